Context: an optimization exercise on an open-source flow, tuned for small area, a short achievable clock period and few clock cycles. The choices shown serve that exercise and are no tape-out recipe.
Where RTL was checked, it was by simulation tests only, not by an equivalence proof against the original.
Runs are listed by start time; runs that overlapped did not see each other's results, and the first one shown may already differ from the original design.
The series may have gaps, and a smaller design here may also do less where the tests do not look.
Function not checked in run 2: the RTL went through the layout flow alone.
No activity file was given, so power comes from the tool's default toggle rates.

==> design.v <==
`default_nettype none
package pipePkg;
    localparam int wordWidth    = 32;
    localparam int regAddrWidth = 5;
    typedef enum logic [6:0] {
        opNone   = 7'b0000000,
        opLoad   = 7'b0000011,
        opImm    = 7'b0010011,
        opStore  = 7'b0100011,
        opReg    = 7'b0110011,
        opBranch = 7'b1100011
    } opcodeE;
    typedef enum logic [1:0] {
        aluAdd = 2'd0,
        aluSub = 2'd1,
        aluAnd = 2'd2,
        aluOr  = 2'd3
    } aluOpE;
    typedef enum logic [1:0] {
        fwdNone = 2'd0,  
        fwdMem  = 2'd1,  
        fwdWb   = 2'd2   
    } fwdSelE;
    typedef struct packed {
        logic  regWrite;
        logic  memRead;
        logic  memWrite;
        logic  branch;
        logic  branchNe;    
        logic  aluSrcImm;
        logic  memToReg;
        aluOpE aluOp;
    } ctrlT;
    typedef struct packed {
        logic [wordWidth-1:0] pc;
        logic [wordWidth-1:0] instr;
    } ifIdT;
    typedef struct packed {
        ctrlT                    ctrl;
        logic [wordWidth-1:0]    pc;
        logic [wordWidth-1:0]    rs1Val;
        logic [wordWidth-1:0]    rs2Val;
        logic [wordWidth-1:0]    imm;
        logic [regAddrWidth-1:0] rs1;
        logic [regAddrWidth-1:0] rs2;
        logic [regAddrWidth-1:0] rd;
    } idExT;
    typedef struct packed {
        logic                    regWrite;
        logic                    memRead;
        logic                    memWrite;
        logic [wordWidth-1:0]    aluResult;
        logic [wordWidth-1:0]    storeData;
        logic [regAddrWidth-1:0] rs2;
        logic [regAddrWidth-1:0] rd;
    } exMemT;
    typedef struct packed {
        logic                    regWrite;
        logic                    memToReg;
        logic [wordWidth-1:0]    loadData;
        logic [wordWidth-1:0]    aluResult;
        logic [regAddrWidth-1:0] rd;
    } memWbT;
endpackage
`default_nettype wire
`timescale 1ns/1ns
`default_nettype none
module fetchStage #(
    parameter int imemWords = 64
) (
    input  wire logic                                 clock,
    input  wire logic                                 reset,
    input  wire logic                                 run,
    input  wire logic                                 progWrite,
    input  wire logic [$clog2(imemWords)-1:0]         progAddr,
    input  wire logic [pipePkg::wordWidth-1:0]        progData,
    input  wire logic                                 stall,
    input  wire logic                                 redirect,
    input  wire logic [pipePkg::wordWidth-1:0]        target,
    output pipePkg::ifIdT                             ifId
);
    localparam int imemAddrWidth = $clog2(imemWords);
    logic [pipePkg::wordWidth-1:0] imem [imemWords];
    logic [pipePkg::wordWidth-1:0] pc;
    logic [pipePkg::wordWidth-1:0] instr;
    always_ff @(posedge clock) begin
        if (progWrite && !run) begin  
            imem[progAddr] <= progData;
        end
    end
    assign instr = imem[pc[imemAddrWidth+1:2]];  
    always_ff @(posedge clock) begin
        if (reset || !run) begin
            pc <= '0;
        end else if (redirect) begin
            pc <= target;
        end else if (!stall) begin
            pc <= pc + 32'd4;
        end
    end
    always_ff @(posedge clock) begin
        if (reset || !run || redirect) begin
            ifId <= '0;  
        end else if (!stall) begin
            ifId.pc    <= pc;
            ifId.instr <= instr;
        end
    end
endmodule
`default_nettype wire
`timescale 1ns/1ns
`default_nettype none
module decodeStage (
    input  wire logic                                 clock,
    input  wire logic                                 reset,
    input  wire pipePkg::ifIdT                        ifId,
    input  wire logic                                 redirect,
    input  wire logic                                 wbWrite,
    input  wire logic [pipePkg::regAddrWidth-1:0]     wbRd,
    input  wire logic [pipePkg::wordWidth-1:0]        wbData,
    output pipePkg::idExT                             idEx,
    output logic                                      stall
);
    localparam int immExt = pipePkg::wordWidth - 12;
    logic [pipePkg::wordWidth-1:0]    instr;
    logic [2:0]                       funct3;
    logic [pipePkg::regAddrWidth-1:0] rs1;
    logic [pipePkg::regAddrWidth-1:0] rs2;
    logic [pipePkg::regAddrWidth-1:0] rd;
    pipePkg::opcodeE                  opcode;
    pipePkg::ctrlT                    ctrl;
    logic [pipePkg::wordWidth-1:0]    imm;
    logic [pipePkg::wordWidth-1:0]    rs1Val;
    logic [pipePkg::wordWidth-1:0]    rs2Val;
    logic [pipePkg::wordWidth-1:0]    regs [2**pipePkg::regAddrWidth];
    logic                             usesRs1;
    logic                             checkRs2;
    assign instr  = ifId.instr;
    assign funct3 = instr[14:12];
    assign rs1    = instr[19:15];
    assign rs2    = instr[24:20];
    assign rd     = instr[11:7];
    always_comb begin
        case (instr[6:0])
            pipePkg::opLoad:   opcode = pipePkg::opLoad;
            pipePkg::opStore:  opcode = pipePkg::opStore;
            pipePkg::opBranch: opcode = pipePkg::opBranch;
            pipePkg::opImm:    opcode = pipePkg::opImm;
            pipePkg::opReg:    opcode = pipePkg::opReg;
            default:           opcode = pipePkg::opNone;
        endcase
    end
    always_comb begin
        ctrl = '0;
        case (opcode)
            pipePkg::opLoad: begin
                ctrl.regWrite  = 1'b1;
                ctrl.memRead   = 1'b1;
                ctrl.aluSrcImm = 1'b1;
                ctrl.memToReg  = 1'b1;
            end
            pipePkg::opStore: begin
                ctrl.memWrite  = 1'b1;
                ctrl.aluSrcImm = 1'b1;
            end
            pipePkg::opBranch: begin
                ctrl.branch   = (funct3[2:1] == 2'b00);  
                ctrl.branchNe = funct3[0];
            end
            pipePkg::opImm: begin
                ctrl.aluSrcImm = 1'b1;
                ctrl.regWrite  = (funct3 == 3'b000) || (funct3 == 3'b111);
                ctrl.aluOp     = (funct3 == 3'b111) ? pipePkg::aluAnd : pipePkg::aluAdd;
            end
            pipePkg::opReg: begin
                ctrl.regWrite = 1'b1;
                case (funct3)
                    3'b000:  ctrl.aluOp = instr[30] ? pipePkg::aluSub : pipePkg::aluAdd;
                    3'b110:  ctrl.aluOp = pipePkg::aluOr;
                    3'b111:  ctrl.aluOp = pipePkg::aluAnd;
                    default: ctrl.regWrite = 1'b0;  
                endcase
            end
            default: ctrl = '0;
        endcase
    end
    always_comb begin
        case (opcode)
            pipePkg::opLoad,
            pipePkg::opImm:    imm = {{immExt{instr[31]}}, instr[31:20]};
            pipePkg::opStore:  imm = {{immExt{instr[31]}}, instr[31:25], instr[11:7]};
            pipePkg::opBranch: imm = {{(immExt-1){instr[31]}}, instr[31], instr[7],
                                      instr[30:25], instr[11:8], 1'b0};
            default:           imm = '0;
        endcase
    end
    always_ff @(posedge clock) begin
        if (wbWrite && wbRd != '0) begin
            regs[wbRd] <= wbData;
        end
    end
    function automatic logic [pipePkg::wordWidth-1:0] readReg(
        input logic [pipePkg::regAddrWidth-1:0] idx
    );
        if (idx == 5'd0) begin
            readReg = 32'd0;
        end else if (wbWrite && wbRd == idx) begin
            readReg = wbData;  
        end else begin
            readReg = regs[idx];
        end
    endfunction
    always_comb begin
        rs1Val = readReg(rs1);
        rs2Val = readReg(rs2);
    end
    assign usesRs1  = (opcode != pipePkg::opNone);
    assign checkRs2 = (opcode == pipePkg::opReg) || (opcode == pipePkg::opBranch);
    assign stall = idEx.ctrl.memRead && (idEx.rd != '0) &&
                   ((usesRs1 && idEx.rd == rs1) || (checkRs2 && idEx.rd == rs2));
    always_ff @(posedge clock) begin
        if (reset || stall || redirect) begin
            idEx <= '0;
        end else begin
            idEx.ctrl   <= ctrl;
            idEx.pc     <= ifId.pc;
            idEx.rs1Val <= rs1Val;
            idEx.rs2Val <= rs2Val;
            idEx.imm    <= imm;
            idEx.rs1    <= rs1;
            idEx.rs2    <= rs2;
            idEx.rd     <= rd;
        end
    end
endmodule
`default_nettype wire
`timescale 1ns/1ns
`default_nettype none
module executeStage (
    input  wire logic                                 clock,
    input  wire logic                                 reset,
    input  wire pipePkg::idExT                        idEx,
    input  wire pipePkg::exMemT                       exMemFb,
    input  wire logic                                 wbWrite,
    input  wire logic [pipePkg::regAddrWidth-1:0]     wbRd,
    input  wire logic [pipePkg::wordWidth-1:0]        wbData,
    output pipePkg::exMemT                            exMem,
    output logic                                      redirect,
    output logic [pipePkg::wordWidth-1:0]             target
);
    pipePkg::fwdSelE               fwdA;
    pipePkg::fwdSelE               fwdB;
    logic [pipePkg::wordWidth-1:0] opA;
    logic [pipePkg::wordWidth-1:0] opB;
    logic [pipePkg::wordWidth-1:0] aluB;
    logic [pipePkg::wordWidth-1:0] aluResult;
    function automatic pipePkg::fwdSelE pickSource(
        input logic [pipePkg::regAddrWidth-1:0] rs
    );
        if (exMemFb.regWrite && !exMemFb.memRead && exMemFb.rd != 5'd0 && exMemFb.rd == rs) begin
            pickSource = pipePkg::fwdMem;
        end else if (wbWrite && wbRd != 5'd0 && wbRd == rs) begin
            pickSource = pipePkg::fwdWb;
        end else begin
            pickSource = pipePkg::fwdNone;
        end
    endfunction
    function automatic logic [pipePkg::wordWidth-1:0] applyFwd(
        input pipePkg::fwdSelE               sel,
        input logic [pipePkg::wordWidth-1:0] regVal
    );
        case (sel)
            pipePkg::fwdMem: applyFwd = exMemFb.aluResult;
            pipePkg::fwdWb:  applyFwd = wbData;
            default:         applyFwd = regVal;
        endcase
    endfunction
    always_comb begin
        fwdA = pickSource(idEx.rs1);
        fwdB = pickSource(idEx.rs2);
        opA  = applyFwd(fwdA, idEx.rs1Val);
        opB  = applyFwd(fwdB, idEx.rs2Val);
    end
    assign aluB = idEx.ctrl.aluSrcImm ? idEx.imm : opB;
    always_comb begin
        case (idEx.ctrl.aluOp)
            pipePkg::aluSub: aluResult = opA - aluB;
            pipePkg::aluAnd: aluResult = opA & aluB;
            pipePkg::aluOr:  aluResult = opA | aluB;
            default:         aluResult = opA + aluB;
        endcase
    end
    assign redirect = idEx.ctrl.branch && ((opA == opB) != idEx.ctrl.branchNe);
    assign target   = idEx.pc + idEx.imm;
    always_ff @(posedge clock) begin
        if (reset || redirect) begin
            exMem <= '0;  
        end else begin
            exMem.regWrite  <= idEx.ctrl.regWrite;
            exMem.memRead   <= idEx.ctrl.memRead;
            exMem.memWrite  <= idEx.ctrl.memWrite;
            exMem.aluResult <= aluResult;
            exMem.storeData <= opB;
            exMem.rs2       <= idEx.rs2;
            exMem.rd        <= idEx.rd;
        end
    end
endmodule
`default_nettype wire
`timescale 1ns/1ns
`default_nettype none
module memoryStage #(
    parameter int dmemWords = 64
) (
    input  wire logic                                 clock,
    input  wire logic                                 reset,
    input  wire pipePkg::exMemT                       exMem,
    input  wire pipePkg::memWbT                       memWbFb,
    output pipePkg::memWbT                            memWb,
    output logic                                      wbWrite,
    output logic [pipePkg::regAddrWidth-1:0]          wbRd,
    output logic [pipePkg::wordWidth-1:0]             wbData,
    output logic                                      storeValid,
    output logic [pipePkg::wordWidth-1:0]             storeAddr,
    output logic [pipePkg::wordWidth-1:0]             storeData
);
    localparam int dmemAddrWidth = $clog2(dmemWords);
    logic [pipePkg::wordWidth-1:0] dmem [dmemWords];
    logic [dmemAddrWidth-1:0]      index;
    logic                          storeFwd;
    logic [pipePkg::wordWidth-1:0] storeWord;
    logic [pipePkg::wordWidth-1:0] loadWord;
    assign index    = exMem.aluResult[dmemAddrWidth+1:2];  
    assign storeFwd = exMem.memWrite && memWbFb.regWrite && memWbFb.rd != '0 &&
                      memWbFb.rd == exMem.rs2;
    assign storeWord = storeFwd ? wbData : exMem.storeData;
    assign loadWord  = dmem[index];
    always_ff @(posedge clock) begin
        if (exMem.memWrite) begin
            dmem[index] <= storeWord;
        end
    end
    assign storeValid = exMem.memWrite;
    assign storeAddr  = exMem.aluResult;
    assign storeData  = storeWord;
    always_ff @(posedge clock) begin
        if (reset) begin
            memWb <= '0;
        end else begin
            memWb.regWrite  <= exMem.regWrite;
            memWb.memToReg  <= exMem.memRead;
            memWb.loadData  <= loadWord;
            memWb.aluResult <= exMem.aluResult;
            memWb.rd        <= exMem.rd;
        end
    end
    assign wbWrite = memWbFb.regWrite;
    assign wbRd    = memWbFb.rd;
    assign wbData  = memWbFb.memToReg ? memWbFb.loadData : memWbFb.aluResult;
endmodule
`default_nettype wire
`timescale 1ns/1ns
`default_nettype none
module pipeTop #(
    parameter int imemWords = 64,
    parameter int dmemWords = 64
) (
    input  wire logic                                 clock,
    input  wire logic                                 reset,
    input  wire logic                                 run,
    input  wire logic                                 progWrite,
    input  wire logic [$clog2(imemWords)-1:0]         progAddr,
    input  wire logic [pipePkg::wordWidth-1:0]        progData,
    output logic                                      storeValid,
    output logic [pipePkg::wordWidth-1:0]             storeAddr,
    output logic [pipePkg::wordWidth-1:0]             storeData
);
    pipePkg::ifIdT                    ifId;
    pipePkg::idExT                    idEx;
    pipePkg::exMemT                   exMem;
    pipePkg::memWbT                   memWb;
    logic                             stall;
    logic                             redirect;
    logic [pipePkg::wordWidth-1:0]    target;
    logic                             wbWrite;
    logic [pipePkg::regAddrWidth-1:0] wbRd;
    logic [pipePkg::wordWidth-1:0]    wbData;
    fetchStage #(
        .imemWords (imemWords)
    ) fetchStage_inst (
        .clock     (clock),
        .reset     (reset),
        .run       (run),
        .progWrite (progWrite),
        .progAddr  (progAddr),
        .progData  (progData),
        .stall     (stall),
        .redirect  (redirect),
        .target    (target),
        .ifId      (ifId)
    );
    decodeStage decodeStage_inst (
        .clock    (clock),
        .reset    (reset),
        .ifId     (ifId),
        .redirect (redirect),
        .wbWrite  (wbWrite),
        .wbRd     (wbRd),
        .wbData   (wbData),
        .idEx     (idEx),
        .stall    (stall)
    );
    executeStage executeStage_inst (
        .clock    (clock),
        .reset    (reset),
        .idEx     (idEx),
        .exMemFb  (exMem),
        .wbWrite  (wbWrite),
        .wbRd     (wbRd),
        .wbData   (wbData),
        .exMem    (exMem),
        .redirect (redirect),
        .target   (target)
    );
    memoryStage #(
        .dmemWords (dmemWords)
    ) memoryStage_inst (
        .clock      (clock),
        .reset      (reset),
        .exMem      (exMem),
        .memWbFb    (memWb),
        .memWb      (memWb),
        .wbWrite    (wbWrite),
        .wbRd       (wbRd),
        .wbData     (wbData),
        .storeValid (storeValid),
        .storeAddr  (storeAddr),
        .storeData  (storeData)
    );
endmodule
`default_nettype wire
==> run.sh <==
#!/bin/bash
# synth_recipe.tcl (not shown) runs the flow's synth.tcl, then flattens the netlist and writes it again
# the make line also repeats each setting of config.mk as NAME=value (left out here)
make -C /OpenROAD-flow-scripts/flow DESIGN_CONFIG=/design/flow/config.mk WORK_HOME=/design/flow/orfs CLKGATE_MAP_FILE= SYNTH_SCRIPT=/design/flow/synth_recipe.tcl finish
==> config.mk <==
export PLATFORM = sky130hd
export DESIGN_NAME = pipeTop
export DESIGN_NICKNAME = pipeTop
export VERILOG_FILES = /design/flow/design.v
export SDC_FILE = /design/flow/constraint.sdc
export NUM_CORES = 4
export LEC_CHECK = 0
export CAP_MARGIN = 20
export CORE_MARGIN = 2
export CORE_UTILIZATION = 45
export SLEW_MARGIN = 20
export SYNTH_MEMORY_MAX_BITS = 8192
==> constraint.sdc <==
create_clock -name core_clock -period 10.0 [get_ports {clock}]
set_input_delay 2.0000 -clock core_clock [delete_from_list [all_inputs] [get_ports {clock}]]
set_output_delay 2.0000 -clock core_clock [all_outputs]
set_load 0.01 [all_outputs]
==> key figures, run 1 <==
CTS
  • Post-CTS Setup Bufs: 0
  • H-tree depth: 6
  • Clk sinks: 5424
  • Clk Latency, worst-skew pair: 1.09 ns
  • CTS tree: built
  • # hold bufs at CTS: 0
  • Clock Path Buffers: 4
  • Clock transition at the registers of the reported paths: 0.06 ns
  • Cts repair resizes: 0
  • CTS buffer count: 566
  • Clock tree root driver cell: clkbuf_16

Floorplanning
  • Core ar.: 478000 µm²
  • Site row count: 254
  • I/O pins: 107
  • Initial Utilization: 45.1%
  • DIE HEIGHT: 697 µm
  • DIE WIDTH: 697 µm
  • Die area: 485000 µm²

Finish
  • Area growth from synthesis to layout: 13.0%
  • Share of cells above drive strength 1: 23.1%
  • Nets: 11500
  • Leading cell type in the layout, fill and taps excluded: edfxtp_1
  • Commonest cells after routing, fill and taps aside: edfxtp_1 (5120), mux4_2 (1250), a22oi_1 (810), clkbuf_16 (577), buf_4 (374)

Synthesis
  • Mapped Avg Cell Area: 19.4 µm²
  • Sequential element share of the synthesized area: 74.0%
  • Post-Synthesis Cell Area: 216000 µm²
  • Post-synth top flop: edfxtp_1
  • Gate Count Post-Synth: 11104
  • Synthesized flop and latch total: 5424
  • Post-synth ARST share: 0%
  • Number of synthesized flops with an enable pin: 5120
  • Synth warn: 4
  • Yosys cell types: 92

Worst setup path
  • Crit path cell chain: buf_4, mux2i_1, inv_1, nor3_1, nor2_1, a221o_1, nor3_1, nor4bb_1, buf_4, nor2b_1, nand2_1, o21ai_0, xnor2_1, ha_1, nand4_1, a2111oi_0, o32ai_1, o21ai_1, or3_1, a31oi_1, a211o_1, nor3_1
  • Slowest CP cell: dfxtp_2
  • Req. time, crit path: 10.95 ns
  • Crit. Startpoint: memoryStage_inst.memWb[69]$_SDFF_PP0_
  • Setup crit end: executeStage_inst.exMem[73]$_SDFF_PP0_
  • Slowest stage delay, CP: 0.66 ns
  • CP Capture Type: register
  • FF-to-FF setup slack: 2.12 ns
  • Worst reg2reg path depth: 22
  • CP dominant cell by count: nor3_1
  • Arrival @ worst endpoint: 8.83 ns
  • Reg-to-Reg Start: memoryStage_inst.memWb[69]$_SDFF_PP0_
  • Setup CP Type: reg2reg
  • Max FO, Critical Path: 35
  • CP startpoint kind: register
  • R2R Path End: executeStage_inst.exMem[73]$_SDFF_PP0_

Timing
  • Fin. Hold Viols: 0
  • Worst hold slack: 0.407 ns
  • Final clock skew: 0.0835 ns
  • Worst Tran Pin Value: 1.21 ns
  • Final Max Tran Viols: 0
  • Setup TNS: 0 ns
  • Min Clock Period, post-route: 7.88 ns
  • RSZ-0062 raised after global routing: no
  • Final WS setup: 2.12 ns
  • Final Setup Violations: 0
  • Max_slew headroom: 19.5%
  • Fmax: 0.127 GHz
  • Final Cycle Share: 78.8%

Routing
  • Initial DRC count: 14748
  • Vias: 117757
  • Via density: 6.45
  • Antenna viol nets, final: 0
  • DR WL/cell: 35.3 µm
  • DRT Wirelength: 645 mm
  • Initial DRT Pass Iterations: 8
  • Number of remaining DRC errors: 0

Power and ir drop
  • Leakage: 74.7 nW
  • Pwr Density: 208 nW/µm²
  • Peak supply drop: 195 µV

Global routing
  • Total track usage: 26.2%
  • Largest net degree at the start of global routing: 132
  • Overflow after GRT: 0
  • Initial antenna violation count: 37
  • Vias in the first global route: 118639
  • First-pass GRT wire length: 903 mm

Status
  • Status: timing/DRC/antenna clean

Placed design
  • Buffers on Ports: 106
  • Dpl hpwl: 356 mm
  • RePlAce Congestion: 0.888
  • Place WS: 2.39 ns

Worst hold path
  • Min-Delay Path Class: reg2reg

Flow run
  • Max Cap Viol: 0
[worst max-delay path, delay by kind of cell, from the launching register on]
family / cells / cell delay [ns]
and+or+nand+nor: 9 / 2.43
AOI/OAI and AO/OA: 7 / 2.40
buffers and inverters: 3 / 1.22
DFF: 1 / 0.66
muxes: 1 / 0.45
adders and majority gates: 1 / 0.42
xor gates and xnor gates: 1 / 0.12
[cells in the mapped netlist (135+ instances only)]
cell type	count	area (µm²)
mux2i_1	206	2060
a31oi_1	141	882
buf_1	135	507
nor2_1	366	1370
edfxtp_1	5120	154000
a21oi_1	248	1240
nand2_1	231	867
mux4_2	1250	28200
nand4_1	157	982
dfxtp_1	304	6090
clkbuf_1	561	2110
a221oi_1	151	1320
o21ai_0	173	866
a22oi_1	810	6080
[worst min-delay path by stage]
stage                                          start                                endpoint  slack (ns)  depth (start not counted)
2_1_floorplan  decodeStage_inst.idEx[149]$_SDFF_PP0_  executeStage_inst.exMem[74]$_SDFF_PP0_        0.39                          2
3_3_place_gp   decodeStage_inst.idEx[149]$_SDFF_PP0_  executeStage_inst.exMem[74]$_SDFF_PP0_        0.40                          2
3_5_place_dp   decodeStage_inst.idEx[151]$_SDFF_PP0_  executeStage_inst.exMem[76]$_SDFF_PP0_        0.40                          2
4_1_cts        decodeStage_inst.idEx[151]$_SDFF_PP0_  executeStage_inst.exMem[76]$_SDFF_PP0_        0.41                          2
5_1_grt        decodeStage_inst.idEx[151]$_SDFF_PP0_  executeStage_inst.exMem[76]$_SDFF_PP0_        0.43                          2
6_report       decodeStage_inst.idEx[151]$_SDFF_PP0_  executeStage_inst.exMem[76]$_SDFF_PP0_        0.41                          2
[kinds of logic after synthesis]
group	synth area share, %
adder cells (fa/ha/maj)	0.382
buffers and inverters	1.66
AND/OR/NAND/NOR	2.54
XOR/XNOR	0.535
flip-flops	74.0
AO/OA/AOI/OAI	6.55
other	0.00174
multiplexers	14.3
[layer usage]
metal  vias up  part of all wire [%]  wire length, µm  track usage, %
met5         -                 0.027              175               0
met4        26                   4.0            25900            9.56
met3      1181                   9.5            61000            4.78
met2      6309                    48           307000            42.0
met1     62824                    39           251000            36.1
li1      47417                     -                -               -
[report_power, final]
part / leakage [nW] / internal, mW / switching, mW / total, mW
Clock: 8.49 / 11.3 / 8.75 / 20.0
Sequential: 49.3 / 25.1 / 0.199 / 25.3
Combinational: 16.9 / 1.70 / 3.84 / 5.54
Total: 74.7 / 38.1 / 12.8 / 50.9
[state kept, by name, indices dropped and copies added (netlist names)]
signal and cells:
fetchStage_inst.ifId 40, executeStage_inst.exMem 77, decodeStage_inst.regs 1024, memoryStage_inst.dmem 2048
memoryStage_inst.memWb 71, fetchStage_inst.pc 8, decodeStage_inst.idEx 108, fetchStage_inst.imem 2048
[layout make-up]
class                   instances  area [µm²]
well taps                    6400        8010
diodes                         20        50.0
clock buffers                 729       15100
flip-flops and latches       5424      160000
inverters                      93         357
repair buffers                484        4180
fillers                     37681      234000
clock inverters               275        2270
multi-input cells            4837       54200
[per-stage QoR]
stage	util (%)	area [µm²]	total power, mW	instances
2_1_floorplan	-	216000	28.7	11135
3_3_place_gp	47.3	226000	31.2	17234
3_5_place_dp	47.4	226000	31.2	17236
4_1_cts	51.0	244000	51.1	18240
5_1_grt	51.0	244000	52.2	18244
6_report	51.0	244000	50.9	18262
Testbench counts, summed over its fixed seeds: cycles 124,306.
==> run 2: changes to the inputs <==
==> design.v (replaced) <==
`default_nettype none
package pipePkg;
    localparam logic [1:0] majAddi  = 2'b00;
    localparam logic [1:0] majAndi  = 2'b01;
    localparam logic [1:0] majStore = 2'b10;
    localparam logic [1:0] majOther = 2'b11;
    localparam logic [2:0] subNop  = 3'b000;
    localparam logic [2:0] subLoad = 3'b001;
    localparam logic [2:0] subReg  = 3'b010;
    localparam logic [2:0] subJump = 3'b011;
    localparam logic [2:0] subBeq  = 3'b100;
    localparam logic [2:0] subBne  = 3'b101;
    localparam logic [1:0] aluAdd = 2'd0;
    localparam logic [1:0] aluSub = 2'd1;
    localparam logic [1:0] aluAnd = 2'd2;
    localparam logic [1:0] aluOr  = 2'd3;
    function automatic logic [23:0] predecode(input logic [31:0] d, input logic [5:0] addr);
        logic [23:0] w;
        logic [5:0]  off;
        logic [5:0]  tgt;
        w   = {majOther, subNop, 19'd0};
        off = {d[27:25], d[11:9]};
        tgt = addr + off;
        case (d[6:0])
            7'b0010011: begin
                if (d[14:12] == 3'b000)
                    w = {majAddi, d[31:20], d[11:7], d[19:15]};
                else if (d[14:12] == 3'b111)
                    w = {majAndi, d[31:20], d[11:7], d[19:15]};
            end
            7'b0000011: w = {majOther, subLoad, 1'b0, d[27:20], d[11:7], d[19:15]};
            7'b0100011: w = {majStore, d[31:25], d[11:7], d[24:20], d[19:15]};
            7'b0110011: begin
                if (d[14:12] == 3'b000)
                    w = {majOther, subReg, 2'b00, (d[30] ? aluSub : aluAdd), d[11:7], d[24:20], d[19:15]};
                else if (d[14:12] == 3'b110)
                    w = {majOther, subReg, 2'b00, aluOr, d[11:7], d[24:20], d[19:15]};
                else if (d[14:12] == 3'b111)
                    w = {majOther, subReg, 2'b00, aluAnd, d[11:7], d[24:20], d[19:15]};
            end
            7'b1100011: begin
                if (d[14:13] == 2'b00 && off != 6'd1) begin
                    if (d[19:15] == d[24:20]) begin
                        if (!d[12]) w = {majOther, subJump, 3'b000, tgt, 10'd0};
                    end else begin
                        w = {majOther, (d[12] ? subBne : subBeq), 3'b000, tgt, d[24:20], d[19:15]};
                    end
                end
            end
            default: ;
        endcase
        predecode = w;
    endfunction
endpackage
`default_nettype wire
`timescale 1ns/1ns
`default_nettype none
module pipeTop #(
    parameter int imemWords = 64,
    parameter int dmemWords = 64
) (
    input  wire logic                                 clock,
    input  wire logic                                 reset,
    input  wire logic                                 run,
    input  wire logic                                 progWrite,
    input  wire logic [$clog2(imemWords)-1:0]         progAddr,
    input  wire logic [31:0]                          progData,
    output logic                                      storeValid,
    output logic [31:0]                               storeAddr,
    output logic [31:0]                               storeData
);
    logic        pendValid;
    logic [5:0]  pendAddr;
    logic [31:0] pendData;
    logic [23:0] pendWord;
    logic [23:0] imem [64];
    always_ff @(posedge clock) begin
        pendValid <= progWrite && !run;
        pendAddr  <= progAddr;
        pendData  <= progData;
    end
    assign pendWord = pipePkg::predecode(pendData, pendAddr);
    always_ff @(posedge clock) begin
        if (pendValid) imem[pendAddr] <= pendWord;
    end
    logic [5:0]  pc;
    logic        dValid;
    logic [23:0] dIr;
    logic [5:0]  dPc1;
    logic        eValid;
    logic        eWr;
    logic        eLoad;
    logic        eStore;
    logic        eBr;
    logic [4:0]  eRd;
    logic [1:0]  eAluOp;
    logic        eUseImm;
    logic [11:0] eImm;
    logic [31:0] eA;
    logic [31:0] eB;
    logic        eFwdA;
    logic        eFwdB;
    logic [5:0]  eFixPc;
    logic        mValid;
    logic        mWr;
    logic        mLoad;
    logic        mStore;
    logic [4:0]  mRd;
    logic [31:0] mAlu;
    logic [31:0] mSd;
    logic [31:0] regs [32];
    logic [31:0] dmem [64];
    logic [23:0] fWord;
    logic        fPredT;
    logic [5:0]  fPc1;
    logic [5:0]  fNext;
    logic        stall;
    logic        mispredict;
    assign fWord  = (pendValid && pendAddr == pc) ? pendWord : imem[pc];
    assign fPredT = (fWord[23:22] == pipePkg::majOther) &&
                    (fWord[21:19] == pipePkg::subJump || fWord[21:19] == pipePkg::subBne);
    assign fPc1   = pc + 6'd1;
    assign fNext  = fPredT ? fWord[15:10] : fPc1;
    logic [1:0]  dMaj;
    logic [2:0]  dSub;
    logic [4:0]  dRs1;
    logic [4:0]  dRs2;
    logic [4:0]  dRd;
    logic        dOther;
    logic        dAddi;
    logic        dAndi;
    logic        dStore;
    logic        dLoad;
    logic        dReg;
    logic        dBeq;
    logic        dBne;
    logic        dUsesRs1;
    logic        dUsesRs2;
    logic        dWr;
    logic [1:0]  dAluOp;
    logic [31:0] dRs1Val;
    logic [31:0] dRs2Val;
    logic [31:0] mResult;
    logic        dFwdA;
    logic        dFwdB;
    assign dMaj   = dIr[23:22];
    assign dSub   = dIr[21:19];
    assign dRs1   = dIr[4:0];
    assign dRs2   = dIr[9:5];
    assign dOther = (dMaj == pipePkg::majOther);
    assign dAddi  = (dMaj == pipePkg::majAddi);
    assign dAndi  = (dMaj == pipePkg::majAndi);
    assign dStore = (dMaj == pipePkg::majStore);
    assign dLoad  = dOther && (dSub == pipePkg::subLoad);
    assign dReg   = dOther && (dSub == pipePkg::subReg);
    assign dBeq   = dOther && (dSub == pipePkg::subBeq);
    assign dBne   = dOther && (dSub == pipePkg::subBne);
    assign dRd    = dReg ? dIr[14:10] : dIr[9:5];
    assign dUsesRs1 = dAddi || dAndi || dStore || dLoad || dReg || dBeq || dBne;
    assign dUsesRs2 = dStore || dReg || dBeq || dBne;
    assign dWr      = (dAddi || dAndi || dLoad || dReg) && (dRd != 5'd0);
    assign dAluOp   = dReg ? dIr[16:15] : (dAndi ? pipePkg::aluAnd : pipePkg::aluAdd);
    assign mResult = mLoad ? dmem[mAlu[7:2]] : mAlu;
    assign dRs1Val = (dRs1 == 5'd0) ? 32'd0 :
                     (mValid && mWr && mRd == dRs1) ? mResult : regs[dRs1];
    assign dRs2Val = (dRs2 == 5'd0) ? 32'd0 :
                     (mValid && mWr && mRd == dRs2) ? mResult : regs[dRs2];
    assign dFwdA = eValid && eWr && eRd == dRs1;
    assign dFwdB = eValid && eWr && eRd == dRs2;
    assign stall = dValid && eValid && eLoad && eWr &&
                   ((dUsesRs1 && eRd == dRs1) || (dUsesRs2 && !dStore && eRd == dRs2));
    logic [31:0] opA;
    logic [31:0] opB;
    logic [31:0] aluB;
    logic [31:0] sum;
    logic [31:0] aluRes;
    logic [31:0] stData;
    logic        sub;
    assign opA    = eFwdA ? mAlu : eA;
    assign opB    = eFwdB ? mAlu : eB;
    assign aluB   = eUseImm ? {{20{eImm[11]}}, eImm} : opB;
    assign sub    = (eAluOp == pipePkg::aluSub);
    assign sum    = opA + (aluB ^ {32{sub}}) + {31'd0, sub};
    assign stData = eFwdB ? mResult : eB;
    always_comb begin
        case (eAluOp)
            pipePkg::aluAnd: aluRes = opA & aluB;
            pipePkg::aluOr:  aluRes = opA | aluB;
            default:         aluRes = sum;
        endcase
    end
    assign mispredict = eValid && eBr && (opA == opB);
    always_ff @(posedge clock) begin
        if (reset || !run) begin
            pc     <= 6'd0;
            dValid <= 1'b0;
            eValid <= 1'b0;
            mValid <= 1'b0;
        end else begin
            mValid <= eValid;
            if (mispredict) begin
                pc     <= eFixPc;
                dValid <= 1'b0;
                eValid <= 1'b0;
            end else if (stall) begin
                eValid <= 1'b0;
            end else begin
                pc     <= fNext;
                dValid <= 1'b1;
                eValid <= dValid;
            end
        end
    end
    always_ff @(posedge clock) begin
        if (!stall) begin
            dIr  <= fWord;
            dPc1 <= fPc1;
        end
    end
    always_ff @(posedge clock) begin
        eWr     <= dWr;
        eLoad   <= dLoad;
        eStore  <= dStore;
        eBr     <= dBeq || dBne;
        eRd     <= dRd;
        eAluOp  <= dAluOp;
        eUseImm <= !dReg;
        eImm    <= dIr[21:10];
        eA      <= dRs1Val;
        eB      <= dRs2Val;
        eFwdA   <= dFwdA;
        eFwdB   <= dFwdB;
        eFixPc  <= dBne ? dPc1 : dIr[15:10];
    end
    always_ff @(posedge clock) begin
        mWr    <= eWr;
        mLoad  <= eLoad;
        mStore <= eStore;
        mRd    <= eRd;
        mAlu   <= aluRes;
        mSd    <= stData;
    end
    always_ff @(posedge clock) begin
        if (mValid && mStore) dmem[mAlu[7:2]] <= mSd;
    end
    always_ff @(posedge clock) begin
        if (mValid && mWr) regs[mRd] <= mResult;
    end
    assign storeValid = mValid && mStore;
    assign storeAddr  = mAlu;
    assign storeData  = mSd;
endmodule
`default_nettype wire
==> run 2 against run 1 <==
- non-clock buffer count increased by 12
- critical path type unchanged
- combinational power decreased by 53%
- sequential share of layout area increased by 0.57 points
- core utilization increased by 0.33 points
- sequential power decreased by 11%
- global-route usage increased by 0.11 points
- wire length decreased by 10%
- clock-buffer cell count decreased by 133
- final area decreased by 11%
- still clean on timing, DRC and antenna
- synthesized area decreased by 11%
- synthesized cell count decreased by 13%
==> key figures, run 2 <==
Power and ir drop
  • Internal power: 33.5 mW (-12%)
  • Sw power: 9.75 mW (-24%)
  • Switch share: 22.5% (-2.6 points)
  • Gate power share: 6.0% (-4.9 points)
  • Clock power share: 41.8% (+2.4 points)
  • Leakage: 64.6 nW (-13%)
  • Pwr Density: 199 nW/µm² (-4.5%)
  • Register share of total power: 52.2% (+2.5 points)
  • Peak supply drop: 193 µV (-1.1%)

Global routing
  • Total track usage: 26.3% (+0.11 points)
  • Overflow after GRT: 0 (unchanged)
  • Vias in the first global route: 103982 (-12%)
  • Largest net degree at the start of global routing: 114 (-14%)
  • Initial antenna violation count: 15 (-59%)
  • First-pass GRT wire length: 806 mm (-11%)

Routing
  • Number of remaining DRC errors: 0 (unchanged)
  • Initial DRT Pass Iterations: 8 (unchanged)
  • Vias: 104453 (-11%)
  • Via density: 6.50 (+0.80%)
  • Antenna viol nets, final: 0 (unchanged)
  • DR WL/cell: 36.0 µm (+2.0%)
  • Initial DRC count: 13445 (-8.8%)
  • DRT Wirelength: 579 mm (-10%)

Timing
  • Setup TNS: 0 ns (unchanged)
  • Final WS setup: 4.39 ns (+2.28 ns)
  • Max_slew headroom: 23.1% (+3.6 points)
  • Fmax: 0.178 GHz (+41%)
  • Worst Tran Pin Value: 1.15 ns (-0.0535 ns)
  • RSZ-0062 raised after global routing: no
  • Final Setup Violations: 0 (unchanged)
  • Final Max Tran Viols: 0 (unchanged)
  • Fin. Hold Viols: 0 (unchanged)
  • Min Clock Period, post-route: 5.61 ns (-2.28 ns)
  • Final Cycle Share: 56.1% (-23 points)
  • Final clock skew: 0.0875 ns (+0.00405 ns)

Synthesis
  • Post-Synthesis Cell Area: 192000 µm² (-11%)
  • Sequential element share of the synthesized area: 75.0% (+1.0 points)
  • Post-synth ARST share: 0% (unchanged)
  • Mapped Avg Cell Area: 19.8 µm² (+1.9%)
  • Most frequent cell after synthesis: edfxtp_1
  • Yosys cell types: 73 (-21%)
  • Synth top area share: 72.7% (+1.5 points)
  • Cell accounting for the most synthesized area: edfxtp_1
  • Gate Count Post-Synth: 9662 (-13%)
  • Synth warn: 1 (-3)
  • Synthesized flop and latch total: 4860 (-10%)
  • Post-synth top flop: edfxtp_1
  • Number of synthesized flops with an enable pin: 4638 (-9.4%)
  • Largest cells by area after synthesis: edfxtp_1 (73%), mux4_2 (11%), a22oi_1 (3.4%), dfxtp_1 (2.3%), mux2i_1 (1.2%)
  • Post-synth top cells: edfxtp_1 (4638), mux4_2 (973), a22oi_1 (864)

Worst setup path
  • Delay-heaviest family, CP: compound AO/OA/AOI/OAI gates
  • Req. time, crit path: 10.85 ns (-0.10 ns)
  • CP Capture Type: register
  • Slowest stage delay, CP: 0.86 ns (+0.20 ns)
  • CP startpoint kind: register
  • Setup CP Type: reg2reg
  • Slowest CP cell: clkinv_1
  • Arrival @ worst endpoint: 6.46 ns (-2.37 ns)
  • Max FO, Critical Path: 44 (+26%)
  • Buf/Inv on CP: 2 (-1)
  • CP dominant cell by count: o21ai_0
  • Crit path cell chain: buf_4, clkinv_1, nand2_1, o21ai_0, fa_1, a21o_1, and4_1, o21ai_0, a211oi_1, o21ai_0, o21ai_0, o41ai_1, o21ai_0, xnor2_1, o21ai_0

Finish
  • Utilization after layout: 51.4% (+0.33 points)
  • Multi-input logic area: 46500 µm² (-14%)
  • Largest register FFs: 2048
  • Final instance area: 218000 µm² (-11%)
  • Share of cells above drive strength 1: 23.9% (+0.77 points)
  • Nets: 10082 (-12%)
  • Commonest cells after routing, fill and taps aside: edfxtp_1 (4638), mux4_2 (973), a22oi_1 (864), clkbuf_16 (493), buf_4 (362)
  • Area growth from synthesis to layout: 13.6%
  • FILL cells: 33266 (-12%)
  • Register cell area after layout: 144000 µm² (-10%)
  • Leading cell type in the layout, fill and taps excluded: edfxtp_1

Placed design
  • RePlAce Congestion: 0.854 (-3.9%)
  • Dpl hpwl: 315 mm (-12%)
  • Buffers on Ports: 106 (unchanged)
  • Area after DPL: 202000 µm² (-11%)
  • Place WS: 4.58 ns (+2.20 ns)

Status
  • Status: timing/DRC/antenna clean

CTS
  • Clk Latency, worst-skew pair: 1.05 ns (-0.04 ns)
  • Cts repair resizes: 0 (unchanged)
  • H-tree depth: 5 (-1)
  • Clock Path Buffers: 4 (unchanged)
  • Post-CTS Setup Bufs: 0 (unchanged)
  • Clk sinks: 4860 (-10%)
  • CTS buffer count: 479 (-15%)
  • Clock tree root driver cell: clkbuf_16
  • # hold bufs at CTS: 0 (unchanged)
  • CTS tree: built
  • Clock transition at the registers of the reported paths: 0.07 ns (about the same)

Floorplanning
  • Die area: 431000 µm² (-11%)
  • Initial Utilization: 45.2% (+0.048 points)
  • DIE WIDTH: 656 µm (-5.8%)
  • Site row count: 239 (-5.9%)
  • Core ar.: 424000 µm² (-11%)
  • I/O pins: 107 (unchanged)
  • DIE HEIGHT: 656 µm (-5.8%)

Flow run
  • Max Cap Viol: 0 (unchanged)

Worst hold path
  • Min-Delay Path Class: reg2reg
==> run 2: final timing paths <==
kind                                        start  slack [ns]  cells past startpoint          endpoint
worst max-delay path            eAluOp[1]$_DFF_P_        4.39                     15  mAlu[30]$_DFF_P_
worst max register to register  eAluOp[1]$_DFF_P_        4.39                     15  mAlu[30]$_DFF_P_
worst min-delay path               eStore$_DFF_P_        0.34                      0    mStore$_DFF_P_
worst min register to register     eStore$_DFF_P_        0.34                      0    mStore$_DFF_P_
==> run 2: worst register-to-register path, delay by kind of cell (launching register included) <==
family          cells  cell delay, ns
compound gates      9            2.35
simple gates        2            0.83
fa+ha+maj           1            0.49
xor+xnor            1            0.20
flops               1            0.31
buf+inv             2            1.27
==> run 2: cell type report <==
class	count	area share [%]
Antenna cell	8	0.00920
Multi-Input combinational cell	4131	21.4
Clock buffer	596	5.89
Sequential cell	4860	66.1
Timing Repair Buffer	496	2.01
Inverter	33	0.0581
Tap cell	5663	3.26
Clock inverter	284	1.33
==> run 2: routing by layer <==
metal	up-vias	GRT usage, %	part of all wire (%)
met2	5686	42.7	48
met3	1057	4.10	9.1
met5	-	0	0.0081
met4	8	10.4	4.5
met1	55926	35.9	39
li1	41776	-	-
==> run 2: cell families (layout without fill, tap and decap cells) <==
kind of cell / count (synthesis) / count (layout) / share of synthesized area [%]
adder cells (fa/ha/maj): 59 / 59 / 0.367
XOR/XNOR: 127 / 127 / 0.581
AO/OA/AOI/OAI: 1826 / 1826 / 7.08
AND/OR/NAND/NOR: 789 / 789 / 1.95
buffers and inverters: 671 / 1409 / 1.47
other: 0 / 8 / 0
flip-flops: 4860 / 4860 / 75.0
multiplexers: 1330 / 1330 / 13.5
==> run 2: stage by stage <==
| stage | total power, mW | hold WS [ns] | std cells |
|---|---|---|---|
| 2_1_floorplan | 24.3 | 0.310 | 9662 |
| 4_1_cts | 43.5 | 0.340 | 16059 |
| 3_3_place_gp | 25.5 | 0.319 | 15177 |
| 5_1_grt | 44.3 | 0.344 | 16064 |
| 6_report | 43.3 | 0.336 | 16071 |
| 3_5_place_dp | 25.6 | 0.326 | 15179 |
==> run 2: power groups by stage <==
stage               logic [mW]  registers [mW]  clock network [mW]
finish                    2.60            22.6                18.1
detailed placement        2.57            23.0                   0
global placement          2.53            23.0                   0
CTS                       2.58            22.6                18.3
floorplan                 1.30            23.0                   0
global route              2.72            22.6                19.0
==> run 3: changes to the inputs <==
--- a/design.v
+++ b/design.v
@@ -41,15 +41,18 @@
             7'b1100011: begin
                 if (d[14:13] == 2'b00 && off != 6'd1) begin
                     if (d[19:15] == d[24:20]) begin
-                        if (!d[12]) w = {majOther, subJump, 3'b000, tgt, 10'd0};
+                        if (!d[12]) w = {majOther, subJump, 3'b100, tgt, 10'd0};
                     end else begin
-                        w = {majOther, (d[12] ? subBne : subBeq), 3'b000, tgt, d[24:20], d[19:15]};
+                        w = {majOther, (d[12] ? subBne : subBeq), d[12], 2'b00, tgt, d[24:20], d[19:15]};
                     end
                 end
             end
             default: ;
         endcase
         predecode = w;
+    endfunction
+    function automatic logic predTaken(input logic [23:0] w);
+        predTaken = w[23] && w[22] && w[18];
     endfunction
 endpackage
 `default_nettype wire
@@ -71,17 +74,21 @@
 );
     logic        pendValid;
     logic [5:0]  pendAddr;
-    logic [31:0] pendData;
     logic [23:0] pendWord;
+    logic [23:0] progWord;
     logic [23:0] imem [64];
+    logic [63:0] pendDec;
+    assign progWord = pipePkg::predecode(progData, progAddr);
     always_ff @(posedge clock) begin
         pendValid <= progWrite && !run;
         pendAddr  <= progAddr;
-        pendData  <= progData;
-    end
-    assign pendWord = pipePkg::predecode(pendData, pendAddr);
-    always_ff @(posedge clock) begin
-        if (pendValid) imem[pendAddr] <= pendWord;
+        pendWord  <= progWord;
+    end
+    assign pendDec = 64'd1 << pendAddr;
+    for (genvar i = 0; i < 64; i++) begin : gImem
+        always_ff @(posedge clock) begin
+            if (pendValid && pendDec[i]) imem[i] <= pendWord;
+        end
     end
     logic [5:0]  pc;
     logic        dValid;
@@ -93,32 +100,51 @@
     logic        eStore;
     logic        eBr;
     logic [4:0]  eRd;
-    logic [1:0]  eAluOp;
-    logic        eUseImm;
-    logic [11:0] eImm;
+    logic        eSub;
+    logic        eSum;
+    logic        eAnd;
+    logic        eOr;
     logic [31:0] eA;
     logic [31:0] eB;
-    logic        eFwdA;
-    logic        eFwdB;
+    logic [31:0] eSd;
+    logic        eSelMA;
+    logic        eSelWA;
+    logic        eSelRA;
+    logic        eSelMB;
+    logic        eSelWB;
+    logic        eSelRB;
+    logic        eSelMS;
+    logic        eSelWS;
+    logic        eSelRS;
     logic [5:0]  eFixPc;
     logic        mValid;
+    logic        mStoreValid;
     logic        mWr;
     logic        mLoad;
-    logic        mStore;
     logic [4:0]  mRd;
     logic [31:0] mAlu;
     logic [31:0] mSd;
-    logic [31:0] regs [32];
+    logic        wWr;
+    logic [4:0]  wRd;
+    logic [31:0] wRes;
+    logic [31:0] regs [1:31];
     logic [31:0] dmem [64];
+    logic        idle;
     logic [23:0] fWord;
     logic        fPredT;
     logic [5:0]  fPc1;
     logic [5:0]  fNext;
     logic        stall;
     logic        mispredict;
-    assign fWord  = (pendValid && pendAddr == pc) ? pendWord : imem[pc];
-    assign fPredT = (fWord[23:22] == pipePkg::majOther) &&
-                    (fWord[21:19] == pipePkg::subJump || fWord[21:19] == pipePkg::subBne);
+    logic [63:0] pcDec;
+    logic [23:0] fRead;
+    assign pcDec = 64'd1 << pc;
+    always_comb begin
+        fRead = '0;
+        for (int i = 0; i < 64; i++) fRead = fRead | (imem[i] & {24{pcDec[i]}});
+    end
+    assign fWord  = (pendValid && pendAddr == pc) ? pendWord : fRead;
+    assign fPredT = pipePkg::predTaken(fWord);
     assign fPc1   = pc + 6'd1;
     assign fNext  = fPredT ? fWord[15:10] : fPc1;
     logic [1:0]  dMaj;
@@ -141,8 +167,6 @@
     logic [31:0] dRs1Val;
     logic [31:0] dRs2Val;
     logic [31:0] mResult;
-    logic        dFwdA;
-    logic        dFwdB;
     assign dMaj   = dIr[23:22];
     assign dSub   = dIr[21:19];
     assign dRs1   = dIr[4:0];
@@ -160,44 +184,67 @@
     assign dUsesRs2 = dStore || dReg || dBeq || dBne;
     assign dWr      = (dAddi || dAndi || dLoad || dReg) && (dRd != 5'd0);
     assign dAluOp   = dReg ? dIr[16:15] : (dAndi ? pipePkg::aluAnd : pipePkg::aluAdd);
-    assign mResult = mLoad ? dmem[mAlu[7:2]] : mAlu;
-    assign dRs1Val = (dRs1 == 5'd0) ? 32'd0 :
-                     (mValid && mWr && mRd == dRs1) ? mResult : regs[dRs1];
-    assign dRs2Val = (dRs2 == 5'd0) ? 32'd0 :
-                     (mValid && mWr && mRd == dRs2) ? mResult : regs[dRs2];
-    assign dFwdA = eValid && eWr && eRd == dRs1;
-    assign dFwdB = eValid && eWr && eRd == dRs2;
-    assign stall = dValid && eValid && eLoad && eWr &&
+    logic [63:0] mDec;
+    logic [31:0] mLoadData;
+    logic [31:0] rs1Dec;
+    logic [31:0] rs2Dec;
+    logic [31:0] rs1Read;
+    logic [31:0] rs2Read;
+    logic [31:0] rdDec;
+    assign mDec = 64'd1 << mAlu[7:2];
+    always_comb begin
+        mLoadData = '0;
+        for (int i = 0; i < 64; i++) mLoadData = mLoadData | (dmem[i] & {32{mDec[i]}});
+    end
+    assign mResult = mLoad ? mLoadData : mAlu;
+    assign rs1Dec = 32'd1 << dRs1;
+    assign rs2Dec = 32'd1 << dRs2;
+    always_comb begin
+        rs1Read = '0;
+        rs2Read = '0;
+        for (int i = 1; i < 32; i++) begin
+            rs1Read = rs1Read | (regs[i] & {32{rs1Dec[i]}});
+            rs2Read = rs2Read | (regs[i] & {32{rs2Dec[i]}});
+        end
+    end
+    assign dRs1Val = (wWr && wRd == dRs1) ? wRes : rs1Read;
+    assign dRs2Val = (wWr && wRd == dRs2) ? wRes : rs2Read;
+    logic dHitEA, dHitMA, dHitEB, dHitMB;
+    assign dHitEA = eValid && eWr && eRd == dRs1;
+    assign dHitEB = eValid && eWr && eRd == dRs2;
+    assign dHitMA = mValid && mWr && mRd == dRs1;
+    assign dHitMB = mValid && mWr && mRd == dRs2;
+    logic        dImmB;
+    logic [31:0] dImm;
+    assign dImmB = !(dReg || dBeq || dBne);
+    assign dImm  = {{20{dIr[21]}}, dIr[21:10]};
+    assign stall = (dValid || idle) && eValid && eLoad && eWr &&
                    ((dUsesRs1 && eRd == dRs1) || (dUsesRs2 && !dStore && eRd == dRs2));
     logic [31:0] opA;
-    logic [31:0] opB;
     logic [31:0] aluB;
     logic [31:0] sum;
     logic [31:0] aluRes;
     logic [31:0] stData;
-    logic        sub;
-    assign opA    = eFwdA ? mAlu : eA;
-    assign opB    = eFwdB ? mAlu : eB;
-    assign aluB   = eUseImm ? {{20{eImm[11]}}, eImm} : opB;
-    assign sub    = (eAluOp == pipePkg::aluSub);
-    assign sum    = opA + (aluB ^ {32{sub}}) + {31'd0, sub};
-    assign stData = eFwdB ? mResult : eB;
-    always_comb begin
-        case (eAluOp)
-            pipePkg::aluAnd: aluRes = opA & aluB;
-            pipePkg::aluOr:  aluRes = opA | aluB;
-            default:         aluRes = sum;
-        endcase
-    end
-    assign mispredict = eValid && eBr && (opA == opB);
-    always_ff @(posedge clock) begin
+    logic [32:0] sumC;
+    assign opA    = ({32{eSelMA}} & mAlu) | ({32{eSelWA}} & wRes) | ({32{eSelRA}} & eA);
+    assign aluB   = ({32{eSelMB}} & (mAlu ^ {32{eSub}})) | ({32{eSelWB}} & (wRes ^ {32{eSub}})) |
+                    ({32{eSelRB}} & eB);
+    assign sumC   = {opA, 1'b1} + {aluB, eSub};
+    assign sum    = sumC[32:1];
+    assign stData = ({32{eSelMS}} & mResult) | ({32{eSelWS}} & wRes) | ({32{eSelRS}} & eSd);
+    assign aluRes = ({32{eSum}} & sum) | ({32{eAnd}} & (opA & aluB)) | ({32{eOr}} & (opA | aluB));
+    assign mispredict = eValid && eBr && (opA == aluB);
+    always_ff @(posedge clock) begin
+        idle <= reset || !run;
         if (reset || !run) begin
-            pc     <= 6'd0;
+            pc     <= word0PredT ? word0[15:10] : 6'd1;
             dValid <= 1'b0;
             eValid <= 1'b0;
             mValid <= 1'b0;
+            mStoreValid <= 1'b0;
         end else begin
             mValid <= eValid;
+            mStoreValid <= eValid && eStore;
             if (mispredict) begin
                 pc     <= eFixPc;
                 dValid <= 1'b0;
@@ -207,12 +254,26 @@
             end else begin
                 pc     <= fNext;
                 dValid <= 1'b1;
-                eValid <= dValid;
+                eValid <= dValid || idle;
             end
         end
     end
-    always_ff @(posedge clock) begin
-        if (!stall) begin
+    logic [23:0] word0;
+    logic        word0PredT;
+    always_comb begin
+        if (progWrite && progAddr == 6'd0)
+            word0 = progWord;
+        else if (pendValid && pendAddr == 6'd0)
+            word0 = pendWord;
+        else
+            word0 = imem[0];
+    end
+    assign word0PredT = pipePkg::predTaken(word0);
+    always_ff @(posedge clock) begin
+        if (reset || !run) begin
+            dIr  <= word0;
+            dPc1 <= 6'd1;
+        end else if (!stall) begin
             dIr  <= fWord;
             dPc1 <= fPc1;
         end
@@ -223,30 +284,48 @@
         eStore  <= dStore;
         eBr     <= dBeq || dBne;
         eRd     <= dRd;
-        eAluOp  <= dAluOp;
-        eUseImm <= !dReg;
-        eImm    <= dIr[21:10];
+        eSub    <= (dAluOp == pipePkg::aluSub);
+        eSum    <= (dAluOp == pipePkg::aluAdd) || (dAluOp == pipePkg::aluSub);
+        eAnd    <= (dAluOp == pipePkg::aluAnd);
+        eOr     <= (dAluOp == pipePkg::aluOr);
         eA      <= dRs1Val;
-        eB      <= dRs2Val;
-        eFwdA   <= dFwdA;
-        eFwdB   <= dFwdB;
+        eB      <= dImmB ? dImm : (dAluOp == pipePkg::aluSub) ? ~dRs2Val : dRs2Val;
+        eSd     <= dRs2Val;
+        eSelMA  <= dHitEA;
+        eSelWA  <= !dHitEA && dHitMA;
+        eSelRA  <= !dHitEA && !dHitMA;
+        eSelMB  <= !dImmB && dHitEB;
+        eSelWB  <= !dImmB && !dHitEB && dHitMB;
+        eSelRB  <= dImmB || (!dHitEB && !dHitMB);
+        eSelMS  <= dHitEB;
+        eSelWS  <= !dHitEB && dHitMB;
+        eSelRS  <= !dHitEB && !dHitMB;
         eFixPc  <= dBne ? dPc1 : dIr[15:10];
     end
     always_ff @(posedge clock) begin
         mWr    <= eWr;
         mLoad  <= eLoad;
-        mStore <= eStore;
         mRd    <= eRd;
         mAlu   <= aluRes;
         mSd    <= stData;
     end
     always_ff @(posedge clock) begin
-        if (mValid && mStore) dmem[mAlu[7:2]] <= mSd;
-    end
-    always_ff @(posedge clock) begin
-        if (mValid && mWr) regs[mRd] <= mResult;
-    end
-    assign storeValid = mValid && mStore;
+        wWr  <= mValid && mWr && !reset;
+        wRd  <= mRd;
+        wRes <= mResult;
+    end
+    for (genvar i = 0; i < 64; i++) begin : gDmem
+        always_ff @(posedge clock) begin
+            if (mStoreValid && mDec[i]) dmem[i] <= mSd;
+        end
+    end
+    assign rdDec = 32'd1 << wRd;
+    for (genvar i = 1; i < 32; i++) begin : gRegs
+        always_ff @(posedge clock) begin
+            if (wWr && rdDec[i]) regs[i] <= wRes;
+        end
+    end
+    assign storeValid = mStoreValid;
     assign storeAddr  = mAlu;
     assign storeData  = mSd;
 endmodule
==> flow/run.sh (new file) <==
#!/bin/bash
set -euo pipefail
MARGIN=6.2
bash standard.sh synth > synth_stage.log 2>&1
sed "s/SETUP_SLACK_MARGIN=[0-9.]*/SETUP_SLACK_MARGIN=${MARGIN}/" standard.sh > standard_margin.sh
bash standard_margin.sh > layout_stage.log 2>&1
==> standard.sh (new file) <==
#!/bin/bash
# synth_recipe.tcl (not shown) runs the flow's synth.tcl, then flattens the netlist and writes it again
# the make line also repeats each setting of config.mk as NAME=value (left out here)
make -C /OpenROAD-flow-scripts/flow DESIGN_CONFIG=/design/flow/config.mk WORK_HOME=/design/flow/orfs CLKGATE_MAP_FILE= SYNTH_SCRIPT=/design/flow/synth_recipe.tcl "${@:-finish}"
--- a/config.mk
+++ b/config.mk
@@ -8,5 +8,6 @@
 export CAP_MARGIN = 20
 export CORE_MARGIN = 2
 export CORE_UTILIZATION = 45
+export SETUP_SLACK_MARGIN = 5
 export SLEW_MARGIN = 20
 export SYNTH_MEMORY_MAX_BITS = 8192
removed: run.sh
==> run 3 against run 2 <==
- largest power group unchanged
- core utilization grew 1.6 points
- register-to-register slack gained 1.5 ns
- still clean on timing, DRC and antenna
- critical path type unchanged
- worst setup slack gained 1.5 ns
==> key figures, run 3 <==
Timing
  • Min Clock Period, post-route: 4.11 ns (-1.50 ns)
  • Final Setup Violations: 0 (unchanged)
  • Final clock skew: 0.112 ns (+0.0248 ns)
  • Max_slew headroom: 17.9% (-5.2 points)
  • Setup TNS: 0 ns (unchanged)
  • Final Cycle Share: 41.1% (-15 points)
  • Worst Tran Pin Value: 1.23 ns (+0.0787 ns)
  • Fin. Hold Viols: 0 (unchanged)
  • Final Max Tran Viols: 0 (unchanged)
  • RSZ-0062 raised after global routing: yes
  • Fmax: 0.243 GHz (+36%)

Floorplanning
  • Die area: 418000 µm² (-3.1%)
  • Site row count: 235 (-1.7%)
  • DIE HEIGHT: 646 µm (-1.5%)
  • DIE WIDTH: 646 µm (-1.5%)
  • Core ar.: 410000 µm² (-3.2%)
  • I/O pins: 107 (unchanged)
  • Initial Utilization: 45.3% (+0.058 points)

Worst setup path
  • Req. time, crit path: 10.76 ns (-0.09 ns)
  • CP startpoint kind: register
  • Slowest CP cell: or4_4
  • CP Capture Type: register
  • Delay-heaviest family, CP: simple AND/OR/NAND/NOR gates
  • Crit path cell chain: buf_4, buf_4, xor2_1, or4_4, buf_6, nand4_1, or4_4, o22ai_4, nor3_4, mux2i_1, a221o_1
  • Buf/Inv on CP: 3 (+1)
  • Slowest stage delay, CP: 0.61 ns (-0.25 ns)
  • Setup CP Type: reg2reg
  • Arrival @ worst endpoint: 4.87 ns (-1.59 ns)
  • Max FO, Critical Path: 35 (-20%)

Global routing
  • M1 GR Usage: 50.3% (+14 points)
  • Grt peak-use layer: met2
  • Overflow after GRT: 0 (unchanged)
  • Vias in the first global route: 122197 (+18%)
  • Largest net degree at the start of global routing: 67 (-41%)
  • Total track usage: 39.1% (+13 points)
  • Global routing met3 resource utilization: 12.8% (+8.7 points)
  • Met2 GRT Util: 55.7% (+13 points)
  • Initial antenna violation count: 51 (+36)
  • First-pass GRT wire length: 1100 mm (+36%)

Synthesis
  • XOR/XNOR Fraction of Synth Area: 0.793% (+0.21 points)
  • Gate Count Post-Synth: 11403 (+18%)
  • Combinational family with the most area after synthesis: compound AO/OA/AOI/OAI gates
  • Most frequent cell after synthesis: edfxtp_1
  • Number of synthesized flops with an enable pin: 4606 (-0.69%)
  • Mapped Avg Cell Area: 16.3 µm² (-18%)
  • Post-synth ARST share: 0% (unchanged)
  • Post-synthesis simple-gate area fraction: 6.07% (+4.1 points)
  • Sequential element share of the synthesized area: 77.5% (+2.4 points)
  • Synthesized flop and latch total: 4881 (+0.43%)
  • Fraction of the mapped netlist area in adder cells: 0.534% (+0.17 points)
  • Post-Synthesis Cell Area: 186000 µm² (-3.1%)
  • Largest cells by area after synthesis: edfxtp_1 (75%), a22oi_1 (9.0%), dfxtp_1 (3.0%), nand2_1 (1.4%), nand4_1 (1.3%)
  • Compound-Gate Fraction of Synth Area: 13.1% (+6.1 points)
  • Post-synth top cells: edfxtp_1 (4606), a22oi_1 (2222), nand2_1 (700)
  • Post-synth top flop: edfxtp_1
  • Cell accounting for the most synthesized area: edfxtp_1
  • Yosys cell types: 94 (+29%)
  • Synth warn: 4 (+3)
  • Synth top area share: 74.5% (+1.8 points)
  • Share of synthesized area spent on multiplexers: 0.220% (-13 points)

Finish
  • FILL cells: 32802 (-1.4%)
  • Share of cells above drive strength 1: 17.4% (-6.5 points)
  • Commonest cells after routing, fill and taps aside: edfxtp_1 (4606), a22oi_1 (2210), nand2_1 (695), buf_4 (612), clkbuf_16 (487)
  • Area growth from synthesis to layout: 17.1%
  • Finished Layout Cells: 17947 (+12%)
  • Largest register FFs: 2048 (unchanged)
  • Nets: 12198 (+21%)
  • Leading cell type in the layout, fill and taps excluded: edfxtp_1

CTS
  • Clk sinks: 4881 (+0.43%)
  • Clock transition at the registers of the reported paths: 0.06 ns (about the same)
  • H-tree depth: 5 (unchanged)
  • CTS buffer count: 479 (unchanged)
  • Clock tree root driver cell: clkbuf_16
  • # hold bufs at CTS: 0 (unchanged)
  • CTS tree: built
  • Clock Path Buffers: 4 (unchanged)
  • Clk Latency, worst-skew pair: 1.07 ns (+0.02 ns)

Routing
  • Antenna viol nets, final: 0 (unchanged)
  • Initial DRC count: 29481 (+120%)
  • Via density: 7.35 (+13%)
  • DR WL/cell: 46.8 µm (+30%)
  • Number of remaining DRC errors: 0 (unchanged)
  • Initial DRT Pass Iterations: 10 (+2)
  • DRT Wirelength: 839 mm (+45%)
  • Vias: 131909 (+26%)

Power and ir drop
  • Pwr Density: 223 nW/µm² (+12%)
  • Leakage: 68.6 nW (+6.1%)
  • Peak supply drop: 209 µV (+8.5%)

Placed design
  • Buffers on Ports: 106 (unchanged)
  • RePlAce Congestion: 0.955 (+12%)
  • Placed cells: 16747 (+10%)
  • Dpl hpwl: 452 mm (+44%)

Flow run
  • Max Cap Viol: 0 (unchanged)

Status
  • Status: timing/DRC/antenna clean

Worst hold path
  • Min-Delay Path Class: reg2reg
## run 3: changes by cell type in the layout (fill, tap and decap cells not counted), moves of 104 or more
cell | previous run | this run
a222oi_1 | 0 | 122
a22o_1 | 83 | 244
a22oi_1 | 864 | 2210
a41oi_1 | 153 | 2
buf_4 | 362 | 612
mux2i_1 | 226 | 11
mux4_2 | 973 | 0
nand2_1 | 138 | 695
nand3_1 | 25 | 153
nand4_1 | 41 | 373
nor2_4 | 107 | 211
## run 3: repair_timing
action / in CTS / in global routing
setup buffers: 173 / 79
pin swaps: 69 / 51
setup endpoints to repair: 1618 / 188
cloned: 46 / 2
gates resized for setup: 678 / 138
## run 3: worst register-to-register path, cell delays in order (launching register included)
cell and delay (ns):
edfxtp_1 0.49, buf_4 0.19, buf_4 0.14, xor2_1 0.22
or4_4 0.38, buf_6 0.50, nand4_1 0.55, or4_4 0.61
o22ai_4 0.20, nor3_4 0.12, mux2i_1 0.14, a221o_1 0.33
## run 3: logic make-up after synthesis
group,Yosys count
flops,4881
fa+ha+maj,78
buf+inv,810
simple gates,2237
mux,36
xor+xnor,168
compound gates,3193
## run 3: cell type report
| type | count | area, µm² | share of cell area, % |
|---|---|---|---|
| Sequential cell | 4881 | 144000 | 66.3 |
| Multi-Input combinational cell | 5713 | 41600 | 19.1 |
| Clock buffer | 623 | 12800 | 5.89 |
| Timing Repair Buffer | 903 | 9360 | 4.30 |
| Tap cell | 5451 | 6820 | 3.14 |
| Clock inverter | 247 | 2220 | 1.02 |
| Inverter | 100 | 377 | 0.173 |
| Antenna cell | 29 | 72.6 | 0.0334 |
## run 3: worst paths after layout
| kind | slack (ns) | cells after the start | endpoint | from |
|---|---|---|---|---|
| min | 0.35 | 0 | mLoad$_DFF_P_ | eLoad$_DFF_P_ |
| max | 5.89 | 11 | pc[5]$_DFFE_PP_ | pc[1]$_DFFE_PP_ |
| max reg2reg | 5.89 | 11 | pc[5]$_DFFE_PP_ | pc[1]$_DFFE_PP_ |
| min reg2reg | 0.35 | 0 | mLoad$_DFF_P_ | eLoad$_DFF_P_ |
## run 3: power breakdown
group	total [mW]	switching (mW)	internal, mW
Sequential	24.3	0.595	23.7
Combinational	6.57	4.54	2.03
Clock	17.7	7.89	9.76
Total	48.6	13.0	35.5
## run 3: layer usage
layer	part of all wire, %	wire, µm
met5	0.042	354
met4	9.3	78400
met3	17	139000
met2	41	345000
met1	33	276000
## run 3: stage by stage
| stage | setup WS [ns] | hold WS (ns) | utilization, % | total power, mW | area, µm² |
|---|---|---|---|---|---|
| global route | 5.84 | 0.363 | 53.0 | 49.3 | 217000 |
| CTS | 6.05 | 0.347 | 52.7 | 48.0 | 216000 |
| global placement | 4.44 | 0.336 | 47.9 | 29.8 | 196000 |
| finish | 5.89 | 0.348 | 53.0 | 48.6 | 217000 |
| detailed placement | 4.47 | 0.338 | 47.9 | 29.9 | 196000 |
| floorplan | 6.10 | 0.331 | - | 26.9 | 186000 |
Testbench counts for the RTL of run 3, summed over its fixed seeds: cycles 102,906.
==> run 4: changes to the inputs <==
==> flow/run.sh (replaced) <==
#!/bin/bash
set -euo pipefail
MARGIN=6.3
bash standard.sh synth > synth_stage.log 2>&1
sed "s/SETUP_SLACK_MARGIN=[0-9.]*/SETUP_SLACK_MARGIN=${MARGIN}/" standard.sh > standard_margin.sh
bash standard_margin.sh > layout_stage.log 2>&1
--- a/config.mk
+++ b/config.mk
@@ -7,7 +7,9 @@
 export LEC_CHECK = 0
 export CAP_MARGIN = 20
 export CORE_MARGIN = 2
-export CORE_UTILIZATION = 45
+export CORE_UTILIZATION = 38
+export CTS_CLUSTER_DIAMETER = 100
+export CTS_CLUSTER_SIZE = 20
 export SETUP_SLACK_MARGIN = 5
 export SLEW_MARGIN = 20
 export SYNTH_MEMORY_MAX_BITS = 8192
==> run 4 against run 3 <==
- sequential share of layout area increased by 2.1 points
- worst hold slack improved by 0.0063 ns
- combinational power decreased by 2%
- clock-buffer cell count decreased by 228
- sequential power about the same
- synthesized area unchanged
- highest routed layer unchanged
- largest power group unchanged
- core utilization decreased by 9.6 points
- critical path type unchanged
- synthesized cell count unchanged
==> key figures, run 4 <==
Timing
  • Final WS setup: 6.04 ns (+0.151 ns)
  • Final Max Tran Viols: 0 (unchanged)
  • Final clock skew: 0.136 ns (+0.0232 ns)
  • RSZ-0062 raised after global routing: yes
  • Max_slew headroom: 11.9% (-6.0 points)
  • Fmax: 0.253 GHz (+3.8%)
  • Setup TNS: 0 ns (unchanged)
  • Final Setup Violations: 0 (unchanged)
  • Final Cycle Share: 39.6% (-1.5 points)
  • Worst Tran Pin Value: 1.32 ns (+0.0900 ns)
  • Fin. Hold Viols: 0 (unchanged)
  • Min Clock Period, post-route: 3.96 ns (-0.151 ns)
  • Worst hold slack: 0.355 ns (+0.00633 ns)

Synthesis
  • Cell accounting for the most synthesized area: edfxtp_1
  • Compound-Gate Fraction of Synth Area: 13.1% (unchanged)
  • Synth warn: 4 (unchanged)
  • Most frequent cell after synthesis: edfxtp_1
  • Post-synth top flop: edfxtp_1
  • Mapped Avg Cell Area: 16.3 µm² (unchanged)
  • Share of synthesized area spent on multiplexers: 0.220% (unchanged)
  • XOR/XNOR Fraction of Synth Area: 0.793% (unchanged)
  • Largest cells by area after synthesis: edfxtp_1 (75%), a22oi_1 (9.0%), dfxtp_1 (3.0%), nand2_1 (1.4%), nand4_1 (1.3%)
  • Post-synthesis simple-gate area fraction: 6.07% (unchanged)
  • Post-Synthesis Cell Area: 186000 µm² (unchanged)
  • Gate Count Post-Synth: 11403 (unchanged)
  • Post-synth top cells: edfxtp_1 (4606), a22oi_1 (2222), nand2_1 (700)
  • Combinational family with the most area after synthesis: compound AO/OA/AOI/OAI gates
  • Yosys cell types: 94 (unchanged)
  • Number of synthesized flops with an enable pin: 4606 (unchanged)
  • Post-synth ARST share: 0% (unchanged)
  • Synth top area share: 74.5% (unchanged)
  • Sequential element share of the synthesized area: 77.5% (unchanged)
  • Fraction of the mapped netlist area in adder cells: 0.534% (unchanged)
  • Synthesized flop and latch total: 4881 (unchanged)

Global routing
  • Initial antenna violation count: 36 (-29%)
  • Overflow after GRT: 0 (unchanged)
  • Total track usage: 31.8% (-7.3 points)
  • Vias in the first global route: 117668 (-3.7%)
  • First-pass GRT wire length: 1070 mm (-2.9%)
  • Largest net degree at the start of global routing: 70 (+4.5%)

CTS
  • Clock Path Buffers: 4 (unchanged)
  • H-tree depth: 5 (unchanged)
  • Clk Latency, worst-skew pair: 1.04 ns (-0.03 ns)
  • CTS tree: built
  • Clock tree root driver cell: clkbuf_16
  • Clk sinks: 4881 (unchanged)
  • Clock transition at the registers of the reported paths: 0.09 ns (+0.03 ns)
  • CTS buffer count: 283 (-41%)

Finish
  • FILL cells: 42636 (+30%)
  • Area growth from synthesis to layout: 13.6%
  • Register cell area after layout: 144000 µm² (about the same)
  • Largest register FFs: 2048 (unchanged)
  • Leading cell type in the layout, fill and taps excluded: edfxtp_1
  • Final instance area: 211000 µm² (-3.0%)
  • Commonest cells after routing, fill and taps aside: edfxtp_1 (4606), a22oi_1 (2218), nand2_1 (696), buf_4 (608), nand4_1 (373)
  • Nets: 11962 (-1.9%)
  • Multi-input logic area: 41700 µm² (about the same)
  • Share of cells above drive strength 1: 14.8% (-2.7 points)

Worst setup path
  • Arrival @ worst endpoint: 4.50 ns (-0.37 ns)
  • CP startpoint kind: register
  • Slowest stage delay, CP: 0.72 ns (+0.11 ns)
  • Slowest CP cell: buf_4
  • Setup CP Type: reg2reg
  • CP Capture Type: register
  • Buf/Inv on CP: 3 (unchanged)
  • Req. time, crit path: 10.54 ns (-0.22 ns)
  • Max FO, Critical Path: 28 (-20%)
  • Delay-heaviest family, CP: simple AND/OR/NAND/NOR gates
  • Crit path cell chain: clkbuf_16, nand4bb_2, nor2_4, buf_4, and2_2, buf_6

Power and ir drop
  • Peak supply drop: 143 µV (-32%)
  • Total power: 42.9 mW (-12%)
  • Leakage: 64.7 nW (-5.7%)
  • Pwr Density: 203 nW/µm² (-9.0%)

Placed design
  • Place WS: 5.00 ns (+0.522 ns)
  • RePlAce Congestion: 0.962 (+0.80%)
  • Buffers on Ports: 106 (unchanged)
  • Area after DPL: 198000 µm² (+0.66%)
  • Dpl hpwl: 438 mm (-3.1%)

Floorplanning
  • DIE WIDTH: 703 µm (+8.8%)
  • Initial Utilization: 38.2% (-7.1 points)
  • DIE HEIGHT: 703 µm (+8.8%)
  • Core ar.: 486000 µm² (+19%)
  • Die area: 494000 µm² (+18%)
  • Site row count: 256 (+8.9%)
  • I/O pins: 107 (unchanged)

Status
  • Status: timing/DRC/antenna clean

Routing
  • Antenna viol nets, final: 0 (unchanged)
  • Initial DRC count: 30408 (+3.1%)
  • Vias: 129724 (-1.7%)
  • Initial DRT Pass Iterations: 10 (unchanged)
  • DRT Wirelength: 815 mm (-2.9%)
  • DR WL/cell: 44.1 µm (-5.6%)
  • Number of remaining DRC errors: 0 (unchanged)
  • Via density: 7.03 (-4.4%)

Flow run
  • Max Cap Viol: 0 (unchanged)

Worst hold path
  • Min-Delay Path Class: reg2reg
-- run 4: cell count changes in the layout (fill, tap and decap cells not counted), sizes merged, moves of 8 or more --
cell	before	now
clkinvlp	10	0
dlygate4sd2	15	7
clkinv	199	9
bufinv	30	2
clkdlybuf4s15	21	11
bufbuf	44	34
clkbuf	626	402
buf	784	759
-- run 4: worst paths after layout --
kind	startpoint	cells past startpoint	slack [ns]	end
worst max register to register	mAlu[6]$_DFF_P_	6	6.04	dmem[41][6]$_DFFE_PP_
worst min register to register	mRd[0]$_DFF_P_	0	0.35	wRd[0]$_DFF_P_
worst max-delay path	mAlu[6]$_DFF_P_	6	6.04	dmem[41][6]$_DFFE_PP_
worst min-delay path	mRd[0]$_DFF_P_	0	0.35	wRd[0]$_DFF_P_
-- run 4: cell families after synthesis --
group / after synthesis
buffers and inverters: 810
adder cells (fa/ha/maj): 78
XOR/XNOR: 168
AO/OA/AOI/OAI: 3193
multiplexers: 36
flip-flops: 4881
AND/OR/NAND/NOR: 2237
-- run 4: power breakdown --
part	switching [mW]	internal (mW)
combinational	4.53	1.89
clock	6.81	5.49
sequential	0.453	23.7
-- run 4: worst register-to-register path, delay by kind of cell, from the launching register on --
kind / cells / cell delay (ns)
and+or+nand+nor: 3 / 1.56
buffers and inverters: 3 / 1.50
DFF: 1 / 0.38
-- run 4: what timing repair did --
| action | CTS | global route |
|---|---|---|
| hold buffers | 0 | 0 |
| endpoints found under the setup margin | 1116 | 183 |
| setup buffers | 169 | 57 |
| gates resized for setup | 621 | 128 |
| gates cloned | 40 | 3 |
| pin swaps | 67 | 42 |
-- run 4: layout make-up --
cell class              instances  share of cell area (%)
clock inverters                20                   0.133
well taps                    6450                    3.83
multi-input cells            5719                    19.8
diodes                         35                  0.0415
flip-flops and latches       4881                    68.3
repair buffers                857                    4.04
clock buffers                 395                    3.68
inverters                     100                   0.179
-- run 4: stage by stage --
stage | utilization (%) | cells
CTS | 43.1 | 18360
global placement | 40.7 | 17735
finish | 43.4 | 18457
global route | 43.3 | 18423
detailed placement | 40.7 | 17736
floorplan | - | 11403
-- run 4: routing by layer --
layer	GRT usage, %	part of all wire [%]	vias up
li1	-	-	47580
met3	11.2	17	3039
met2	44.2	40	14036
met4	20.6	8.4	32
met1	42.0	34	65037
met5	0.282	0.056	-
==> run 5: changes to the inputs <==
--- a/design.v
+++ b/design.v
@@ -124,6 +124,7 @@
     logic [4:0]  mRd;
     logic [31:0] mAlu;
     logic [31:0] mSd;
+    logic [63:0] mIdx;
     logic        wWr;
     logic [4:0]  wRd;
     logic [31:0] wRes;
@@ -143,7 +144,8 @@
         fRead = '0;
         for (int i = 0; i < 64; i++) fRead = fRead | (imem[i] & {24{pcDec[i]}});
     end
-    assign fWord  = (pendValid && pendAddr == pc) ? pendWord : fRead;
+    logic fByp;
+    assign fWord  = fByp ? pendWord : fRead;
     assign fPredT = pipePkg::predTaken(fWord);
     assign fPc1   = pc + 6'd1;
     assign fNext  = fPredT ? fWord[15:10] : fPc1;
@@ -184,17 +186,15 @@
     assign dUsesRs2 = dStore || dReg || dBeq || dBne;
     assign dWr      = (dAddi || dAndi || dLoad || dReg) && (dRd != 5'd0);
     assign dAluOp   = dReg ? dIr[16:15] : (dAndi ? pipePkg::aluAnd : pipePkg::aluAdd);
-    logic [63:0] mDec;
     logic [31:0] mLoadData;
     logic [31:0] rs1Dec;
     logic [31:0] rs2Dec;
     logic [31:0] rs1Read;
     logic [31:0] rs2Read;
     logic [31:0] rdDec;
-    assign mDec = 64'd1 << mAlu[7:2];
     always_comb begin
         mLoadData = '0;
-        for (int i = 0; i < 64; i++) mLoadData = mLoadData | (dmem[i] & {32{mDec[i]}});
+        for (int i = 0; i < 64; i++) mLoadData = mLoadData | (dmem[i] & {32{mIdx[i]}});
     end
     assign mResult = mLoad ? mLoadData : mAlu;
     assign rs1Dec = 32'd1 << dRs1;
@@ -236,8 +236,9 @@
     assign mispredict = eValid && eBr && (opA == aluB);
     always_ff @(posedge clock) begin
         idle <= reset || !run;
+        fByp <= progWrite && !run && progAddr == pcIdle;
         if (reset || !run) begin
-            pc     <= word0PredT ? word0[15:10] : 6'd1;
+            pc     <= pcIdle;
             dValid <= 1'b0;
             eValid <= 1'b0;
             mValid <= 1'b0;
@@ -269,6 +270,8 @@
             word0 = imem[0];
     end
     assign word0PredT = pipePkg::predTaken(word0);
+    logic [5:0]  pcIdle;
+    assign pcIdle = word0PredT ? word0[15:10] : 6'd1;
     always_ff @(posedge clock) begin
         if (reset || !run) begin
             dIr  <= word0;
@@ -307,6 +310,7 @@
         mLoad  <= eLoad;
         mRd    <= eRd;
         mAlu   <= aluRes;
+        mIdx   <= 64'd1 << sum[7:2];
         mSd    <= stData;
     end
     always_ff @(posedge clock) begin
@@ -316,7 +320,7 @@
     end
     for (genvar i = 0; i < 64; i++) begin : gDmem
         always_ff @(posedge clock) begin
-            if (mStoreValid && mDec[i]) dmem[i] <= mSd;
+            if (mStoreValid && mIdx[i]) dmem[i] <= mSd;
         end
     end
     assign rdDec = 32'd1 << wRd;
--- a/config.mk
+++ b/config.mk
@@ -7,7 +7,7 @@
 export LEC_CHECK = 0
 export CAP_MARGIN = 20
 export CORE_MARGIN = 2
-export CORE_UTILIZATION = 38
+export CORE_UTILIZATION = 45
 export CTS_CLUSTER_DIAMETER = 100
 export CTS_CLUSTER_SIZE = 20
 export SETUP_SLACK_MARGIN = 5
==> run 5 against run 4 <==
- final area down 0.15%
- sequential share of layout area up 0.76 points
- still clean
- flip-flop and latch count up 65
- non-clock buffer count up 54
- critical path depth up 4
- critical path type unchanged
- first-iteration DRC count down 1.9%
==> key figures, run 5 <==
Global routing
  • Grt peak-use layer: met2
  • Initial antenna violation count: 40 (+11%)
  • First-pass GRT wire length: 1090 mm (+2.0%)
  • Global routing met3 resource utilization: 12.4% (+1.2 points)
  • Overflow after GRT: 0 (unchanged)
  • Met2 GRT Util: 55.5% (+11 points)
  • M1 GR Usage: 49.6% (+7.6 points)
  • Vias in the first global route: 120519 (+2.4%)
  • Largest net degree at the start of global routing: 68 (-2.9%)
  • Total track usage: 38.7% (+6.9 points)

Worst setup path
  • Buf/Inv on CP: 2 (-1)
  • Setup crit end: dIr[7]$_DFFE_PP_
  • Crit. path cell count: 10 (+4)
  • Req. time, crit path: 10.70 ns (+0.16 ns)
  • CP startpoint kind: register
  • Worst reg2reg path depth: 10 (+4)
  • Arrival @ worst endpoint: 4.71 ns (+0.21 ns)
  • FF-to-FF setup slack: 5.99 ns (-0.05 ns)
  • Crit path cell chain: buf_6, nand3b_2, nor2_2, buf_6, a221o_1, a221oi_1, nand4_1, or4_4, o221ai_2, o21ai_1
  • Crit. Startpoint: pc[5]$_DFFE_PP_
  • Slowest CP cell: or4_4
  • Reg-to-Reg Start: pc[5]$_DFFE_PP_
  • Max FO, Critical Path: 36 (+29%)
  • Delay-heaviest family, CP: simple AND/OR/NAND/NOR gates
  • Slowest stage delay, CP: 0.79 ns (+0.07 ns)
  • R2R Path End: dIr[7]$_DFFE_PP_
  • Setup CP Type: reg2reg
  • CP Capture Type: register
  • CP dominant cell by count: buf_6

Routing
  • DRT Wirelength: 833 mm (+2.2%)
  • Initial DRC count: 29821 (-1.9%)
  • Initial DRT Pass Iterations: 11 (+1)
  • Number of remaining DRC errors: 0 (unchanged)
  • Vias: 130311 (+0.45%)
  • DR WL/cell: 48.1 µm (+9.0%)
  • Via density: 7.53 (+7.1%)
  • Antenna viol nets, final: 0 (unchanged)

Finish
  • Leading cell type in the layout, fill and taps excluded: edfxtp_1
  • Area growth from synthesis to layout: 13.3%
  • FILL cells: 33567 (-21%)
  • Share of cells above drive strength 1: 15.8% (+1.0 points)
  • Nets: 11799 (-1.4%)
  • Utilization after layout: 51.1% (+7.7 points)
  • Largest register FFs: 2048 (unchanged)
  • Commonest cells after routing, fill and taps aside: edfxtp_1 (4606), a22oi_1 (1634), buf_4 (642), a221oi_1 (458), a22o_1 (427)

Synthesis
  • Gate Count Post-Synth: 11170 (-2.0%)
  • Most frequent cell after synthesis: edfxtp_1
  • Synthesized flop and latch total: 4946 (+1.3%)
  • Post-synth ARST share: 0% (unchanged)
  • Post-Synthesis Cell Area: 186000 µm² (+0.14%)
  • Cell accounting for the most synthesized area: edfxtp_1
  • Yosys cell types: 92 (-2.1%)
  • Post-synth top flop: edfxtp_1
  • Largest cells by area after synthesis: edfxtp_1 (74%), a22oi_1 (6.6%), dfxtp_1 (3.7%), a221oi_1 (2.2%), a22o_1 (2.0%)
  • Number of synthesized flops with an enable pin: 4606 (unchanged)
  • Synth warn: 4 (unchanged)
  • Post-synth top cells: edfxtp_1 (4606), a22oi_1 (1644), clkbuf_1 (562)
  • Synth top area share: 74.4% (-0.11 points)
  • Sequential element share of the synthesized area: 78.1% (+0.59 points)
  • Mapped Avg Cell Area: 16.6 µm² (+2.2%)

Timing
  • Max_slew headroom: 15.7% (+3.8 points)
  • Fmax: 0.249 GHz (-1.3%)
  • RSZ-0062 raised after global routing: yes
  • Fin. Hold Viols: 0 (unchanged)
  • Final Setup Violations: 0 (unchanged)
  • Final clock skew: 0.115 ns (-0.0204 ns)
  • Min Clock Period, post-route: 4.01 ns (+0.0541 ns)
  • Final Cycle Share: 40.1% (+0.54 points)
  • Setup TNS: 0 ns (unchanged)
  • Final Max Tran Viols: 0 (unchanged)
  • Worst Tran Pin Value: 1.26 ns (-0.0574 ns)

Floorplanning
  • DIE HEIGHT: 647 µm (-8.0%)
  • Initial Utilization: 45.1% (+6.9 points)
  • Core ar.: 412000 µm² (-15%)
  • Die area: 418000 µm² (-15%)
  • I/O pins: 107 (unchanged)
  • Site row count: 236 (-7.8%)
  • DIE WIDTH: 647 µm (-8.0%)

Power and ir drop
  • Peak supply drop: 172 µV (+21%)
  • Sw power: 12.3 mW (+4.1%)
  • Leakage: 64.1 nW (-0.89%)
  • Switch share: 28.0% (+0.50 points)
  • Pwr Density: 208 nW/µm² (+2.4%)
  • Clock power share: 28.1% (-0.6 points)
  • Register share of total power: 56.2% (about the same)
  • Gate power share: 15.7% (+0.7 points)
  • Internal power: 31.5 mW (+1.5%)

CTS
  • Clock Path Buffers: 4 (unchanged)
  • CTS tree: built
  • H-tree depth: 5 (unchanged)
  • # hold bufs at CTS: 0 (unchanged)
  • Clock tree root driver cell: clkbuf_16
  • Clock transition at the registers of the reported paths: 0.09 ns (about the same)
  • Clk Latency, worst-skew pair: 1.02 ns (-0.02 ns)
  • CTS buffer count: 286 (+1.1%)
  • Clk sinks: 4946 (+1.3%)

Placed design
  • Dpl hpwl: 441 mm (+0.65%)
  • Buffers on Ports: 106 (unchanged)
  • RePlAce Congestion: 0.942 (-2.1%)

Worst hold path
  • Min-Delay Path Class: reg2reg

Flow run
  • Max Cap Viol: 0 (unchanged)

Status
  • Status: timing/DRC/antenna clean
[run 5: changes by cell type after synthesis, sizes merged, moves of 67 or more]
cell | previous run | this run
nand3 | 160 | 268
a22oi | 2222 | 1644
buf | 231 | 130
a221oi | 176 | 472
a22o | 244 | 427
nand2 | 701 | 386
clkbuf | 479 | 562
a21oi | 154 | 221
a222oi | 122 | 194
[run 5: power by group through the flow]
stage / Combinational [mW] / Sequential (mW) / Clock [mW]
3_5_place_dp: 5.66 / 25.1 / 0
4_1_cts: 6.42 / 24.6 / 12.2
2_1_floorplan: 2.10 / 25.3 / 0
5_1_grt: 6.89 / 24.6 / 12.9
6_report: 6.88 / 24.6 / 12.3
3_3_place_gp: 5.54 / 25.1 / 0
[run 5: metrics by stage]
| step | area [µm²] | hold slack [ns] | cells | total power, mW | setup WS (ns) |
|---|---|---|---|---|---|
| after floorplan | 186000 | 0.331 | 11170 | 27.4 | 5.90 |
| after global placement | 197000 | 0.386 | 16595 | 30.6 | 4.31 |
| after detailed placement | 197000 | 0.389 | 16601 | 30.7 | 4.45 |
| after CTS | 209000 | 0.401 | 17196 | 43.2 | 6.10 |
| after global routing | 210000 | 0.407 | 17282 | 44.4 | 6.03 |
| final | 211000 | 0.399 | 17308 | 43.8 | 5.99 |
[run 5: repair_timing]
| action | CTS | global route |
|---|---|---|
| setup buffers | 132 | 77 |
| cloned | 49 | 6 |
| endpoints found under the setup margin | 259 | 112 |
| pin swaps | 61 | 74 |
| resized for setup | 654 | 154 |
[run 5: area by class of cell]
type | count | area [µm²] | area share, %
Sequential cell | 4946 | 145000 | 69.1
Clock buffer | 397 | 7810 | 3.71
Timing Repair Buffer | 911 | 9210 | 4.37
Clock inverter | 17 | 246 | 0.117
Inverter | 131 | 495 | 0.235
Antenna cell | 29 | 72.6 | 0.0345
Multi-Input combinational cell | 5403 | 40400 | 19.2
Tap cell | 5474 | 6850 | 3.25
[run 5: worst min-delay path by stage]
stage / start / endpoint / slack [ns] / cells after the start
2_1_floorplan: eLoad$_DFF_P_ / mLoad$_DFF_P_ / 0.33 / 0
3_3_place_gp: mRd[4]$_DFF_P_ / wRd[4]$_DFF_P_ / 0.39 / 0
3_5_place_dp: mRd[4]$_DFF_P_ / wRd[4]$_DFF_P_ / 0.39 / 0
4_1_cts: mRd[4]$_DFF_P_ / wRd[4]$_DFF_P_ / 0.40 / 0
5_1_grt: eRd[0]$_DFF_P_ / mRd[0]$_DFF_P_ / 0.41 / 0
6_report: mRd[4]$_DFF_P_ / wRd[4]$_DFF_P_ / 0.40 / 0
[run 5: kinds of logic (layout without fill, tap and decap cells)]
logic type / after synthesis / in the layout / share of synthesized area (%)
AND/OR/NAND/NOR: 1929 / 1931 / 5.18
adder cells (fa/ha/maj): 78 / 78 / 0.533
other: 0 / 29 / 0
AO/OA/AOI/OAI: 3181 / 3181 / 13.5
flip-flops: 4946 / 4946 / 78.1
XOR/XNOR: 170 / 170 / 0.801
buffers and inverters: 823 / 1456 / 1.69
multiplexers: 43 / 43 / 0.246
[run 5: layer usage]
metal	up-vias	wire length, µm
met1	65730	273000
li1	47325	-
met4	28	76300
met3	3268	137000
met2	13960	346000
met5	-	194
Testbench counts for the RTL of run 5, summed over its fixed seeds: cycles 102,906.

==> re-timing with driven ports <==
Ports are ideal in the flow. The routed layouts listed here were re-timed in OpenROAD.
Step 1, drivers: a clkbuf_16 drives clock and a buf_2 each remaining input, both assumed.
Step 2 moves the port delays by t, midway between the first and last clock arrival at a register: inputs arrive t later, outputs are due t later. That takes back most of the time a late clock gives input paths.
Three values: ideal, step 1, step 2; two values: the first two.
| run | shift t [ns] | setup WS [ns] | worst hold slack (ns) | worst register clock-pin slew, ns |
|---|---|---|---|---|
| run 1 | 1.177 | 2.116 / 2.116 / 2.116 | 0.407 / 0.407 / 0.407 | 0.07 / 0.07 |
| run 2 | 1.126 | 4.393 / 4.393 / 4.393 | 0.336 / 0.336 / 0.336 | 0.07 / 0.07 |
| run 3 | 1.150 | 5.892 / 5.892 / 5.065 | 0.348 / 0.348 / 0.348 | 0.07 / 0.07 |
| run 4 | 1.091 | 6.042 / 6.042 / 5.246 | 0.355 / 0.355 / 0.355 | 0.10 / 0.10 |
| run 5 | 1.087 | 5.988 / 5.988 / 5.324 | 0.399 / 0.399 / 0.399 | 0.10 / 0.10 |
After both steps every run listed still meets setup and hold. For run 3, which loses most, drivers alone change the setup slack by 0.000 ns; drivers and shift together by -0.827 ns.
